What follows belongs to an exercise in optimizing a design on an open flow for small area and a short achievable clock period; a production flow would make more cautious choices.
RTL that was checked went through simulation tests only; none was proved equivalent to the original.
Order is by start time. A run may have started before the one above it ended, and the first run may already hold edits.
Some runs may be left out. An edit can pass the tests and still lose a function that they never use.
The RTL of run 2 was laid out without a check of its function.
The flow treats the clock pin as an ideal source, which a real chip does not have.
Power figures rest on the tool's default switching activity, not on a simulated workload.

==> design/flow/design.v <==
package sync_ram_fifo_pkg;
    localparam int FIFO_DEF_DATA_WIDTH = 8;
    localparam int FIFO_DEF_DEPTH      = 256;
    localparam int FIFO_AFULL_MARGIN   = 4;
    localparam int FIFO_DEF_AEMPTY_LVL = 4;
    localparam int FIFO_MIN_DEPTH      = 4;
    function automatic bit is_pow2(input int v);
        is_pow2 = (v > 0) && ((v & (v - 1)) == 0);
    endfunction
endpackage
module fifo_mem #(
    parameter int DATA_WIDTH = 8,
    parameter int DEPTH      = 256
) (
    input  logic                     clk,
    input  logic                     rst,
    input  logic                     we,
    input  logic [$clog2(DEPTH)-1:0] waddr,
    input  logic [DATA_WIDTH-1:0]    wdata,
    input  logic                     re,
    input  logic [$clog2(DEPTH)-1:0] raddr,
    output logic [DATA_WIDTH-1:0]    rdata
);
    logic [DATA_WIDTH-1:0] mem [DEPTH];
    logic [DATA_WIDTH-1:0] rdata_q;
    logic [DATA_WIDTH-1:0] rdata_d;
    always_ff @(posedge clk) begin
        if (we) begin
            mem[waddr] <= wdata;
        end
    end
    always_comb begin
        rdata_d = rdata_q;
        if (re) begin
            rdata_d = mem[raddr];
        end
    end
    always_ff @(posedge clk) begin
        if (rst) begin
            rdata_q <= '0;
        end else begin
            rdata_q <= rdata_d;
        end
    end
    assign rdata = rdata_q;
endmodule
module sync_ram_fifo
#(
    parameter int DATA_WIDTH = sync_ram_fifo_pkg::FIFO_DEF_DATA_WIDTH,
    parameter int DEPTH      = sync_ram_fifo_pkg::FIFO_DEF_DEPTH,
    parameter int AFULL_LVL  = DEPTH - sync_ram_fifo_pkg::FIFO_AFULL_MARGIN,
    parameter int AEMPTY_LVL = sync_ram_fifo_pkg::FIFO_DEF_AEMPTY_LVL
) (
    input  logic                       clk,
    input  logic                       rst,
    input  logic                       wr_en,
    input  logic [DATA_WIDTH-1:0]      data_in,
    input  logic                       rd_en,
    output logic [DATA_WIDTH-1:0]      data_out,
    output logic                       full,
    output logic                       empty,
    output logic [$clog2(DEPTH):0]     count,
    output logic                       overflow,
    output logic                       underflow
    ,
    output logic                       almost_full,
    output logic                       almost_empty
);
    localparam int AW = $clog2(DEPTH);
    localparam int PW = AW + 1;
    if (!sync_ram_fifo_pkg::is_pow2(DEPTH) || DEPTH < sync_ram_fifo_pkg::FIFO_MIN_DEPTH ||
        AFULL_LVL < 0 || AFULL_LVL > DEPTH ||
        AEMPTY_LVL < 0 || AEMPTY_LVL > DEPTH) begin : g_bad_cfg
        $error("sync_ram_fifo: illegal DEPTH or threshold");
    end
    logic [PW-1:0] wr_ptr_q;
    logic [PW-1:0] wr_ptr_d;
    logic [PW-1:0] rd_ptr_q;
    logic [PW-1:0] rd_ptr_d;
    logic          overflow_q;
    logic          overflow_d;
    logic          underflow_q;
    logic          underflow_d;
    logic          wr_ok;
    logic          rd_ok;
    always_comb begin
        empty = (wr_ptr_q == rd_ptr_q);
        full  = (wr_ptr_q[AW-1:0] == rd_ptr_q[AW-1:0]) &&
                (wr_ptr_q[AW] != rd_ptr_q[AW]);
        count = wr_ptr_q - rd_ptr_q;
    end
    always_comb begin
        wr_ok       = wr_en && !full;
        rd_ok       = rd_en && !empty;
        wr_ptr_d    = wr_ptr_q + {{AW{1'b0}}, wr_ok};
        rd_ptr_d    = rd_ptr_q + {{AW{1'b0}}, rd_ok};
        overflow_d  = wr_en && full;
        underflow_d = rd_en && empty;
    end
    always_ff @(posedge clk) begin
        if (rst) begin
            wr_ptr_q    <= '0;
            rd_ptr_q    <= '0;
            overflow_q  <= 1'b0;
            underflow_q <= 1'b0;
        end else begin
            wr_ptr_q    <= wr_ptr_d;
            rd_ptr_q    <= rd_ptr_d;
            overflow_q  <= overflow_d;
            underflow_q <= underflow_d;
        end
    end
    assign overflow  = overflow_q;
    assign underflow = underflow_q;
    always_comb begin
        almost_full  = (count >= PW'(AFULL_LVL));
        almost_empty = (count <= PW'(AEMPTY_LVL));
    end
    fifo_mem #(
        .DATA_WIDTH (DATA_WIDTH),
        .DEPTH      (DEPTH)
    ) u_mem (
        .clk   (clk),
        .rst   (rst),
        .we    (wr_ok && !rst),
        .waddr (wr_ptr_q[AW-1:0]),
        .wdata (data_in),
        .re    (rd_ok),
        .raddr (rd_ptr_q[AW-1:0]),
        .rdata (data_out)
    );
endmodule
==> design/flow/run.sh <==
#!/bin/bash
# synth_recipe.tcl (not shown) runs the flow's synth.tcl, then flattens the netlist and writes it again
# the make line also repeats each setting of config.mk as NAME=value (left out here)
make -C /OpenROAD-flow-scripts/flow DESIGN_CONFIG=/design/flow/config.mk WORK_HOME=/design/flow/orfs CLKGATE_MAP_FILE= SYNTH_SCRIPT=/design/flow/synth_recipe.tcl finish
==> design/flow/config.mk <==
export PLATFORM = sky130hd
export DESIGN_NAME = sync_ram_fifo
export DESIGN_NICKNAME = sync_ram_fifo
export VERILOG_FILES = /design/flow/design.v
export SDC_FILE = /design/flow/constraint.sdc
export NUM_CORES = 4
export LEC_CHECK = 0
export CAP_MARGIN = 20
export CORE_MARGIN = 2
export CORE_UTILIZATION = 30
export SLEW_MARGIN = 20
==> design/flow/constraint.sdc <==
create_clock -name core_clock -period 6.0 [get_ports {clk}]
set_input_delay 1.2000 -clock core_clock [delete_from_list [all_inputs] [get_ports {clk}]]
set_output_delay 1.2000 -clock core_clock [all_outputs]
set_load 0.01 [all_outputs]
==> flow_metrics.py, run 1 <==
metrics = {
    "placed_design": {
        "dp_hpwl_um": 128000,
        "gp_congestion": 0.844,
        "port-buffer-count": 34,
        "dp.cells": 7358,
    },
    "global_routing": {
        "grt_pass1_wl_um": 310000,
        "antenna_found_initial": 9,
        "gr-usage-all-layers_pct": 15.7,
        "grt_max_degree": 177,
        "grt_pass1_vias": 40200,
        "gr-total-overflow": 0,
    },
    "floorplan": {
        "coreArea_um2": 268000,
        "fp.dieW_um": 524,
        "initial_utilization_pct": 30.2,
        "ios": 35,
        "fp.dieH_um": 524,
        "rows": 190,
        "die_area_um2": 275000,
    },
    "min_path": {
        "hp-class": "reg2reg",
        "holdCritStartpoint": "wr_ptr_q[8]",
        "hold_depth": 2,
        "whs_endpoint": "wr_ptr_q[8]",
    },
    "worst_setup_path": {
        "crit_arrival_ns": 3.99,
        "startpoint": "rd_ptr_q[7]",
        "r2r_end": "u_mem.mem[244][0]",
        "start_kind": "flop",
        "r2r_start": "rd_ptr_q[7]",
        "worstPathMaxFanout": 11,
        "ff2ff_setup_slack_ns": 1.13,
        "ff2ff_path_depth": 10,
        "setup.worst_path.class": "reg2out",
        "required_ns": 4.80,
        "cp-end-kind": "output port",
    },
    "synth": {
        "syn_inst": 3913,
        "syn_area_um2": 81100,
        "yosysTopAreaCell": "edfxtp_1",
        "synth_edf_count": 2048,
        "yosys-top-cells-area": "edfxtp_1, mux4_2, mux2i_1, nor2_1, dfxtp_1",
        "synth_seq_cells": 2076,
        "synth_ff_type": "edfxtp_1",
        "synth.avg_cell_area_um2": 20.7,
        "yosys.area.top_type_share_pct": 75.8,
        "synth_cell_types": 68,
        "ys_warn_count": 2,
        "seq_area_frac_synth_pct": 76.5,
        "synthArstFlopShare_pct": 0,
    },
    "cts": {
        "cts_sinks": 2076,
        "cts_inserted_buffers": 198,
        "hold_buffers": 0,
        "cts_setup_buffers": 0,
        "cts_root_buf": "clkbuf_16",
        "worst_skew_pair.late_latency_ns": 0.83,
        "cts_tree": "done",
        "clockBufferDepth": 3,
        "cts_max_level": 4,
        "cts_resized": 0,
        "cts.clk_slew.worst_paths_ns": 0.06,
    },
    "power": {
        "ir_drop_uv": 305,
        "p_per_area_nw_per_um2": 346,
        "power_mw": 31.8,
        "p_leak_nw": 27.4,
    },
    "final_layout": {
        "stdcell_count": 7727,
        "fin_util_pct": 34.2,
        "most-common-layout-cells": "edfxtp_1, mux4_2, nor2_1",
        "layout_commonest_cell": "edfxtp_1",
        "areaGrowthSynthToFinish_pct": 13.3,
        "nets": 4032,
        "drive_above_1_share_pct": 20.9,
        "fillCellCount": 24700,
    },
    "detailed_routing": {
        "drtAntennaViolNets": 0,
        "drc": 0,
        "vias": 40400,
        "wl_um": 219000,
        "vias_per_cell": 5.23,
        "wire_per_inst_um": 28.3,
        "drtIter0Drc": 5800,
        "dr.pass1.iters": 5,
    },
    "job": {
        "max-cap-violations": 0,
    },
    "timing": {
        "fin_crit_sh_pct": 86.5,
        "skew_ns": 0.0334,
        "hold_viol": 0,
        "worstMarginPinSlew_ns": 1.19,
        "slew_viol_final": 0,
        "slew_headroom_pct": 20.8,
        "fin_tns_setup_ns": 0,
        "layout_min_cycle_time_ns": 5.19,
        "setup_viol_count_final": 0,
        "fmax_mhz": 193,
        "rsz0062_at_grt": "false",
    },
    "outcome": {
        "outcome": "timing/DRC/antenna clean",
    },
}
## metrics by stage
stage	cell area [um2]	setup WS (ns)	hold WS, ns
finish	91900	0.810	0.502
global route	91900	0.708	0.526
CTS	91900	0.812	0.499
detailed placement	85600	1.27	0.489
global placement	85500	1.29	0.479
floorplan	81100	1.52	0.470
## how the worst max path moves through the flow
stage / endpoint / cells past startpoint / slack, ns
after floorplan: almost_empty / 13 / 1.52
after global placement: u_mem.mem[116][0] / 10 / 1.29
after detailed placement: u_mem.mem[117][0] / 10 / 1.27
after CTS: almost_empty / 10 / 0.81
after global routing: almost_empty / 10 / 0.71
final: almost_empty / 10 / 0.81
## cells in the mapped netlist (9+ instances only)
cell type,n
edfxtp_1,2048
mux4_2,465
nor2_1,319
mux2i_1,209
nand2_1,121
clkbuf_1,109
a21oi_1,51
o21ai_0,45
buf_2,37
a221oi_1,34
buf_6,34
a22oi_1,31
o221ai_1,29
dfxtp_1,28
o22ai_1,28
buf_4,25
a211oi_1,24
nand3_1,22
nor2b_1,20
buf_1,19
nor3_1,17
a2111oi_0,15
ha_1,12
and2_1,11
inv_1,11
xor2_1,10
mux2_2,9
nand4_1,9
## area by class of cell
type | count | area [um2] | share of cell area (%)
Antenna cell | 4 | 10.0 | 0.0109
Clock buffer | 245 | 5170 | 5.63
Clock inverter | 119 | 1130 | 1.23
Inverter | 15 | 61.3 | 0.0667
Multi-Input combinational cell | 1589 | 17700 | 19.3
Sequential cell | 2076 | 62100 | 67.5
Tap cell | 3552 | 4440 | 4.84
Timing Repair Buffer | 127 | 1290 | 1.40
## registers in the layout, indices dropped and copies added, names as in the netlist
register and count:
overflow_q 1, rd_ptr_q 9, u_mem.mem 2048, u_mem.rdata_q 8, underflow_q 1, wr_ptr_q 9
## routing by layer
layer / up-vias / global-route usage (%) / wire, um
met2: 1938 / 24.6 / 103000
met1: 21700 / 21.4 / 89500
li1: 16400 / - / -
met3: 381 / 3.57 / 18600
met4: 0 / 5.85 / 8110
met5: - / 0 / 0
## kinds of logic after synthesis
group	share of synthesized area, %
DFF	76.5
muxes	15.6
and+or+nand+nor	2.90
AOI/OAI and AO/OA	2.81
buffers and inverters	1.77
xor gates and xnor gates	0.194
adders and majority gates	0.210
## where the power goes
part	internal, mW	total (mW)	switching, mW
combinational	1.54	3.42	1.88
clock	6.97	12.3	5.37
sequential	15.9	16.0	0.0671
total	24.5	31.8	7.31
## critical path: stages (launching register included)
cell and delay (ns):
dfxtp_1 0.31, buf_4 0.19, clkinv_1 0.44, ha_1 0.51
nand4_1 0.15, a21oi_1 0.06, a211oi_1 0.27, xor2_1 0.15
a2111o_1 0.31, nor4_1 0.17, clkdlybuf4s50_1 0.58
==> run 2, diff against run 1 <==
--- a/design/flow/design.v
+++ b/design/flow/design.v
@@ -23,5 +23,9 @@
 );
+    localparam int AW = $clog2(DEPTH);
+    localparam int NG = (DEPTH + 2) / 3;
     logic [DATA_WIDTH-1:0] mem [DEPTH];
     logic [DATA_WIDTH-1:0] rdata_q;
-    logic [DATA_WIDTH-1:0] rdata_d;
+    logic [DATA_WIDTH-1:0] rword;
+    logic [3*NG-1:0]       rsel;
+    logic [DATA_WIDTH-1:0] slice_n [NG];
     always_ff @(posedge clk) begin
@@ -32,5 +36,28 @@
     always_comb begin
-        rdata_d = rdata_q;
-        if (re) begin
-            rdata_d = mem[raddr];
+        rsel = '0;
+        for (int i = 0; i < DEPTH; i++) begin
+            rsel[i] = (raddr == i[AW-1:0]);
+        end
+    end
+    for (genvar g = 0; g < NG; g++) begin : g_slice
+        for (genvar b = 0; b < DATA_WIDTH; b++) begin : g_bit
+            logic [2:0] d;
+            for (genvar k = 0; k < 3; k++) begin : g_word
+                if (3 * g + k < DEPTH) begin : g_on
+                    assign d[k] = mem[3 * g + k][b];
+                end else begin : g_off
+                    assign d[k] = 1'b0;
+                end
+            end
+            fifo_aoi3 u_aoi (
+                .d (d),
+                .s (rsel[3*g +: 3]),
+                .y (slice_n[g][b])
+            );
+        end
+    end
+    always_comb begin
+        rword = '0;
+        for (int g = 0; g < NG; g++) begin
+            rword = rword | ~slice_n[g];
         end
@@ -40,4 +67,4 @@
             rdata_q <= '0;
-        end else begin
-            rdata_q <= rdata_d;
+        end else if (re) begin
+            rdata_q <= rword;
         end
@@ -45,2 +72,9 @@
     assign rdata = rdata_q;
+endmodule
+module fifo_aoi3 (
+    input  logic [2:0] d,
+    input  logic [2:0] s,
+    output logic       y
+);
+    assign y = ~|(d & s);
 endmodule
@@ -75,25 +109,20 @@
     end
-    logic [PW-1:0] wr_ptr_q;
-    logic [PW-1:0] wr_ptr_d;
-    logic [PW-1:0] rd_ptr_q;
-    logic [PW-1:0] rd_ptr_d;
+    logic [AW-1:0] wr_ptr_q;
+    logic [AW-1:0] rd_ptr_q;
+    logic [PW-1:0] cnt_q;
+    logic          full_q;
+    logic          empty_q;
+    logic          afull_q;
+    logic          aempty_q;
     logic          overflow_q;
-    logic          overflow_d;
     logic          underflow_q;
-    logic          underflow_d;
     logic          wr_ok;
     logic          rd_ok;
+    logic          inc;
+    logic          dec;
     always_comb begin
-        empty = (wr_ptr_q == rd_ptr_q);
-        full  = (wr_ptr_q[AW-1:0] == rd_ptr_q[AW-1:0]) &&
-                (wr_ptr_q[AW] != rd_ptr_q[AW]);
-        count = wr_ptr_q - rd_ptr_q;
-    end
-    always_comb begin
-        wr_ok       = wr_en && !full;
-        rd_ok       = rd_en && !empty;
-        wr_ptr_d    = wr_ptr_q + {{AW{1'b0}}, wr_ok};
-        rd_ptr_d    = rd_ptr_q + {{AW{1'b0}}, rd_ok};
-        overflow_d  = wr_en && full;
-        underflow_d = rd_en && empty;
+        wr_ok = wr_en && !full_q;
+        rd_ok = rd_en && !empty_q;
+        inc   = wr_ok && !rd_ok;
+        dec   = rd_ok && !wr_ok;
     end
@@ -103,2 +132,7 @@
             rd_ptr_q    <= '0;
+            cnt_q       <= '0;
+            full_q      <= 1'b0;
+            empty_q     <= 1'b1;
+            afull_q     <= 1'b0;
+            aempty_q    <= 1'b1;
             overflow_q  <= 1'b0;
@@ -106,14 +140,28 @@
         end else begin
-            wr_ptr_q    <= wr_ptr_d;
-            rd_ptr_q    <= rd_ptr_d;
-            overflow_q  <= overflow_d;
-            underflow_q <= underflow_d;
+            if (wr_ok) wr_ptr_q <= wr_ptr_q + 1'b1;
+            if (rd_ok) rd_ptr_q <= rd_ptr_q + 1'b1;
+            if (inc) begin
+                cnt_q    <= cnt_q + 1'b1;
+                full_q   <= (cnt_q == PW'(DEPTH - 1));
+                empty_q  <= 1'b0;
+                afull_q  <= (cnt_q >= PW'(AFULL_LVL - 1));
+                aempty_q <= (cnt_q <= PW'(AEMPTY_LVL - 1));
+            end else if (dec) begin
+                cnt_q    <= cnt_q - 1'b1;
+                full_q   <= 1'b0;
+                empty_q  <= (cnt_q == PW'(1));
+                afull_q  <= (cnt_q >= PW'(AFULL_LVL + 1));
+                aempty_q <= (cnt_q <= PW'(AEMPTY_LVL + 1));
+            end
+            overflow_q  <= wr_en && full_q;
+            underflow_q <= rd_en && empty_q;
         end
     end
+    assign count     = cnt_q;
+    assign full      = full_q;
+    assign empty     = empty_q;
     assign overflow  = overflow_q;
     assign underflow = underflow_q;
-    always_comb begin
-        almost_full  = (count >= PW'(AFULL_LVL));
-        almost_empty = (count <= PW'(AEMPTY_LVL));
-    end
+    assign almost_full  = afull_q;
+    assign almost_empty = aempty_q;
     fifo_mem #(
@@ -124,7 +172,7 @@
         .rst   (rst),
-        .we    (wr_ok && !rst),
-        .waddr (wr_ptr_q[AW-1:0]),
+        .we    (!full_q),
+        .waddr (wr_ptr_q),
         .wdata (data_in),
         .re    (rd_ok),
-        .raddr (rd_ptr_q[AW-1:0]),
+        .raddr (rd_ptr_q),
         .rdata (data_out)
--- a/design/flow/config.mk
+++ b/design/flow/config.mk
@@ -11 +11,3 @@
 export SLEW_MARGIN = 20
+export SYNTH_HIERARCHICAL = 1
+export SYNTH_MINIMUM_KEEP_SIZE = 0
==> run 2 against run 1 <==
  * Combinational power decreased by 81%
  * Sequential power hardly changed
  * Die area shrank 8.1%
  * Largest power group unchanged
  * Hold slack lost 0.024 ns
  * Clock skew is 0.024 ns higher
  * Critical path type is now reg2reg
  * Still clean
==> flow_metrics.py, run 2 <==
metrics = {
    "synth": {
        "yosysMostFrequentCell": "edfxtp_1",
        "yosysTopAreaCell": "edfxtp_1",
        "synth_edf_count": 2048,
        "synth.avg_cell_area_um2": 19.3,
        "synth_ff_type": "edfxtp_1",
        "yosys.area.top_type_share_pct": 82.6,
        "synthArstFlopShare_pct": 0,
        "synth_seq_cells": 2087,
        "ys_top_cells_by_count": "edfxtp_1, a222oi_1, nor2_1, nand4_1",
        "yosys-top-cells-area": "edfxtp_1, a222oi_1, nor2_1, nand4_1, dfxtp_1",
        "ys_warn_count": 9,
        "syn_inst": 3863,
        "seq_area_frac_synth_pct": 83.6,
        "synth_cell_types": 49,
        "syn_area_um2": 74500,
    },
    "cts": {
        "cts_tree": "done",
        "cts_setup_buffers": 0,
        "cts_root_buf": "clkbuf_16",
        "hold_buffers": 0,
        "cts_max_level": 4,
        "cts_resized": 0,
        "clockBufferDepth": 3,
        "cts_sinks": 2087,
        "worst_skew_pair.late_latency_ns": 0.86,
        "cts.clk_slew.worst_paths_ns": 0.07,
        "cts_inserted_buffers": 191,
    },
    "worst_setup_path": {
        "setup.worst_path.class": "reg2reg",
        "crit_arrival_ns": 5.25,
        "worstPathMaxFanout": 14,
        "cp-end-kind": "flop",
        "slowest_delay_ns": 0.97,
        "required_ns": 6.71,
        "critPathSlowestCell": "nor4_1",
        "crit_chain": "and2b_1, nand3_2, nor2_1, a222oi_1, nand4_1, nor4_1, and4_1, a31oi_1",
        "ff2ff_setup_slack_ns": 1.46,
        "start_kind": "flop",
    },
    "timing": {
        "layout_min_cycle_time_ns": 4.54,
        "rsz0062_at_grt": "false",
        "skew_ns": 0.0575,
        "fin_crit_sh_pct": 75.6,
        "fin_tns_setup_ns": 0,
        "hold_viol": 0,
        "fmax_mhz": 220,
        "slew_headroom_pct": 22.7,
        "slew_viol_final": 0,
        "setup_viol_count_final": 0,
        "worstMarginPinSlew_ns": 1.16,
    },
    "detailed_routing": {
        "vias": 43100,
        "wire_per_inst_um": 28.4,
        "drtAntennaViolNets": 0,
        "drtIter0Drc": 9319,
        "wl_um": 215000,
        "dr.pass1.iters": 15,
        "vias_per_cell": 5.70,
        "drc": 0,
    },
    "global_routing": {
        "grt_pass1_wl_um": 304000,
        "antenna_found_initial": 18,
        "grt_max_degree": 176,
        "gr-usage-all-layers_pct": 16.5,
        "grt_pass1_vias": 41200,
        "gr-total-overflow": 0,
    },
    "floorplan": {
        "rows": 182,
        "die_area_um2": 252000,
        "ios": 35,
        "coreArea_um2": 246000,
        "fp.dieH_um": 502,
        "initial_utilization_pct": 30.2,
        "fp.dieW_um": 502,
    },
    "final_layout": {
        "drive_above_1_share_pct": 8.99,
        "largest_reg_flops": 2048,
        "top_register": "u_mem.mem",
        "largestRegisters": "u_mem.mem x2048, cnt_q x9",
        "areaGrowthSynthToFinish_pct": 15.3,
        "ff_latch_area_um2": 62300,
        "layout_commonest_cell": "edfxtp_1",
        "stdcell_area_um2": 85900,
        "multi_input_area_um2": 12000,
        "fillCellCount": 23000,
        "most-common-layout-cells": "edfxtp_1, a222oi_1, nor2_1",
        "nets": 4125,
        "stdcell_count": 7573,
    },
    "job": {
        "max-cap-violations": 0,
    },
    "power": {
        "ir_drop_uv": 403,
        "p_per_area_nw_per_um2": 339,
        "p_leak_nw": 25.4,
        "power_mw": 29.1,
    },
    "placed_design": {
        "dp_hpwl_um": 133000,
        "port-buffer-count": 34,
        "gp_congestion": 0.867,
        "dp.cells": 7225,
        "placedInstanceArea_um2": 79400,
    },
    "min_path": {
        "hp-class": "reg2reg",
    },
    "outcome": {
        "outcome": "timing/DRC/antenna clean",
    },
}
==> run 2: changes by cell type in the layout (fill, tap and decap cells not counted), sizes merged, moves of 75 or more <==
cell    change
mux2i     -206
nand4     +184
nor2      +238
a222oi    +688
mux4      -465
nand2      -75
==> run 2: through the flow <==
stage | hold WS [ns] | util, % | setup WS [ns]
after floorplan | 0.478 | - | 2.93
after global placement | 0.467 | 32.2 | 1.41
after detailed placement | 0.478 | 32.2 | 1.57
after CTS | 0.488 | 34.8 | 1.56
after global routing | 0.510 | 34.9 | 1.44
final | 0.478 | 34.9 | 1.46
==> run 2: worst paths after layout <==
check,from,to,cells after the start
worst max register to register,rd_ptr_q[3],u_mem.rdata_q[4],8
worst min register to register,afull_q,afull_q,2
worst min-delay path,afull_q,afull_q,2
worst max-delay path,rd_ptr_q[3],u_mem.rdata_q[4],8
==> run 2: kinds of logic after synthesis <==
kind of cell             count (synthesis)  synth area share, %
other                                    1              0.00503
flip-flops                            2087                 83.6
AO/OA/AOI/OAI                          727                 9.61
multiplexers                             3               0.0403
adder cells (fa/ha/maj)                  7                0.118
XOR/XNOR                                20                0.235
buffers and inverters                   91                0.578
AND/OR/NAND/NOR                        927                 5.81
==> run 2: worst max-delay path, delay by kind of cell, from the launching register on <==
family           cells  cell delay, ns
AND/OR/NAND/NOR      6            2.97
flip-flops           1            0.56
AO/OA/AOI/OAI        2            0.87
==> run 2: modules after synthesis, one instance, submodules excluded, excerpt <==
| module | cells inside | flops+latches |
|---|---|---|
| fifo_aoi3 | 1 | 0 |
| sync_ram_fifo | 177 | 31 |
==> run 2: area by class of cell <==
type	instances	share of cell area (%)
diodes	1	0.00291
repair buffers	103	1.18
clock inverters	116	1.72
multi-input cells	1716	13.9
flip-flops and latches	2087	72.5
inverters	7	0.0306
well taps	3312	4.83
clock buffers	231	5.77
==> run 2: power breakdown <==
| group | internal, mW | switching (mW) | leakage [nW] |
|---|---|---|---|
| sequential | 16.0 | 0.0565 | 18.7 |
| clock | 6.96 | 5.45 | 3.07 |
| combinational | 0.146 | 0.497 | 3.62 |
==> run 2: per-layer routing <==
metal | GRT usage [%] | routed length (um)
met2 | 26.2 | 101000
met3 | 3.61 | 24500
met4 | 5.67 | 7470
met5 | 0 | 68
met1 | 22.3 | 82200
==> run 3, diff against run 2 <==
--- a/design/flow/design.v
+++ b/design/flow/design.v
@@ -17,6 +17,8 @@
     input  logic                     we,
-    input  logic [$clog2(DEPTH)-1:0] waddr,
+    input  logic [(1 << ($clog2(DEPTH) / 2))-1:0]                   wlo_n,
+    input  logic [(1 << ($clog2(DEPTH) - $clog2(DEPTH) / 2))-1:0]   whi_n,
     input  logic [DATA_WIDTH-1:0]    wdata,
     input  logic                     re,
-    input  logic [$clog2(DEPTH)-1:0] raddr,
+    input  logic [(1 << ($clog2(DEPTH) / 2))-1:0]                   rlo_n,
+    input  logic [(1 << ($clog2(DEPTH) - $clog2(DEPTH) / 2))-1:0]   rhi_n,
     output logic [DATA_WIDTH-1:0]    rdata
@@ -25,2 +27,4 @@
     localparam int NG = (DEPTH + 2) / 3;
+    localparam int LW = AW / 2;
+    localparam int NL = 1 << LW;
     logic [DATA_WIDTH-1:0] mem [DEPTH];
@@ -28,13 +32,20 @@
     logic [DATA_WIDTH-1:0] rword;
-    logic [3*NG-1:0]       rsel;
+    logic [DEPTH-1:0]      rsel;
+    logic [DEPTH-1:0]      wsel;
     logic [DATA_WIDTH-1:0] slice_n [NG];
+    always_comb begin
+        for (int i = 0; i < DEPTH; i++) begin
+            wsel[i] = we && !(wlo_n[i % NL] || whi_n[i / NL]);
+        end
+    end
     always_ff @(posedge clk) begin
-        if (we) begin
-            mem[waddr] <= wdata;
-        end
-    end
-    always_comb begin
-        rsel = '0;
         for (int i = 0; i < DEPTH; i++) begin
-            rsel[i] = (raddr == i[AW-1:0]);
+            if (wsel[i]) begin
+                mem[i] <= wdata;
+            end
+        end
+    end
+    always_comb begin
+        for (int i = 0; i < DEPTH; i++) begin
+            rsel[i] = !(rlo_n[i % NL] || rhi_n[i / NL]);
         end
@@ -43,15 +54,21 @@
         for (genvar b = 0; b < DATA_WIDTH; b++) begin : g_bit
-            logic [2:0] d;
-            for (genvar k = 0; k < 3; k++) begin : g_word
-                if (3 * g + k < DEPTH) begin : g_on
-                    assign d[k] = mem[3 * g + k][b];
-                end else begin : g_off
-                    assign d[k] = 1'b0;
-                end
+            if (3 * g + 2 < DEPTH) begin : g_three
+                fifo_aoi3 u_aoi (
+                    .d ({mem[3*g+2][b], mem[3*g+1][b], mem[3*g][b]}),
+                    .s (rsel[3*g +: 3]),
+                    .y (slice_n[g][b])
+                );
+            end else if (3 * g + 1 < DEPTH) begin : g_two
+                fifo_aoi2 u_aoi (
+                    .d ({mem[3*g+1][b], mem[3*g][b]}),
+                    .s (rsel[3*g +: 2]),
+                    .y (slice_n[g][b])
+                );
+            end else begin : g_one
+                fifo_aoi1 u_aoi (
+                    .d (mem[3*g][b]),
+                    .s (rsel[3*g]),
+                    .y (slice_n[g][b])
+                );
             end
-            fifo_aoi3 u_aoi (
-                .d (d),
-                .s (rsel[3*g +: 3]),
-                .y (slice_n[g][b])
-            );
         end
@@ -79,2 +96,16 @@
     assign y = ~|(d & s);
+endmodule
+module fifo_aoi2 (
+    input  logic [1:0] d,
+    input  logic [1:0] s,
+    output logic       y
+);
+    assign y = ~|(d & s);
+endmodule
+module fifo_aoi1 (
+    input  logic d,
+    input  logic s,
+    output logic y
+);
+    assign y = ~(d & s);
 endmodule
@@ -109,4 +140,10 @@
     end
-    logic [AW-1:0] wr_ptr_q;
-    logic [AW-1:0] rd_ptr_q;
+    localparam int LW = AW / 2;
+    localparam int HW = AW - LW;
+    localparam int NL = 1 << LW;
+    localparam int NH = 1 << HW;
+    logic [NL-1:0] wr_lo_nq;
+    logic [NH-1:0] wr_hi_nq;
+    logic [NL-1:0] rd_lo_nq;
+    logic [NH-1:0] rd_hi_nq;
     logic [PW-1:0] cnt_q;
@@ -130,4 +167,6 @@
         if (rst) begin
-            wr_ptr_q    <= '0;
-            rd_ptr_q    <= '0;
+            wr_lo_nq    <= {{(NL-1){1'b1}}, 1'b0};
+            wr_hi_nq    <= {{(NH-1){1'b1}}, 1'b0};
+            rd_lo_nq    <= {{(NL-1){1'b1}}, 1'b0};
+            rd_hi_nq    <= {{(NH-1){1'b1}}, 1'b0};
             cnt_q       <= '0;
@@ -140,4 +179,6 @@
         end else begin
-            if (wr_ok) wr_ptr_q <= wr_ptr_q + 1'b1;
-            if (rd_ok) rd_ptr_q <= rd_ptr_q + 1'b1;
+            if (wr_ok) wr_lo_nq <= {wr_lo_nq[NL-2:0], wr_lo_nq[NL-1]};
+            if (wr_ok && !wr_lo_nq[NL-1]) wr_hi_nq <= {wr_hi_nq[NH-2:0], wr_hi_nq[NH-1]};
+            if (rd_ok) rd_lo_nq <= {rd_lo_nq[NL-2:0], rd_lo_nq[NL-1]};
+            if (rd_ok && !rd_lo_nq[NL-1]) rd_hi_nq <= {rd_hi_nq[NH-2:0], rd_hi_nq[NH-1]};
             if (inc) begin
@@ -173,6 +214,8 @@
         .we    (!full_q),
-        .waddr (wr_ptr_q),
+        .wlo_n (wr_lo_nq),
+        .whi_n (wr_hi_nq),
         .wdata (data_in),
         .re    (rd_ok),
-        .raddr (rd_ptr_q),
+        .rlo_n (rd_lo_nq),
+        .rhi_n (rd_hi_nq),
         .rdata (data_out)
==> design/flow/flow/run.sh (new file) <==
#!/bin/bash
# Standard layout, with one hook: fanout.tcl (before the placement-stage
# repair) caps net fanout.
set -euo pipefail
here=$(pwd)
bash standard.sh PRE_RESIZE_TCL="$here/flow/fanout.tcl" finish \
  > "$here/standard_flow.log" 2>&1
==> design/flow/flow/fanout.tcl (new file) <==
# PRE_RESIZE hook: cap the fanout of every signal net, so that the
# placement-stage repair splits the data_in distribution (256 loads per bit)
# into buffer trees of small nets.
set_max_fanout 24 [current_design]
==> design/flow/standard.sh (new file) <==
#!/bin/bash
# synth_recipe.tcl (not shown) runs the flow's synth.tcl, then flattens the netlist and writes it again
# the make line also repeats each setting of config.mk as NAME=value (left out here)
make -C /OpenROAD-flow-scripts/flow DESIGN_CONFIG=/design/flow/config.mk WORK_HOME=/design/flow/orfs CLKGATE_MAP_FILE= SYNTH_SCRIPT=/design/flow/synth_recipe.tcl "${@:-finish}"
--- a/design/flow/config.mk
+++ b/design/flow/config.mk
@@ -10,2 +10,6 @@
 export CORE_UTILIZATION = 30
+export CTS_CLUSTER_DIAMETER = 150
+export CTS_CLUSTER_SIZE = 25
+export PLACE_DENSITY = 0.7
+export SETUP_SLACK_MARGIN = 3.8
 export SLEW_MARGIN = 20
removed: design/flow/run.sh
==> run 3 against run 2 <==
  * Synthesized cell count grew 3.8%
  * Largest power group unchanged
  * Die area increased by 2.0%
  * First-iteration DRC count up 20%
  * Count of clock-buffer cells in the layout fell by 76
  * Wire length increased by 2.3%
  * Non-clock buffer count up 204
==> flow_metrics.py, run 3 <==
metrics = {
    "outcome": {
        "outcome": "timing/DRC/antenna clean",
    },
    "timing": {
        "slew_viol_final": 0,
        "rsz0062_at_grt": "true",
        "hold_viol": 0,
        "skew_ns": 0.0599,
        "fmax_mhz": 354,
        "slew_headroom_pct": 5.53,
        "setup_viol_count_final": 0,
        "fin_crit_sh_pct": 47.1,
        "layout_min_cycle_time_ns": 2.83,
        "worstMarginPinSlew_ns": 1.42,
        "whs_ns": 0.478,
    },
    "power": {
        "ir_drop_uv": 234,
        "p_leak_nw": 25.8,
        "p_per_area_nw_per_um2": 297,
    },
    "synth": {
        "synth_compound_area_share_pct": 9.67,
        "synthArstFlopShare_pct": 0,
        "synth_cell_types": 52,
        "synth.avg_cell_area_um2": 18.9,
        "ys_top_cells_by_count": "edfxtp_1, a222oi_1, nor2_1, nand4_1, clkbuf_1",
        "synth_comb_area_leader": "compound AO/OA/AOI/OAI gates",
        "yosysMostFrequentCell": "edfxtp_1",
        "yosys.area_share.simple_pct": 5.87,
        "synth_adder_area_share_pct": 0.0823,
        "syn_area_um2": 76000,
        "syn_inst": 4010,
        "synth_edf_count": 2048,
        "ys_warn_count": 11,
        "yosysTopAreaCell": "edfxtp_1",
        "synth_ff_type": "edfxtp_1",
        "yosys-top-cells-area": "edfxtp_1, a222oi_1, nor2_1, dfxtp_1, nand4_1",
        "synth_seq_cells": 2135,
        "seq_area_frac_synth_pct": 83.2,
        "synth_xor_xnor_area_share_pct": 0.0576,
        "yosys.area.top_type_share_pct": 80.9,
        "synth_mux_area_share_pct": 0.0478,
    },
    "final_layout": {
        "fillCellCount": 23000,
        "stdcell_area_um2": 86500,
        "largest_reg_flops": 2048,
        "stdcell_count": 7671,
        "drive_above_1_share_pct": 16.8,
        "nets": 4274,
        "top_register": "u_mem.mem",
        "layout_commonest_cell": "edfxtp_1",
        "most-common-layout-cells": "edfxtp_1, a222oi_1, nor2_1",
        "areaGrowthSynthToFinish_pct": 13.9,
        "fin_util_pct": 34.4,
    },
    "global_routing": {
        "gr-total-overflow": 0,
        "gr-usage-all-layers_pct": 16.3,
        "antenna_found_initial": 8,
        "grt_pass1_vias": 42400,
        "grt_max_degree": 27,
        "grt_pass1_wl_um": 309000,
    },
    "worst_setup_path": {
        "required_ns": 6.64,
        "crit_chain": "buf_12, nor2_4, a222oi_1, nand4_2, nor4_4, and4_4, a31oi_1",
        "setup.worst_path.class": "reg2reg",
        "crit_arrival_ns": 3.46,
        "cp-end-kind": "flop",
        "critPathSlowestCell": "a222oi_1",
        "start_kind": "flop",
        "worstPathMaxFanout": 5,
        "slowest_delay_ns": 0.66,
    },
    "cts": {
        "cts_inserted_buffers": 95,
        "cts_root_buf": "clkbuf_16",
        "cts_sinks": 2135,
        "hold_buffers": 0,
        "clockBufferDepth": 3,
        "cts.clk_slew.worst_paths_ns": 0.10,
        "cts_max_level": 3,
        "worst_skew_pair.late_latency_ns": 0.78,
        "cts_tree": "done",
    },
    "placed_design": {
        "gp_congestion": 0.925,
        "dp.cells": 7402,
        "dp_hpwl_um": 142000,
        "placedInstanceArea_um2": 81500,
        "port-buffer-count": 34,
    },
    "detailed_routing": {
        "dr.pass1.iters": 15,
        "drc": 0,
        "vias_per_cell": 5.88,
        "wire_per_inst_um": 28.7,
        "wl_um": 220000,
        "drtIter0Drc": 11100,
        "vias": 45100,
        "drtAntennaViolNets": 0,
    },
    "floorplan": {
        "rows": 184,
        "fp.dieH_um": 507,
        "coreArea_um2": 252000,
        "ios": 35,
        "die_area_um2": 257000,
        "initial_utilization_pct": 30.2,
        "fp.dieW_um": 507,
    },
    "job": {
        "max-cap-violations": 0,
    },
    "min_path": {
        "hp-class": "reg2reg",
    },
}
-- run 3: cell type report --
cell class / instances / area, um2 / area share (%)
flip-flops and latches: 2135 / 63400 / 73.3
multi-input cells: 1710 / 13100 / 15.1
well taps: 3348 / 4190 / 4.84
repair buffers: 307 / 3120 / 3.60
clock buffers: 155 / 2600 / 3.01
clock inverters: 5 / 66.3 / 0.0766
inverters: 8 / 46.3 / 0.0535
diodes: 3 / 7.51 / 0.00867
-- run 3: kinds of logic after synthesis --
kind of cell,after synthesis
AO/OA/AOI/OAI,752
XOR/XNOR,5
adder cells (fa/ha/maj),5
buffers and inverters,166
flip-flops,2135
multiplexers,3
AND/OR/NAND/NOR,944
-- run 3: critical path, delay by kind of cell, from the launching register on --
kind                   cells  cell delay [ns]
AND/OR/NAND/NOR            4             1.38
flip-flops                 1             0.40
buffers and inverters      1             0.14
AO/OA/AOI/OAI              2             0.76
-- run 3: power by group --
part	internal (mW)	switching (mW)
clock	3.01	4.33
combinational	0.476	1.16
sequential	16.6	0.162
-- run 3: per-module statistics from Yosys (local to each module, per instance), excerpt --
module,cells inside,times used,flops+latches
fifo_aoi1,1,8,0
fifo_aoi3,1,680,0
sync_ram_fifo,359,1,79
-- run 3: repair_timing --
item                                     CTS  global route
pin swaps                                 77            47
resized for setup                        702           349
gates cloned                               2             0
setup buffers                             54            50
endpoints found under the setup margin  3699          2174
-- run 3: final timing paths --
path,start,to,slack (ns),depth (start not counted)
worst max register to register,rd_hi_nq[2],u_mem.rdata_q[6],3.17,7
worst min register to register,wr_lo_nq[0],wr_lo_nq[0],0.48,2
worst max-delay path,rd_hi_nq[2],u_mem.rdata_q[6],3.17,7
worst min-delay path,wr_lo_nq[0],wr_lo_nq[0],0.48,2
-- run 3: per-stage QoR --
step           setup TNS [ns]  power [mW]  worst slack [ns]
5_1_grt                     0        26.3              3.23
2_1_floorplan               0        17.5              3.08
3_3_place_gp                0        18.2              1.67
3_5_place_dp          -143.24        18.4             -1.29
4_1_cts                     0        25.6              3.36
6_report                    0        25.7              3.17
-- run 3: per-layer routing --
layer,GRT usage [%],vias to the layer above,wire length [um]
li1,-,18000,-
met1,21.5,22800,76300
met2,25.4,3847,101000
met3,3.67,515,30300
met4,8.33,2,12100
met5,0,-,13
==> run 4, diff against run 3 <==
--- a/design/flow/design.v
+++ b/design/flow/design.v
@@ -23,2 +23,4 @@
     input  logic [(1 << ($clog2(DEPTH) - $clog2(DEPTH) / 2))-1:0]   rhi_n,
+    input  logic [(1 << ($clog2(DEPTH) / 2))-1:0]                   rlo2_n,
+    input  logic [(1 << ($clog2(DEPTH) - $clog2(DEPTH) / 2))-1:0]   rhi2_n,
     output logic [DATA_WIDTH-1:0]    rdata
@@ -29,2 +31,3 @@
     localparam int NL = 1 << LW;
+    localparam int NH = 1 << (AW - LW);
     logic [DATA_WIDTH-1:0] mem [DEPTH];
@@ -49,3 +52,4 @@
         for (int i = 0; i < DEPTH; i++) begin
-            rsel[i] = !(rlo_n[i % NL] || rhi_n[i / NL]);
+            rsel[i] = !(((i / NL) < NH / 2 ? rlo_n[i % NL] : rlo2_n[i % NL]) ||
+                        ((i % NL) < NL / 2 ? rhi_n[i / NL] : rhi2_n[i / NL]));
         end
@@ -148,2 +152,4 @@
     logic [NH-1:0] rd_hi_nq;
+    logic [NL-1:0] rd_lo_nq2;
+    logic [NH-1:0] rd_hi_nq2;
     logic [PW-1:0] cnt_q;
@@ -171,2 +177,4 @@
             rd_hi_nq    <= {{(NH-1){1'b1}}, 1'b0};
+            rd_lo_nq2   <= {{(NL-1){1'b1}}, 1'b0};
+            rd_hi_nq2   <= {{(NH-1){1'b1}}, 1'b0};
             cnt_q       <= '0;
@@ -183,2 +191,4 @@
             if (rd_ok && !rd_lo_nq[NL-1]) rd_hi_nq <= {rd_hi_nq[NH-2:0], rd_hi_nq[NH-1]};
+            if (rd_ok) rd_lo_nq2 <= {rd_lo_nq2[NL-2:0], rd_lo_nq2[NL-1]};
+            if (rd_ok && !rd_lo_nq2[NL-1]) rd_hi_nq2 <= {rd_hi_nq2[NH-2:0], rd_hi_nq2[NH-1]};
             if (inc) begin
@@ -220,2 +230,4 @@
         .rhi_n (rd_hi_nq),
+        .rlo2_n(rd_lo_nq2),
+        .rhi2_n(rd_hi_nq2),
         .rdata (data_out)
==> design/flow/flow/run.sh (replaced) <==
#!/bin/bash
# Standard layout, with two hooks:
#  - fanout.tcl (before the placement-stage repair) caps net fanout;
#  - ring_skew.tcl (after CTS) moves the pointer-ring registers onto a short
#    clock branch, then runs the CTS-stage timing repair skipped in cts.tcl.
set -euo pipefail
here=$(pwd)
bash standard.sh SKIP_CTS_REPAIR_TIMING=1 \
  PRE_RESIZE_TCL="$here/flow/fanout.tcl" \
  POST_CTS_TCL="$here/flow/ring_skew.tcl" finish \
  > "$here/standard_flow.log" 2>&1
==> design/flow/flow/ring_skew.tcl (new file) <==
# POST_CTS hook. The one-cold read-pointer rings (rd lo/hi, two copies) only launch
# register-to-register paths (read select into the read register, write
# select into the storage enables) and capture from their own requests, so
# they are clocked from short branches off the clock root: one clkbuf_16
# per cluster of at most 8 ring registers. Then the CTS-stage timing repair
# (skipped in cts.tcl) runs here.
set block [ord::get_db_block]
set root_net ""
set root_inst [$block findInst clkbuf_0_clk]
if {$root_inst eq "NULL" || $root_inst eq ""} { error "ring_skew: no clock root buffer clkbuf_0_clk" }
foreach it [$root_inst getITerms] {
  if {[$it isOutputSignal]} { set root_net [$it getNet] }
}
if {$root_net eq ""} { error "ring_skew: clock root buffer has no output net" }
set items {}
foreach inst [$block getInsts] {
  if {[regexp {^rd_(lo|hi)_nq2?\\?\[} [$inst getName]]} {
    set b [$inst getBBox]
    lappend items [list [$b xMin] [$b yMin] $inst]
  }
}
puts "ring_skew: [llength $items] ring registers"
if {[llength $items] == 0} { error "ring_skew: no ring registers found" }
set master [[ord::get_db] findMaster sky130_fd_sc_hd__clkbuf_16]
set GRP 8
# split along the longer side at the median until each group has <= GRP
proc ring_split {items grp} {
  if {[llength $items] <= $grp} { return [list $items] }
  set xs [lsort -integer [lmap it $items {lindex $it 0}]]
  set ys [lsort -integer [lmap it $items {lindex $it 1}]]
  set dx [expr {[lindex $xs end] - [lindex $xs 0]}]
  set dy [expr {[lindex $ys end] - [lindex $ys 0]}]
  set k [expr {$dx >= $dy ? 0 : 1}]
  set items [lsort -integer -index $k $items]
  set h [expr {[llength $items] / 2}]
  return [concat [ring_split [lrange $items 0 [expr {$h - 1}]] $grp] \
                 [ring_split [lrange $items $h end] $grp]]
}
set groups [ring_split $items $GRP]
set ng [llength $groups]
for {set g 0} {$g < $ng} {incr g} {
  set grp [lindex $groups $g]
  set sx 0
  set sy 0
  foreach it $grp {
    incr sx [lindex $it 0]
    incr sy [lindex $it 1]
  }
  set cx [expr {$sx / [llength $grp]}]
  set cy [expr {$sy / [llength $grp]}]
  set buf [odb::dbInst_create $block $master "clkbuf_ring_$g"]
  $buf setLocation $cx $cy
  $buf setPlacementStatus PLACED
  set net [odb::dbNet_create $block "clknet_ring_$g"]
  $net setSigType CLOCK
  [$buf findITerm A] connect $root_net
  [$buf findITerm X] connect $net
  foreach it $grp {
    set ck [[lindex $it 2] findITerm CLK]
    $ck disconnect
    $ck connect $net
  }
}
puts "ring_skew: $ng ring clock buffers"

detailed_placement
estimate_parasitics -placement
repair_timing_helper
detailed_placement
check_placement -verbose
report_clock_latency
report_worst_slack
--- a/design/flow/config.mk
+++ b/design/flow/config.mk
@@ -11,3 +11,3 @@
 export CTS_CLUSTER_DIAMETER = 150
-export CTS_CLUSTER_SIZE = 25
+export CTS_CLUSTER_SIZE = 20
 export PLACE_DENSITY = 0.7
==> run 4 against run 3 <==
  * First-iteration DRC count up 0.67%
  * Global-route usage grew 0.18 points
  * Flip-flop and latch count is 32 higher
  * Wire length rose by 3.0%
==> flow_metrics.py, run 4 <==
metrics = {
    "timing": {
        "skew_ns": 0.395,
        "slew_headroom_pct": 6.64,
        "worstMarginPinSlew_ns": 1.40,
        "rsz0062_at_grt": "true",
        "fin_ws_ns": 3.32,
        "fmax_mhz": 374,
        "setup_viol_count_final": 0,
        "hold_viol": 0,
        "layout_min_cycle_time_ns": 2.68,
        "slew_viol_final": 0,
        "fin_crit_sh_pct": 44.6,
        "fin_tns_setup_ns": 0,
    },
    "final_layout": {
        "areaGrowthSynthToFinish_pct": 14.3,
        "largest_reg_flops": 2048,
        "most-common-layout-cells": "edfxtp_1, a222oi_1, nor2_1",
        "fillCellCount": 23500,
        "drive_above_1_share_pct": 16.0,
        "layout_commonest_cell": "edfxtp_1",
        "stdcell_count": 7837,
        "nets": 4370,
        "top_register": "u_mem.mem",
    },
    "synth": {
        "synth_cell_types": 53,
        "synth_ff_type": "edfxtp_1",
        "synth_edf_count": 2048,
        "synth.avg_cell_area_um2": 18.6,
        "yosys-top-cells-area": "edfxtp_1, a222oi_1, dfxtp_1, nor2_1, nand4_1",
        "yosysTopAreaCell": "edfxtp_1",
        "synthArstFlopShare_pct": 0,
        "yosysMostFrequentCell": "edfxtp_1",
        "syn_area_um2": 77100,
        "ys_warn_count": 11,
        "seq_area_frac_synth_pct": 82.9,
        "yosys.area.top_type_share_pct": 79.8,
        "syn_inst": 4137,
        "ys_top_cells_by_count": "edfxtp_1, a222oi_1, nor2_1, nand4_1, dfxtp_1",
        "synth_seq_cells": 2167,
    },
    "worst_setup_path": {
        "startpoint": "u_mem.mem[210][6]",
        "r2r_end": "u_mem.rdata_q[6]",
        "ff2ff_path_depth": 4,
        "cp-end-kind": "flop",
        "r2r_start": "u_mem.mem[210][6]",
        "start_kind": "flop",
        "setup.worst_path.class": "reg2reg",
        "required_ns": 6.75,
        "crit_arrival_ns": 3.42,
        "worstPathMaxFanout": 1,
        "ff2ff_setup_slack_ns": 3.32,
    },
    "min_path": {
        "hold_depth": 2,
        "whs_endpoint": "underflow_q",
        "hp-class": "reg2reg",
        "holdCritStartpoint": "empty_q",
    },
    "outcome": {
        "outcome": "timing/DRC/antenna clean",
    },
    "cts": {
        "worst_skew_pair.late_latency_ns": 0.90,
        "cts.clk_slew.worst_paths_ns": 0.08,
        "cts_sinks": 2167,
        "cts_tree": "done",
    },
    "floorplan": {
        "die_area_um2": 261000,
        "coreArea_um2": 256000,
        "initial_utilization_pct": 30.1,
        "fp.dieH_um": 511,
        "ios": 35,
        "fp.dieW_um": 511,
        "rows": 186,
    },
    "detailed_routing": {
        "wl_um": 227000,
        "vias": 46000,
        "dr.pass1.iters": 15,
        "drc": 0,
        "vias_per_cell": 5.88,
        "drtIter0Drc": 11200,
        "drtAntennaViolNets": 0,
        "wire_per_inst_um": 28.9,
    },
    "global_routing": {
        "gr-total-overflow": 0,
        "antenna_found_initial": 8,
        "gr-usage-all-layers_pct": 16.5,
        "grt_max_degree": 25,
        "grt_pass1_wl_um": 319000,
        "grt_pass1_vias": 43400,
    },
    "placed_design": {
        "port-buffer-count": 34,
        "pre_cts_slack_ns": -1.08,
        "dp.cells": 7562,
        "gp_congestion": 0.872,
        "dp_hpwl_um": 147000,
    },
    "job": {
        "max-cap-violations": 0,
    },
    "power": {
        "ir_drop_uv": 295,
        "p_leak_nw": 26.3,
        "p_per_area_nw_per_um2": 311,
    },
}
## run 4: cell count changes after synthesis, sizes merged, moves of 13 or more
cell    previous run  this run
clkbuf           115       128
a211o             30        45
dfxtp             87       119
nand3b            30        45
nand2             80       113
nor2b             32        45
## run 4: stage by stage
| step | area [um2] | power (mW) | util [%] | hold slack (ns) |
|---|---|---|---|---|
| finish | 88100 | 27.4 | 34.4 | 0.456 |
| global route | 88100 | 28.0 | 34.4 | 0.475 |
| detailed placement | 82700 | 18.7 | 32.3 | 0.469 |
| global placement | 81600 | 18.5 | 31.8 | 0.466 |
| floorplan | 77200 | 17.7 | - | 0.439 |
## run 4: worst max-delay path by stage
stage,endpoint
6_report,u_mem.rdata_q[6]
5_1_grt,data_out[1]
3_3_place_gp,cnt_q[7]
3_5_place_dp,u_mem.mem[78][2]
2_1_floorplan,cnt_q[7]
## run 4: kinds of logic after synthesis
logic type,after synthesis,share of synthesized area (%)
adders and majority gates,5,0.0811
AOI/OAI and AO/OA,777,9.79
DFF,2167,82.9
muxes,2,0.0276
xor gates and xnor gates,5,0.0568
buffers and inverters,179,1.04
and+or+nand+nor,1002,6.15
## run 4: worst max-delay path, stage by stage (launching register included)
cell and delay, ns:
edfxtp_1 0.37, a222oi_1 0.81, nand4_1 0.71, nor4_4 0.47, a31oi_1 0.16
## run 4: final cells by class, clock buffers not listed
type / instances / area, um2 / share of cell area (%)
inverter: 9 / 55.1 / 0.0625
tap: 3384 / 4230 / 4.81
timing repair buffer: 257 / 2580 / 2.93
antenna: 4 / 10.0 / 0.0114
buffer: 8 / 200 / 0.227
multi-input combinational: 1791 / 13500 / 15.3
clock inverter: 9 / 179 / 0.203
sequential: 2167 / 64100 / 72.7
## run 4: modules after synthesis, one instance, submodules excluded, excerpt
module         area [um2]  cells  copies in the design
sync_ram_fifo        4400    486                     1
fifo_aoi3            10.0      1                   680
fifo_aoi1            3.75      1                     8
## run 4: per-layer routing
| layer | routed length (um) | track usage (%) | share of wire (%) |
|---|---|---|---|
| met1 | 78800 | 21.4 | 35 |
| met2 | 105000 | 26.2 | 47 |
| met3 | 30100 | 3.63 | 13 |
| met4 | 12200 | 8.11 | 5.4 |
| met5 | 29 | 0 | 0.013 |
## run 4: where the power goes
part	internal, mW	switching [mW]	total (mW)	leakage [nW]
clock network	4.01	4.80	8.81	1.75
registers	16.8	0.229	17.0	19.5
logic	0.451	1.12	1.57	5.09
==> run 5, diff against run 4 <==
--- a/design/flow/config.mk
+++ b/design/flow/config.mk
@@ -12,3 +12,3 @@
 export CTS_CLUSTER_SIZE = 20
-export PLACE_DENSITY = 0.7
+export PLACE_DENSITY = 0.6
 export SETUP_SLACK_MARGIN = 3.8
==> run 5 against run 4 <==
  * Synthesized cell count unchanged
  * Core utilization up 0.084 points
  * Clock power about the same
  * Die area unchanged
  * Area after synthesis unchanged
  * Via count down 1.6%
  * Cell count about the same
  * Wire length up 3.6%
  * Power up 0.10%
  * Fmax down 2.3%
  * Sequential share of layout area down 0.18 points
  * Critical path type unchanged
==> flow_metrics.py, run 5 <==
metrics = {
    "synth": {
        "synth_mux_area_share_pct": 0.0276,
        "synth.avg_cell_area_um2": 18.6,
        "ys_warn_count": 11,
        "yosysMostFrequentCell": "edfxtp_1",
        "synth_seq_cells": 2167,
        "yosys.area_share.simple_pct": 6.15,
        "synth_xor_xnor_area_share_pct": 0.0568,
        "syn_inst": 4137,
        "yosysTopAreaCell": "edfxtp_1",
        "yosys.area.top_type_share_pct": 79.8,
        "ys_top_cells_by_count": "edfxtp_1, a222oi_1, nor2_1, nand4_1, dfxtp_1",
        "synthArstFlopShare_pct": 0,
        "synth_ff_type": "edfxtp_1",
        "yosys-top-cells-area": "edfxtp_1, a222oi_1, dfxtp_1, nor2_1, nand4_1",
        "syn_area_um2": 77100,
        "seq_area_frac_synth_pct": 82.9,
        "synth_comb_area_leader": "compound AO/OA/AOI/OAI gates",
        "synth_edf_count": 2048,
        "synth_cell_types": 53,
        "synth_compound_area_share_pct": 9.79,
        "synth_adder_area_share_pct": 0.0811,
    },
    "final_layout": {
        "stdcell_count": 7830,
        "most-common-layout-cells": "edfxtp_1, a222oi_1, nor2_1",
        "ff_latch_area_um2": 64100,
        "drive_above_1_share_pct": 16.7,
        "largest_reg_flops": 2048,
        "fillCellCount": 23700,
        "nets": 4357,
        "stdcell_area_um2": 88300,
        "areaGrowthSynthToFinish_pct": 14.6,
        "multi_input_area_um2": 13800,
        "top_register": "u_mem.mem",
        "layout_commonest_cell": "edfxtp_1",
    },
    "min_path": {
        "hold_depth": 2,
        "hp-class": "reg2reg",
        "holdCritStartpoint": "wr_lo_nq[0]",
    },
    "timing": {
        "layout_min_cycle_time_ns": 2.74,
        "skew_ns": 0.382,
        "setup_viol_count_final": 0,
        "fin_crit_sh_pct": 45.6,
        "hold_viol": 0,
        "fin_tns_setup_ns": 0,
        "worstMarginPinSlew_ns": 1.41,
        "slew_viol_final": 0,
        "fmax_mhz": 365,
        "rsz0062_at_grt": "true",
        "slew_headroom_pct": 5.54,
        "fin_ws_ns": 3.26,
    },
    "worst_setup_path": {
        "start_kind": "flop",
        "startpoint": "rd_lo_nq2[8]",
        "r2r_start": "rd_lo_nq2[8]",
        "ff2ff_path_depth": 7,
        "critPathSlowestCell": "a222oi_1",
        "crit_chain": "buf_8, nor2_2, a222oi_1, nand4_1, nor4_4, and4_1, a31oi_2",
        "worstPathMaxFanout": 8,
        "required_ns": 6.75,
        "slowest_delay_ns": 0.88,
        "setup.worst_path.class": "reg2reg",
        "cp-end-kind": "flop",
        "crit_arrival_ns": 3.49,
    },
    "cts": {
        "cts_sinks": 2167,
        "cts_tree": "done",
        "worst_skew_pair.late_latency_ns": 0.89,
        "cts.clk_slew.worst_paths_ns": 0.08,
    },
    "global_routing": {
        "gr-total-overflow": 0,
        "grt_max_degree": 25,
        "antenna_found_initial": 14,
        "grt_pass1_vias": 42600,
        "gr-usage-all-layers_pct": 17.2,
        "grt_pass1_wl_um": 327000,
    },
    "placed_design": {
        "dp.cells": 7554,
        "dp_hpwl_um": 153000,
        "port-buffer-count": 34,
        "placedInstanceArea_um2": 82600,
        "pre_cts_slack_ns": -1.26,
        "gp_congestion": 0.846,
    },
    "detailed_routing": {
        "vias": 45300,
        "drtIter0Drc": 10400,
        "dr.pass1.iters": 15,
        "wire_per_inst_um": 30.0,
        "vias_per_cell": 5.79,
        "drc": 0,
        "drtAntennaViolNets": 0,
        "wl_um": 235000,
    },
    "power": {
        "power_mw": 27.4,
        "ir_drop_uv": 263,
        "p_per_area_nw_per_um2": 310,
        "p_leak_nw": 26.3,
    },
    "floorplan": {
        "fp.dieW_um": 511,
        "rows": 186,
        "fp.dieH_um": 511,
        "ios": 35,
        "die_area_um2": 261000,
        "initial_utilization_pct": 30.1,
        "coreArea_um2": 256000,
    },
    "job": {
        "max-cap-violations": 0,
    },
    "outcome": {
        "outcome": "timing/DRC/antenna clean",
    },
}
-- run 5: changes by cell type in the layout (fill, tap and decap cells not counted), sizes merged --
cell,change
clkdlybuf4s15,-5
clkdlybuf4s18,+4
diode,+1
inv,-2
dlymetal6s2s,+8
clkinv,-1
clkbuf,-2
dlygate4sd2,+3
buf,-18
clkdlybuf4s50,+5
-- run 5: cell type report, clock buffers not listed --
cell class                 instances  share of cell area [%]
sequential                      2167                    72.6
multi-input combinational       1791                    15.6
tap                             3384                    4.79
timing repair buffer             245                    2.86
buffer                             8                   0.227
clock inverter                     6                   0.123
inverter                           9                  0.0595
antenna                            5                  0.0142
-- run 5: power by group --
group	switching [mW]	internal (mW)	total [mW]
combinational	1.14	0.439	1.58
sequential	0.229	16.8	17.0
clock	4.82	4.01	8.83
-- run 5: routing by layer --
layer	GRT usage [%]	up-vias	share of wire, %
met5	0	-	0.021
met4	6.53	4	3.9
met3	3.19	393	11
met2	27.9	3156	47
met1	22.9	23400	38
li1	-	18400	-
-- run 5: cell families (layout without fill, tap and decap cells) --
| logic type | after synthesis | count (layout) |
|---|---|---|
| AOI/OAI and AO/OA | 777 | 777 |
| xor gates and xnor gates | 5 | 5 |
| adders and majority gates | 5 | 5 |
| buffers and inverters | 179 | 483 |
| DFF | 2167 | 2167 |
| muxes | 2 | 2 |
| other | 0 | 5 |
| and+or+nand+nor | 1002 | 1002 |
-- run 5: path summary, 6_finish.rpt --
kind	to	slack, ns
hold reg to reg	wr_lo_nq[0]	0.47
hold / removal	wr_lo_nq[0]	0.47
setup / recovery	u_mem.rdata_q[6]	3.26
setup reg to reg	u_mem.rdata_q[6]	3.26
-- run 5: per-stage QoR --
step	util (%)	hold WS [ns]
3_5_place_dp	32.2	0.463
2_1_floorplan	-	0.439
3_3_place_gp	31.8	0.459
5_1_grt	34.5	0.501
6_report	34.5	0.475
-- run 5: worst max-delay path, delay by kind of cell, from the launching register on --
kind,cells,cell delay [ns]
DFF,1,0.40
buffers and inverters,1,0.18
AOI/OAI and AO/OA,2,0.99
and+or+nand+nor,4,1.36
-- run 5: Yosys stat by module (local to each module, per instance), a selection --
| module | cells inside | flops+latches | times used | area (um2) |
|---|---|---|---|---|
| sync_ram_fifo | 486 | 111 | 1 | 4400 |
| fifo_aoi3 | 1 | 0 | 680 | 10.0 |
| fifo_aoi1 | 1 | 0 | 8 | 3.75 |
==> run 6, diff against run 5 <==
--- a/design/flow/design.v
+++ b/design/flow/design.v
@@ -23,4 +23,2 @@
     input  logic [(1 << ($clog2(DEPTH) - $clog2(DEPTH) / 2))-1:0]   rhi_n,
-    input  logic [(1 << ($clog2(DEPTH) / 2))-1:0]                   rlo2_n,
-    input  logic [(1 << ($clog2(DEPTH) - $clog2(DEPTH) / 2))-1:0]   rhi2_n,
     output logic [DATA_WIDTH-1:0]    rdata
@@ -31,3 +29,2 @@
     localparam int NL = 1 << LW;
-    localparam int NH = 1 << (AW - LW);
     logic [DATA_WIDTH-1:0] mem [DEPTH];
@@ -52,4 +49,3 @@
         for (int i = 0; i < DEPTH; i++) begin
-            rsel[i] = !(((i / NL) < NH / 2 ? rlo_n[i % NL] : rlo2_n[i % NL]) ||
-                        ((i % NL) < NL / 2 ? rhi_n[i / NL] : rhi2_n[i / NL]));
+            rsel[i] = !(rlo_n[i % NL] || rhi_n[i / NL]);
         end
@@ -152,4 +148,2 @@
     logic [NH-1:0] rd_hi_nq;
-    logic [NL-1:0] rd_lo_nq2;
-    logic [NH-1:0] rd_hi_nq2;
     logic [PW-1:0] cnt_q;
@@ -177,4 +171,2 @@
             rd_hi_nq    <= {{(NH-1){1'b1}}, 1'b0};
-            rd_lo_nq2   <= {{(NL-1){1'b1}}, 1'b0};
-            rd_hi_nq2   <= {{(NH-1){1'b1}}, 1'b0};
             cnt_q       <= '0;
@@ -191,4 +183,2 @@
             if (rd_ok && !rd_lo_nq[NL-1]) rd_hi_nq <= {rd_hi_nq[NH-2:0], rd_hi_nq[NH-1]};
-            if (rd_ok) rd_lo_nq2 <= {rd_lo_nq2[NL-2:0], rd_lo_nq2[NL-1]};
-            if (rd_ok && !rd_lo_nq2[NL-1]) rd_hi_nq2 <= {rd_hi_nq2[NH-2:0], rd_hi_nq2[NH-1]};
             if (inc) begin
@@ -230,4 +220,2 @@
         .rhi_n (rd_hi_nq),
-        .rlo2_n(rd_lo_nq2),
-        .rhi2_n(rd_hi_nq2),
         .rdata (data_out)
--- a/design/flow/flow/ring_skew.tcl
+++ b/design/flow/flow/ring_skew.tcl
@@ -1,2 +1,2 @@
-# POST_CTS hook. The one-cold read-pointer rings (rd lo/hi, two copies) only launch
+# POST_CTS hook. The one-cold pointer rings (rd/wr lo/hi) only launch
 # register-to-register paths (read select into the read register, write
@@ -16,3 +16,3 @@
 foreach inst [$block getInsts] {
-  if {[regexp {^rd_(lo|hi)_nq2?\\?\[} [$inst getName]]} {
+  if {[regexp {^(rd|wr)_(lo|hi)_nq\\?\[} [$inst getName]]} {
     set b [$inst getBBox]
==> run 6 against run 5 <==
  * Fmax is 2.9% higher
  * Power decreased by 1.6%
  * Core utilization is 0.17 points higher
  * Cell count is 1.7% lower
  * Largest power group unchanged
==> flow_metrics.py, run 6 <==
metrics = {
    "synth": {
        "yosysMostFrequentCell": "edfxtp_1",
        "synth.avg_cell_area_um2": 18.9,
        "synth_cell_types": 52,
        "synth_mux_area_share_pct": 0.0478,
        "synthArstFlopShare_pct": 0,
        "yosys.area.top_type_share_pct": 80.9,
        "ys_top_cells_by_count": "edfxtp_1, a222oi_1, nor2_1, nand4_1, clkbuf_1",
        "synth_adder_area_share_pct": 0.0823,
        "synth_edf_count": 2048,
        "synth_seq_cells": 2135,
        "synth_ff_type": "edfxtp_1",
        "syn_area_um2": 76000,
        "synth_xor_xnor_area_share_pct": 0.0576,
        "syn_inst": 4010,
        "synth_compound_area_share_pct": 9.67,
        "yosys-top-cells-area": "edfxtp_1, a222oi_1, nor2_1, dfxtp_1, nand4_1",
        "seq_area_frac_synth_pct": 83.2,
        "synth_comb_area_leader": "compound AO/OA/AOI/OAI gates",
        "yosys.area_share.simple_pct": 5.87,
        "yosysTopAreaCell": "edfxtp_1",
        "ys_warn_count": 11,
    },
    "final_layout": {
        "stdcell_count": 7693,
        "nets": 4279,
        "largest_reg_flops": 2048,
        "most-common-layout-cells": "edfxtp_1, a222oi_1, nor2_1",
        "layout_commonest_cell": "edfxtp_1",
        "top_register": "u_mem.mem",
        "multi_input_area_um2": 13100,
        "drive_above_1_share_pct": 16.3,
        "areaGrowthSynthToFinish_pct": 14.7,
        "ff_latch_area_um2": 63400,
        "fin_util_pct": 34.6,
        "fillCellCount": 23300,
    },
    "worst_setup_path": {
        "r2r_start": "rd_lo_nq[11]",
        "start_kind": "flop",
        "slowest_delay_ns": 0.69,
        "ff2ff_path_depth": 7,
        "crit_chain": "buf_4, nor2_1, a222oi_1, nand4_1, nor4_4, and4_4, a31oi_2",
        "setup.worst_path.class": "reg2reg",
        "critPathSlowestCell": "nor4_4",
        "crit_arrival_ns": 3.41,
        "startpoint": "rd_lo_nq[11]",
        "worstPathMaxFanout": 8,
        "cp-end-kind": "flop",
        "required_ns": 6.75,
    },
    "global_routing": {
        "gr-usage-all-layers_pct": 17.1,
        "grt_pass1_vias": 42300,
        "gr-total-overflow": 0,
        "grt_max_degree": 25,
        "grt_pass1_wl_um": 319000,
        "antenna_found_initial": 7,
    },
    "placed_design": {
        "dp.cells": 7402,
        "port-buffer-count": 34,
        "gp_congestion": 0.854,
        "dp_hpwl_um": 147000,
    },
    "detailed_routing": {
        "vias": 44200,
        "wl_um": 229000,
        "vias_per_cell": 5.75,
        "drtAntennaViolNets": 0,
        "dr.pass1.iters": 14,
        "drtIter0Drc": 9838,
        "drc": 0,
        "wire_per_inst_um": 29.8,
    },
    "floorplan": {
        "rows": 184,
        "fp.dieW_um": 507,
        "ios": 35,
        "die_area_um2": 257000,
        "initial_utilization_pct": 30.2,
        "coreArea_um2": 252000,
        "fp.dieH_um": 507,
    },
    "min_path": {
        "hold_depth": 2,
        "hp-class": "reg2reg",
        "holdCritStartpoint": "wr_lo_nq[12]",
    },
    "timing": {
        "fin_tns_setup_ns": 0,
        "rsz0062_at_grt": "true",
        "fmax_mhz": 376,
        "fin_crit_sh_pct": 44.3,
        "setup_viol_count_final": 0,
        "layout_min_cycle_time_ns": 2.66,
        "worstMarginPinSlew_ns": 1.26,
        "hold_viol": 0,
        "skew_ns": 0.386,
        "slew_headroom_pct": 16.0,
        "slew_viol_final": 0,
    },
    "power": {
        "p_leak_nw": 26.0,
        "p_per_area_nw_per_um2": 309,
        "ir_drop_uv": 298,
        "power_mw": 27.0,
    },
    "job": {
        "max-cap-violations": 0,
    },
    "cts": {
        "cts_sinks": 2135,
        "cts.clk_slew.worst_paths_ns": 0.08,
        "cts_tree": "done",
        "worst_skew_pair.late_latency_ns": 0.90,
    },
    "outcome": {
        "outcome": "timing/DRC/antenna clean",
    },
}
run 6: per-module statistics from Yosys (local to each module, per instance), excerpt:
module         cells  area [um2]  flops+latches  times used
sync_ram_fifo    359        3280             79           1
fifo_aoi1          1        3.75              0           8
fifo_aoi3          1        10.0              0         680
run 6: logic make-up after synthesis:
kind of cell / after synthesis
DFF: 2135
and+or+nand+nor: 944
AOI/OAI and AO/OA: 752
buffers and inverters: 166
xor gates and xnor gates: 5
adders and majority gates: 5
muxes: 3
run 6: metrics by stage:
| stage | instance area, um2 | hold WS (ns) | worst slack [ns] |
|---|---|---|---|
| after floorplan | 76100 | 0.438 | 3.08 |
| after global placement | 80500 | 0.455 | 1.49 |
| after detailed placement | 81500 | 0.471 | -0.363 |
| after global routing | 87200 | 0.500 | 3.33 |
| final | 87200 | 0.477 | 3.34 |
run 6: worst max-delay path, delay by kind of cell (launching register included):
family	cells	cell delay, ns
simple gates	4	1.70
compound gates	2	0.49
flops	1	0.48
buf+inv	1	0.20
run 6: final cells by class, clock buffers not listed:
type	instances	share of cell area (%)
antenna	2	0.00574
timing repair buffer	283	3.36
buffer	8	0.230
tap	3348	4.81
multi-input combinational	1710	15.0
sequential	2135	72.7
clock inverter	8	0.172
inverter	8	0.0531
run 6: path summary, 6_finish.rpt:
check	endpoint	slack (ns)
worst min-delay path	wr_lo_nq[13]	0.48
worst max register to register	u_mem.rdata_q[7]	3.34
worst min register to register	wr_lo_nq[13]	0.48
worst max-delay path	u_mem.rdata_q[7]	3.34
run 6: power breakdown:
group          total [mW]  switching, mW  leakage (nW)  internal (mW)
Sequential           16.7          0.154          19.2           16.6
Combinational        1.61           1.15          5.08          0.456
Clock                8.65           4.78          1.68           3.88
Total                27.0           6.08          26.0           20.9
run 6: layer usage:
layer	vias up	global-route usage (%)	part of all wire, %
met5	-	0	0.010
met4	4	6.17	3.6
met3	387	3.14	11
met2	2998	27.3	47
met1	22800	23.2	38
li1	18000	-	-
==> run 7, diff against run 6 <==
--- a/design/flow/config.mk
+++ b/design/flow/config.mk
@@ -13,3 +13,3 @@
 export PLACE_DENSITY = 0.6
-export SETUP_SLACK_MARGIN = 3.8
+export SETUP_SLACK_MARGIN = 3.5
 export SLEW_MARGIN = 20
==> run 7 against run 6 <==
  * Still clean on timing, DRC and antenna
  * Combinational power about the same
  * Register-to-register slack better by 0.06 ns
  * Cell count is essentially flat
  * Sequential power barely moved
  * Wire length is 1.2% lower
  * Die area unchanged
  * Core utilization decreased by 0.23 points
  * Highest routed layer unchanged
==> flow_metrics.py, run 7 <==
metrics = {
    "outcome": {
        "outcome": "timing/DRC/antenna clean",
    },
    "floorplan": {
        "rows": 184,
        "initial_utilization_pct": 30.2,
        "fp.dieW_um": 507,
        "die_area_um2": 257000,
        "fp.dieH_um": 507,
        "coreArea_um2": 252000,
        "ios": 35,
    },
    "synth": {
        "synthArstFlopShare_pct": 0,
        "yosysMostFrequentCell": "edfxtp_1",
        "synth.avg_cell_area_um2": 18.9,
        "syn_area_um2": 76000,
        "synth_edf_count": 2048,
        "ys_top_cells_by_count": "edfxtp_1, a222oi_1, nor2_1, nand4_1, clkbuf_1",
        "synth_seq_cells": 2135,
        "yosys-top-cells-area": "edfxtp_1, a222oi_1, nor2_1, dfxtp_1, nand4_1",
        "yosysTopAreaCell": "edfxtp_1",
        "synth_ff_type": "edfxtp_1",
        "synth_cell_types": 52,
        "yosys.area.top_type_share_pct": 80.9,
        "ys_warn_count": 11,
        "syn_inst": 4010,
        "seq_area_frac_synth_pct": 83.2,
    },
    "final_layout": {
        "areaGrowthSynthToFinish_pct": 13.9,
        "fillCellCount": 23400,
        "drive_above_1_share_pct": 12.9,
        "top_register": "u_mem.mem",
        "diodes": 0,
        "stdcell_area_um2": 86600,
        "largest_reg_flops": 2048,
        "most-common-layout-cells": "edfxtp_1, a222oi_1, nor2_1",
        "layout_commonest_cell": "edfxtp_1",
        "nets": 4276,
    },
    "worst_setup_path": {
        "worstPathMaxFanout": 2,
        "path_delay_family": "flip-flops",
        "crit_chain": "buf_6",
        "critPathBufInv": 1,
        "start_kind": "flop",
        "slowest_delay_ns": 0.44,
        "required_ns": 4.80,
        "setup.worst_path.class": "reg2out",
        "crit_arrival_ns": 1.41,
        "cp-end-kind": "output port",
        "critPathSlowestCell": "dfxtp_4",
    },
    "timing": {
        "setup_viol_count_final": 0,
        "fmax_mhz": 383,
        "layout_min_cycle_time_ns": 2.61,
        "fin_ws_ns": 3.39,
        "rsz0062_at_grt": "true",
        "slew_viol_final": 0,
        "fin_crit_sh_pct": 43.6,
        "hold_viol": 0,
        "skew_ns": 0.356,
        "whs_ns": 0.476,
        "fin_tns_setup_ns": 0,
        "worstMarginPinSlew_ns": 1.26,
        "slew_headroom_pct": 15.8,
    },
    "cts": {
        "cts.clk_slew.worst_paths_ns": 0.08,
        "worst_skew_pair.late_latency_ns": 0.87,
        "cts_tree": "done",
        "cts_sinks": 2135,
    },
    "detailed_routing": {
        "drc": 0,
        "vias_per_cell": 5.78,
        "vias": 44400,
        "wire_per_inst_um": 29.5,
        "drtIter0Drc": 9900,
        "wl_um": 227000,
        "dr.pass1.iters": 14,
        "drtAntennaViolNets": 0,
    },
    "placed_design": {
        "port-buffer-count": 34,
        "gp_congestion": 0.838,
        "placedInstanceArea_um2": 81400,
        "dp_hpwl_um": 146000,
        "pre_cts_slack_ns": -1.27,
    },
    "global_routing": {
        "grt_pass1_wl_um": 317000,
        "gr-total-overflow": 0,
        "gr-usage-all-layers_pct": 16.9,
        "antenna_found_initial": 10,
        "grt_pass1_vias": 42300,
        "grt_max_degree": 25,
    },
    "power": {
        "ir_drop_uv": 283,
        "p_per_area_nw_per_um2": 311,
        "p_leak_nw": 26.0,
        "power_mw": 26.9,
    },
    "min_path": {
        "hp-class": "reg2reg",
    },
    "job": {
        "max-cap-violations": 0,
    },
}
-- run 7: changes by cell type in the layout (fill, tap and decap cells not counted), sizes merged, moves of 2 or more --
cell,change
diode,-2
clkdlybuf4s50,+5
clkbuf,+12
buf,-21
dlygate4sd2,-8
dlymetal6s2s,+7
bufbuf,+3
inv,-4
-- run 7: layer usage --
metal	GRT usage [%]	share of wire, %	up-vias
met5	0	0.018	-
met4	6.33	4.1	6
met3	2.66	11	415
met2	26.7	47	3041
met1	23.5	38	22900
li1	-	-	18000
-- run 7: area by class of cell, clock buffers not listed --
class,count,area [um2],share of cell area (%)
plain buffers,8,200,0.231
repair buffers,280,2860,3.30
multi-input cells,1710,12600,14.5
well taps,3348,4190,4.84
flip-flops and latches,2135,63400,73.2
clock inverters,5,61.3,0.0708
inverters,8,51.3,0.0593
-- run 7: cell families (layout without fill, tap and decap cells) --
group	Yosys count	after routing	synth area share (%)
and+or+nand+nor	944	945	5.87
muxes	3	3	0.0477
xor gates and xnor gates	5	5	0.0576
adders and majority gates	5	5	0.0823
DFF	2135	2135	83.2
buffers and inverters	166	495	1.04
AOI/OAI and AO/OA	752	752	9.67
-- run 7: per-stage QoR --
step	util, %	cells
floorplan	-	4010
detailed placement	32.4	7396
finish	34.4	7688
global placement	32.0	7292
global route	34.4	7688
-- run 7: power breakdown --
part           total [mW]  switching (mW)  internal (mW)
Sequential           16.7           0.161           16.6
Combinational        1.58            1.12          0.454
Clock                8.60            4.67           3.93
Total                26.9            5.95           20.9
-- run 7: path summary, 6_finish.rpt --
kind	from	slack (ns)	end	cells past startpoint
setup reg to reg	rd_lo_nq[4]	3.40	u_mem.rdata_q[6]	7
setup / recovery	u_mem.rdata_q[6]	3.39	data_out[6]	1
hold reg to reg	wr_lo_nq[0]	0.48	wr_lo_nq[0]	2
hold / removal	wr_lo_nq[0]	0.48	wr_lo_nq[0]	2
-- run 7: modules after synthesis (local to each module, per instance), a selection --
module	cell area (um2)	flops+latches	times used
sync_ram_fifo	3280	79	1
fifo_aoi3	10.0	0	680
fifo_aoi1	3.75	0	8

==> re-timing with driven ports <==
The results above use ideal ports. As a check the final layouts listed here were re-extracted and re-timed, cells and wires unchanged.
Step 1 assumes that a clkbuf_16 drives the clock port and a buf_2 every other input.
Step 2, shift: input delay + t, output delay - t, t = (earliest + latest rising clock arrival at the registers) / 2. This alone moves slack from input paths to output paths.
Three values: ideal, step 1, step 2; two values: the first two.
run	t, ns	setup WS [ns]	latest minus earliest clock arrival (ns)	slew at the worst register clock pin (ns)
run 1	0.902	0.810 / 0.726 / 1.134	0.038 / 0.038	0.07 / 0.07
run 2	0.914	1.464 / 1.464 / 1.464	0.058 / 0.058	0.07 / 0.07
run 3	0.822	3.173 / 3.173 / 2.630	0.064 / 0.063	0.10 / 0.10
run 4	0.797	3.325 / 3.274 / 2.941	0.402 / 0.402	0.09 / 0.09
run 5	0.782	3.262 / 3.262 / 2.895	0.387 / 0.387	0.09 / 0.09
run 6	0.785	3.340 / 3.278 / 2.662	0.388 / 0.388	0.09 / 0.09
run 7	0.761	3.386 / 3.314 / 2.755	0.356 / 0.357	0.09 / 0.09
Clock arrivals are far apart in run 4, run 5, run 6 and run 7, so t is only a midpoint there and step 2 fits no single register. The setup slack of run 6, which loses most, moves by -0.062 ns with the drivers and by -0.678 ns with both steps.
